This design comes from an exercise in tuning for small area on the open sky130 flow, not from production work. RTL that was checked went through simulation tests only; none was proved equivalent to the original. The runs stand in the order in which they began. Some may have run side by side, so a run need not build on the results above it, and the first need not be the original design. Not every run is shown, and edits may drop behaviour that the tests do not exercise. Only the layout flow was run in runs 2 to 4, 6 and 7; the RTL was not checked for function there. Power and IR drop assume default switching activity.

<file path="design.v">
module dp_sink_aux_responder #(
    parameter int         AUX_DATA_WIDTH = 8,
    parameter int         DPCD_DEPTH     = 512,
    parameter logic [7:0] MAX_LINK_RATE  = 8'h14,
    parameter logic [7:0] MAX_LANE_COUNT = 8'h04,
    parameter int         TURN_CYCLES    = 4
) (
    input  logic                      clk,
    input  logic                      rst_n,
    input  logic [AUX_DATA_WIDTH-1:0] aux_in_data,
    input  logic                      aux_start_stop,
    output logic [AUX_DATA_WIDTH-1:0] aux_out_data,
    output logic                      phy_start_stop,
    output logic [7:0]                link_bw_set,
    output logic [4:0]                lane_count_set,
    output logic [1:0]                tps_set,
    output logic                      req_dropped
);
    localparam int NR = 32;    
    localparam int RL = 8;     
    typedef enum logic [1:0] {S_IDLE, S_HDR, S_WDATA, S_RSP} state_t;
    logic [2:0] r_ph;
    logic       r_clr;
    state_t     r_state;
    logic [1:0] r_hcnt;
    logic       r_hz;        
    logic [8:0] r_ptr;       
    logic       r_cwr;       
    logic       r_crd;       
    logic [3:0] r_lenm1;
    logic [4:0] r_idx;       
    logic       r_kerr;      
    logic       r_kmore;     
    logic [4:0] r_ridx;      
    logic       r_drop;
    logic [2:0] r_dly;       
    logic [8:0] r_wd [RL-1];  
    logic [1:0] r_mh1, r_mh2;  
    logic [7:0] r_cd [4];    
    logic [7:0] r_link_bw;
    logic [4:0] r_lane_cnt;
    logic [1:0] r_tps;
    logic       w_in_rsp, w_phy, w_acc, w_last;
    logic [8:0] w_tap;
    logic       w_land;
    logic [9:0] w_end;
    logic       w_range_ok;
    logic [2:0] w_pend;
    logic [8:0] w_xp;
    assign w_end      = {1'b0, r_ptr} + {6'd0, aux_in_data[3:0]};
    assign w_range_ok = r_hz && !w_end[9];
    assign w_in_rsp   = (r_state == S_RSP);
    assign w_phy      = w_in_rsp && !(r_ridx[4:2] == 3'b111);
    assign w_acc      = (r_state == S_WDATA) && aux_start_stop && ({1'b0, r_idx} <= {2'b0, r_lenm1});
    assign w_tap      = (r_dly == 3'd0) ? {w_acc, aux_in_data} : r_wd[r_dly - 3'd1];
    assign w_land     = w_tap[8];
    assign w_last     = r_kmore ? (r_kerr ? (r_ridx == 5'd1) : (r_ridx == {1'b0, r_lenm1} + 5'd1))
                                : (r_ridx == 5'd0);
    assign w_pend     = (r_idx < {2'b0, r_dly}) ? r_idx[2:0] : r_dly;
    assign w_xp       = r_ptr + {6'd0, w_pend};
    always_ff @(posedge clk) begin
        if (!rst_n) begin
            r_ph  <= 3'd0;
            r_clr <= 1'b1;
        end else begin
            r_ph <= r_ph + 3'd1;
            if (r_ph == 3'd7) r_clr <= 1'b0;
        end
    end
    always_ff @(posedge clk) begin
        if (!rst_n) begin
            r_state <= S_IDLE;
            r_hcnt  <= '0;
            r_hz    <= 1'b0;
            r_ptr   <= '0;
            r_cwr   <= 1'b0;
            r_crd   <= 1'b0;
            r_lenm1 <= '0;
            r_idx   <= '0;
            r_kerr  <= 1'b0;
            r_kmore <= 1'b0;
            r_ridx  <= '0;
            r_drop  <= 1'b0;
            r_dly   <= '0;
        end else begin
            r_drop <= aux_start_stop && w_in_rsp;
            if (w_land || (w_phy && r_kmore && !r_kerr)) r_ptr <= r_ptr + 9'd1;
            if (w_in_rsp) r_ridx <= r_ridx + 5'd1;
            case (r_state)
                S_IDLE: if (aux_start_stop) begin
                    r_state <= S_HDR;
                    r_cwr   <= (aux_in_data[7:4] == 4'b1000);
                    r_crd   <= (aux_in_data[7:4] == 4'b1001);
                    r_hz    <= (aux_in_data[3:0] == 4'd0);
                    r_hcnt  <= 2'd0;
                    r_idx   <= 5'd0;
                end
                S_HDR: begin
                    if (aux_start_stop) begin
                        case (r_hcnt)
                            2'd0: begin
                                r_hz     <= r_hz && (aux_in_data[7:1] == 7'd0);
                                r_ptr[8] <= aux_in_data[0];
                            end
                            2'd1: r_ptr[7:0] <= aux_in_data;
                            2'd2: begin
                                r_lenm1 <= aux_in_data[3:0];
                                r_crd   <= r_crd && w_range_ok;
                                r_dly   <= r_ptr[2:0] - r_ph - 3'd2;
                                if (r_cwr && w_range_ok) r_state <= S_WDATA;
                            end
                            default: ;
                        endcase
                        if (r_hcnt != 2'd3) r_hcnt <= r_hcnt + 2'd1;
                    end else if (r_hcnt == 2'd3) begin
                        r_state <= S_RSP;
                        r_kerr  <= !r_crd;
                        r_kmore <= r_crd;
                        r_ridx  <= 5'd29;
                    end else begin
                        r_state <= S_IDLE;
                    end
                end
                S_WDATA: begin
                    if (w_acc) r_idx <= r_idx + 5'd1;
                    if (!aux_start_stop) begin
                        r_state <= S_RSP;
                        r_kerr  <= ({1'b0, r_idx} <= {2'b0, r_lenm1});
                        r_kmore <= ({1'b0, r_idx} <= {2'b0, r_lenm1});
                        r_ridx  <= 5'd29;
                    end
                end
                S_RSP: if (w_phy && w_last) r_state <= S_IDLE;
                default: r_state <= S_IDLE;
            endcase
        end
    end
    always_ff @(posedge clk) begin
        r_wd[0][7:0] <= aux_in_data;
        for (int j = 1; j < RL - 1; j++) r_wd[j][7:0] <= r_wd[j-1][7:0];
        if (!rst_n) begin
            for (int j = 0; j < RL - 1; j++) r_wd[j][8] <= 1'b0;
            r_mh1 <= 2'd0;
            r_mh2 <= 2'd0;
        end else begin
            r_wd[0][8] <= w_acc;
            for (int j = 1; j < RL - 1; j++) r_wd[j][8] <= r_wd[j-1][8];
            r_mh1 <= !w_acc ? 2'd0 :
                     (w_xp == 9'h100) ? 2'd1 :
                     (w_xp == 9'h101) ? 2'd2 :
                     (w_xp == 9'h102) ? 2'd3 : 2'd0;
            r_mh2 <= r_mh1;
        end
    end
    logic [7:0] w_in0 [NR];
    logic [7:0] w_s3  [NR];
    for (genvar r = 0; r < NR; r++) begin : g_ring
        logic [7:0] s [RL];
        logic       w_wr;
        assign w_wr = w_land && r_ptr[8] && (r_ptr[7:3] == 5'(r));
        assign w_in0[r] = w_wr ? w_tap[7:0] : (r_clr ? 8'h00 : s[RL-1]);
        assign w_s3[r]  = s[3];
        always_ff @(posedge clk) begin
            s[0] <= w_in0[r];
            for (int i = 1; i < RL; i++) s[i] <= s[i-1];
        end
    end
    logic [2:0] w_p7;
    logic [8:0] w_x;
    logic [7:0] w_rv, w_rom;
    assign w_p7 = r_ph + 3'd1;
    assign w_x  = r_ptr + {7'd0, w_p7[1:0] - r_ptr[1:0]};
    always_comb begin
        case (w_x[7:0])
            8'h00:   w_rom = 8'h12;
            8'h01:   w_rom = MAX_LINK_RATE;
            8'h02:   w_rom = MAX_LANE_COUNT;
            default: w_rom = 8'h00;
        endcase
        if (!w_x[8])                w_rv = w_rom;
        else if (w_x[2] == w_p7[2]) w_rv = w_in0[w_x[7:3]];
        else                        w_rv = w_s3[w_x[7:3]];
    end
    always_ff @(posedge clk) begin
        r_cd[0] <= w_rv;
        for (int j = 1; j < 4; j++) r_cd[j] <= r_cd[j-1];
    end
    logic [1:0] w_cj;
    assign w_cj = r_ph[1:0] - r_ptr[1:0] + 2'd1;
    always_comb begin
        phy_start_stop = w_phy;
        aux_out_data   = '0;
        if (w_phy) begin
            if (r_ridx == 5'd0)  aux_out_data = r_kerr ? 8'h10 : 8'h00;
            else if (r_kerr)     aux_out_data = {3'b000, r_idx};
            else                 aux_out_data = r_cd[w_cj];
        end
    end
    always_ff @(posedge clk) begin
        if (!rst_n) begin
            r_link_bw  <= '0;
            r_lane_cnt <= '0;
            r_tps      <= '0;
        end else begin
            if (r_mh2 == 2'd1) r_link_bw  <= r_wd[1][7:0];
            if (r_mh2 == 2'd2) r_lane_cnt <= r_wd[1][4:0];
            if (r_mh2 == 2'd3) r_tps      <= r_wd[1][1:0];
        end
    end
    assign link_bw_set    = r_link_bw;
    assign lane_count_set = r_lane_cnt;
    assign tps_set        = r_tps;
    assign req_dropped    = r_drop;
endmodule
</file>
<file path="run.sh">
#!/bin/bash
# synth_recipe.tcl (not shown) runs the flow's synth.tcl, then flattens the netlist and writes it again
# the make line also repeats each setting of config.mk as NAME=value (left out here)
make -C /OpenROAD-flow-scripts/flow DESIGN_CONFIG=/design/flow/config.mk WORK_HOME=/design/flow/orfs CLKGATE_MAP_FILE= SYNTH_SCRIPT=/design/flow/synth_recipe.tcl finish
</file>
<file path="config.mk">
export PLATFORM = sky130hd
export DESIGN_NAME = dp_sink_aux_responder
export DESIGN_NICKNAME = dp_sink_aux_responder
export VERILOG_FILES = /design/flow/design.v
export SDC_FILE = /design/flow/constraint.sdc
export NUM_CORES = 4
export LEC_CHECK = 0
export CAP_MARGIN = 20
export CORE_MARGIN = 2
export CORE_UTILIZATION = 40
export SLEW_MARGIN = 20
</file>
<file path="constraint.sdc">
create_clock -name core_clock -period 12.0 [get_ports {clk}]
set_input_delay 2.4000 -clock core_clock [delete_from_list [all_inputs] [get_ports {clk}]]
set_output_delay 2.4000 -clock core_clock [all_outputs]
set_load 0.01 [all_outputs]
</file>
==> results of run 1 <==
[cell type report]
class,instances,area [um2],area share
Tap cell,1794,2240,0.0345
Antenna cell,4,10.0,0.000154
Sequential cell,2202,44100,0.677
Timing Repair Buffer,128,1060,0.0163
Inverter,42,165,0.00254
Clock buffer,274,5640,0.0866
Multi-Input combinational cell,1613,10800,0.165
Clock inverter,82,1170,0.0180
[Yosys cell counts, drive strengths merged, types with 37 or more instances]
library cell,instances
nand4,44
nor2,122
buf,72
inv,41
clkbuf,109
a22oi,96
nand2,239
nand3,193
o21ai,217
dfxtp,2202
nor3,37
a21oi,86
mux2i,113
[registers in the layout (all words and copies together), names as in the netlist, 3 cells and up, named ones only]
signal / flops
r_lenm1: 4
g_ring.s: 2048
r_cd: 32
r_wd: 63
r_ridx: 5
r_link_bw: 8
r_ptr: 9
r_ph: 3
r_idx: 5
r_lane_cnt: 5
r_dly: 3
[per-layer routing]
metal,routed length [um],track usage
met2,62000,0.303
met3,10500,0.0368
met4,6660,0.0892
met1,64800,0.280
met5,13,0
[through the flow]
| step | hold WS (ps) | util | cell area (um2) | setup WS [ps] |
|---|---|---|---|---|
| floorplan | 310 | - | 55600 | 6920 |
| global placement | 310 | 0.423 | 58300 | 5680 |
| detailed placement | 312 | 0.424 | 58300 | 5690 |
| CTS | 297 | 0.473 | 65100 | 5540 |
| global route | 309 | 0.473 | 65100 | 5350 |
| finish | 304 | 0.473 | 65100 | 5620 |
[how the worst max path moves through the flow]
stage | cells after the start | startpoint | end | slack [ps]
after floorplan | 12 | aux_start_stop | r_cd[0][4] | 6920
after global placement | 12 | aux_in_data[0] | r_cd[0][0] | 5680
after detailed placement | 12 | aux_in_data[0] | r_cd[0][0] | 5690
after CTS | 8 | r_ptr[1] | aux_out_data[2] | 5540
after global routing | 8 | r_ptr[1] | aux_out_data[2] | 5350
final | 8 | r_ptr[1] | aux_out_data[2] | 5620
[power by group through the flow]
stage / clock, W / combinational [W] / sequential (W)
after global placement: 0 / 0.000297 / 0.00754
final: 0.00650 / 0.000307 / 0.00738
after global routing: 0.00689 / 0.000321 / 0.00738
after floorplan: 0 / 0.000172 / 0.00752
after CTS: 0.00660 / 0.000302 / 0.00737
after detailed placement: 0 / 0.000300 / 0.00754
[cell families (layout without fill, tap and decap cells)]
| family | count (synthesis) | after routing | share of synthesized area |
|---|---|---|---|
| multiplexers | 137 | 137 | 0.0293 |
| XOR/XNOR | 35 | 35 | 0.00551 |
| buffers and inverters | 223 | 526 | 0.0176 |
| AND/OR/NAND/NOR | 767 | 767 | 0.0677 |
| adder cells (fa/ha/maj) | 35 | 35 | 0.00815 |
| flip-flops | 2202 | 2202 | 0.793 |
| AO/OA/AOI/OAI | 639 | 639 | 0.0790 |
| other | 0 | 4 | 0 |
==> notes.md, run 1 <==
Of the total power, the clock network draws 0.458. In this run the critical register-to-register path is launched from r_ptr[0]. The CTS H-tree depth is 4. The aggregate global routing overflow is 0.

Yosys printed 37 warnings. The critical path buffer and inverter count is 3. The combinational fraction of design power came out at 0.022. The mean routed wirelength per cell is 23.5 um. The fmax is 0.157 GHz. In this run the clock root is driven by a sky130_fd_sc_hd__clkbuf_16. The path depth of the worst reg2reg path came out at 17. The height of the chip is 377 um. The switching share of power came out at 0.205. The cell accounting for the most synthesized area is sky130_fd_sc_hd__dfxtp_1. The switching component of the power is 0.00290 W. The share of total power dissipated in sequential elements is 0.520. The top-level I/O count came out at 36. The number of global-route vias before repair was 29200. The internal cell power is 0.0113 W.

For this run, the leading register cell type out of synthesis is sky130_fd_sc_hd__dfxtp_1. The DRC violation total after the first TritonRoute iteration came out at 2960. In the routed layout, each cell is associated on average with a via count of 4.99. The number of antenna violations at the first check in global routing came out at 5. The number of gates resized after cts came out at 0. The count of different cell masters after synthesis came out at 102.

Leaving out fill and tap cells, the most frequent cell in the layout is sky130_fd_sc_hd__dfxtp_1. The sum of negative setup slack came out at 0 ps. The number of placed instances with taps included is 5778. The worst setup path is launched from a flop. The destination of the worst register-to-register timing path is r_cd[0][0]. The wire length of the first global-routing pass came out at 205000 um. The number of hold violations in the final report is 0. STA classifies the critical path endpoint as an output pin. The HPWL after detailed placement is 95800 um.

The number of nets at the end of the flow is 4229. Traced cell by cell, the critical path runs through inv_1 -> ha_1 -> inv_1 -> ha_1 -> mux4_2 -> mux2i_1 -> nor2_1 -> clkdlybuf4s50_1. The number of nets with antenna violations after detailed routing came out at 0. The total clock buffers created by CTS is 196.

The number of inserted filler cells in the final layout is 11900. The area of the die is 142000 um2. The core area came out at 138000 um2.

The sequential area share after synthesis is 0.793. Clock-pin slew was measured on the worst setup and hold paths at 70 ps. The number of instances on the worst hold path is 0. Clock latency on the worst-skew pair, taken at its later pin, is 800 ps.

The share of synthesized area in the top cell type comes to 0.793. At the pin with the least slew margin, the transition time is 1190 ps. The worst endpoint required time came out at 9600 ps. The overall power consumption is 0.0142 W. The power per cell area came out at 218 nW/um2. The post-synthesis area per instance came out at 13.8 um2.

The cell area after synthesis is 55600 um2. Setup violations remaining at the end of the flow were counted as 0. The congestion estimate from routability-driven global placement came to 0.923. Of the cells placed in the final design, the portion with a size suffix greater than 1 is 0.120. The length of the first detailed-routing pass in iterations came out at 6. The DRC violation count after routing came out at 0. The start point of the worst hold path is g_ring[25].s[4][0]. The initial cell density of the core came out at 0.404. The flow ran to the end and the layout has no timing, DRC or antenna violations. The highest cell delay on the worst timing path came out at 660 ps.

After the flow finishes, the layout carries non-filler instances totaling 6139. The slowest cell on the critical path is sky130_fd_sc_hd__ha_1. The worst slew margin relative to its limit came out at 0.204. The number of core rows came out at 136. Setup repair after global routing left no endpoint under its margin. The total wirelength of the detailed-routed design is 144000 um. The number of buffers inserted for hold repair after clock tree synthesis is 0.

The data arrival at the endpoint of the critical path came out at 3980 ps. The total of flip-flops plus latches after synthesis came out at 2202. The detailed-route via count is 30600. The worst hold path terminates at g_ring[25].s[5][0].

TritonCTS built the clock tree. No sink is reached through more buffers than the 3 on the longest clock path. The maximum number of pins on one net before global-route repair came out at 121.

The leakage power of the design is 25.5 nW. In this run the worst hold path is classified as reg2reg. The maximum vdd ir drop came out at 0.000152 V. In the post-synthesis netlist, the biggest area contributors are sky130_fd_sc_hd__dfxtp_1, sky130_fd_sc_hd__mux2i_1, sky130_fd_sc_hd__nand3_1. The maximum fanout along the worst path is 9. The portion of the clock cycle consumed by the worst path in the final layout is 0.531.

In this run the horizontal extent of the chip is 377 um. The final period demand of the worst path is 6380 ps. After clock tree synthesis, the setup repair step added 0 buffers.

In this run the tool buffered the top-level ports with 35 buffer cells. The global router's overall resource usage came out at 0.201. Leaving out fill and tap cells, the most frequent cells in the layout are sky130_fd_sc_hd__dfxtp_1, sky130_fd_sc_hd__nand2_1, sky130_fd_sc_hd__clkbuf_16, sky130_fd_sc_hd__nand3_1, sky130_fd_sc_hd__o21ai_0. The max-cap violation count is 0. The minimum setup slack among reg-to-reg paths came out at 6200 ps. The post-synthesis instance total came out at 4038.

The number of enable-type register cells in the synthesized netlist came out at 0. The startpoint-to-endpoint class of the critical path is reg2out. The total count of max-transition violations in the final report came to 0.

Compared with the post-synthesis result, the final layout area differs by 17.1%. The cell family contributing the most delay on the critical path is adder cells. The clock sink total came out at 2202. The clock tree skew after final layout is 25.7 ps. The fraction of registers with async set/reset is 0.
==> inputs of run 2 (changes only) <==
--- a/design.v
+++ b/design.v
@@ -35,12 +35,12 @@
     logic       r_drop;
     logic [2:0] r_dly;       
-    logic [8:0] r_wd [RL-1];  
+    logic [8:0] r_ln [RL-1];  
     logic [1:0] r_mh1, r_mh2;  
-    logic [7:0] r_cd [4];    
     logic [7:0] r_link_bw;
     logic [4:0] r_lane_cnt;
     logic [1:0] r_tps;
-    logic       w_in_rsp, w_phy, w_acc, w_last;
-    logic [8:0] w_tap;
+    logic       w_in_rsp, w_phy, w_acc, w_last, w_rd_out;
+    logic [8:0] w_lnsel, w_tap;
+    logic [2:0] w_lidx;
     logic       w_land;
     logic [9:0] w_end;
@@ -48,11 +48,15 @@
     logic [2:0] w_pend;
     logic [8:0] w_xp;
+    logic [7:0] w_rv;
     assign w_end      = {1'b0, r_ptr} + {6'd0, aux_in_data[3:0]};
     assign w_range_ok = r_hz && !w_end[9];
     assign w_in_rsp   = (r_state == S_RSP);
     assign w_phy      = w_in_rsp && !(r_ridx[4:2] == 3'b111);
+    assign w_rd_out   = w_in_rsp && r_kmore && !r_kerr;
     assign w_acc      = (r_state == S_WDATA) && aux_start_stop && ({1'b0, r_idx} <= {2'b0, r_lenm1});
-    assign w_tap      = (r_dly == 3'd0) ? {w_acc, aux_in_data} : r_wd[r_dly - 3'd1];
-    assign w_land     = w_tap[8];
+    assign w_lidx     = w_rd_out ? {1'b0, r_ph[1:0] - r_ptr[1:0] + 2'd1} : (r_dly - 3'd1);
+    assign w_lnsel    = r_ln[w_lidx];
+    assign w_tap      = (r_dly == 3'd0) ? {w_acc, aux_in_data} : w_lnsel;
+    assign w_land     = w_tap[8] && !w_rd_out;
     assign w_last     = r_kmore ? (r_kerr ? (r_ridx == 5'd1) : (r_ridx == {1'b0, r_lenm1} + 5'd1))
                                 : (r_ridx == 5'd0);
@@ -85,5 +89,5 @@
         end else begin
             r_drop <= aux_start_stop && w_in_rsp;
-            if (w_land || (w_phy && r_kmore && !r_kerr)) r_ptr <= r_ptr + 9'd1;
+            if (w_land || (w_phy && w_rd_out)) r_ptr <= r_ptr + 9'd1;
             if (w_in_rsp) r_ridx <= r_ridx + 5'd1;
             case (r_state)
@@ -137,13 +141,13 @@
     end
     always_ff @(posedge clk) begin
-        r_wd[0][7:0] <= aux_in_data;
-        for (int j = 1; j < RL - 1; j++) r_wd[j][7:0] <= r_wd[j-1][7:0];
-        if (!rst_n) begin
-            for (int j = 0; j < RL - 1; j++) r_wd[j][8] <= 1'b0;
+        r_ln[0][7:0] <= (r_state == S_WDATA) ? aux_in_data : w_rv;
+        for (int j = 1; j < RL - 1; j++) r_ln[j][7:0] <= r_ln[j-1][7:0];
+        if (!rst_n) begin
+            for (int j = 0; j < RL - 1; j++) r_ln[j][8] <= 1'b0;
             r_mh1 <= 2'd0;
             r_mh2 <= 2'd0;
         end else begin
-            r_wd[0][8] <= w_acc;
-            for (int j = 1; j < RL - 1; j++) r_wd[j][8] <= r_wd[j-1][8];
+            r_ln[0][8] <= w_acc;
+            for (int j = 1; j < RL - 1; j++) r_ln[j][8] <= r_ln[j-1][8];
             r_mh1 <= !w_acc ? 2'd0 :
                      (w_xp == 9'h100) ? 2'd1 :
@@ -153,14 +157,21 @@
         end
     end
-    logic [7:0] w_in0 [NR];
-    logic [7:0] w_s3  [NR];
+    logic [7:0] w_wdat;
+    logic [7:0] w_s3 [NR];
+    logic [7:0] w_s7 [NR];
+    logic [NR-1:0] w_wr, w_keep;
+    assign w_wdat = w_tap[7:0];
     for (genvar r = 0; r < NR; r++) begin : g_ring
         logic [7:0] s [RL];
-        logic       w_wr;
-        assign w_wr = w_land && r_ptr[8] && (r_ptr[7:3] == 5'(r));
-        assign w_in0[r] = w_wr ? w_tap[7:0] : (r_clr ? 8'h00 : s[RL-1]);
-        assign w_s3[r]  = s[3];
+        logic [7:0] in0;
+        assign w_wr[r]   = w_land && r_ptr[8] && (r_ptr[7:3] == 5'(r));
+        assign w_keep[r] = !w_wr[r] && !r_clr;
+        for (genvar b = 0; b < 8; b++) begin : g_bit
+            aux_a22o u_in (.a1(w_wr[r]), .a2(w_wdat[b]), .b1(w_keep[r]), .b2(s[RL-1][b]), .y(in0[b]));
+        end
+        assign w_s3[r] = s[3];
+        assign w_s7[r] = s[RL-1];
         always_ff @(posedge clk) begin
-            s[0] <= w_in0[r];
+            s[0] <= in0;
             for (int i = 1; i < RL; i++) s[i] <= s[i-1];
         end
@@ -168,8 +179,13 @@
     logic [2:0] w_p7;
     logic [8:0] w_x;
-    logic [7:0] w_rv, w_rom;
+    logic [7:0] w_rom;
+    logic [2*NR-1:0] w_sel;    
     assign w_p7 = r_ph + 3'd1;
     assign w_x  = r_ptr + {7'd0, w_p7[1:0] - r_ptr[1:0]};
     always_comb begin
+        for (int r = 0; r < NR; r++) begin
+            w_sel[2*r+1] = w_x[8] && (w_x[7:3] == 5'(r)) && (w_x[2] == w_p7[2]) && !r_clr;
+            w_sel[2*r]   = w_x[8] && (w_x[7:3] == 5'(r)) && (w_x[2] != w_p7[2]);
+        end
         case (w_x[7:0])
             8'h00:   w_rom = 8'h12;
@@ -178,14 +194,21 @@
             default: w_rom = 8'h00;
         endcase
-        if (!w_x[8])                w_rv = w_rom;
-        else if (w_x[2] == w_p7[2]) w_rv = w_in0[w_x[7:3]];
-        else                        w_rv = w_s3[w_x[7:3]];
-    end
-    always_ff @(posedge clk) begin
-        r_cd[0] <= w_rv;
-        for (int j = 1; j < 4; j++) r_cd[j] <= r_cd[j-1];
-    end
-    logic [1:0] w_cj;
-    assign w_cj = r_ph[1:0] - r_ptr[1:0] + 2'd1;
+        if (w_x[8]) w_rom = 8'h00;
+    end
+    for (genvar b = 0; b < 8; b++) begin : g_rbit
+        logic [2*NR-1:0] src;
+        logic [21:0]     grp;
+        for (genvar r = 0; r < NR; r++) begin : g_src
+            assign src[2*r+1] = w_s7[r][b];
+            assign src[2*r]   = w_s3[r][b];
+        end
+        for (genvar g = 0; g < 21; g++) begin : g_aoi
+            aux_a222oi u_g (.a1(w_sel[3*g]),   .a2(src[3*g]),
+                            .b1(w_sel[3*g+1]), .b2(src[3*g+1]),
+                            .c1(w_sel[3*g+2]), .c2(src[3*g+2]), .y(grp[g]));
+        end
+        assign grp[21] = !(w_sel[63] && src[63]);
+        assign w_rv[b] = !(&grp) || w_rom[b];
+    end
     always_comb begin
         phy_start_stop = w_phy;
@@ -194,5 +217,5 @@
             if (r_ridx == 5'd0)  aux_out_data = r_kerr ? 8'h10 : 8'h00;
             else if (r_kerr)     aux_out_data = {3'b000, r_idx};
-            else                 aux_out_data = r_cd[w_cj];
+            else                 aux_out_data = w_lnsel[7:0];
         end
     end
@@ -203,7 +226,7 @@
             r_tps      <= '0;
         end else begin
-            if (r_mh2 == 2'd1) r_link_bw  <= r_wd[1][7:0];
-            if (r_mh2 == 2'd2) r_lane_cnt <= r_wd[1][4:0];
-            if (r_mh2 == 2'd3) r_tps      <= r_wd[1][1:0];
+            if (r_mh2 == 2'd1) r_link_bw  <= r_ln[1][7:0];
+            if (r_mh2 == 2'd2) r_lane_cnt <= r_ln[1][4:0];
+            if (r_mh2 == 2'd3) r_tps      <= r_ln[1][1:0];
         end
     end
@@ -213,2 +236,14 @@
     assign req_dropped    = r_drop;
 endmodule
+module aux_a22o (
+    input  logic a1, a2, b1, b2,
+    output logic y
+);
+    assign y = (a1 & a2) | (b1 & b2);
+endmodule
+module aux_a222oi (
+    input  logic a1, a2, b1, b2, c1, c2,
+    output logic y
+);
+    assign y = !((a1 & a2) | (b1 & b2) | (c1 & c2));
+endmodule
--- a/config.mk
+++ b/config.mk
@@ -9,3 +9,5 @@
 export CORE_MARGIN = 2
 export CORE_UTILIZATION = 40
+export CTS_BUF_LIST = sky130_fd_sc_hd__clkbuf_8
 export SLEW_MARGIN = 20
+export SYNTH_HIERARCHICAL = 1
==> notes.md, run 2 <==
The run finished with no timing, DRC or antenna violations. Summed over all nets, the half-perimeter wirelength after detailed placement is 72300 um. The cell area after synthesis came out at 52400 um2. The CTS tree is built.

The met2 usage came out at 0.249. In the finished design, the share of the clock period the worst path needs comes to 0.616. Synthesis produced a netlist whose cell count is 3421. The buffer count from post-CTS setup fixing is 0. The worst slew margin relative to its limit is 0.204. Setup violations remaining at the end of the flow were counted as 0. Measured along the y axis, the die boundary spans 366 um. For this block, the initial DRC count from the detailed router was 2547. The element type at the critical path start is a flop.

The max-cap violation count is 0. The fraction of registers with async set/reset came out at 0. During I/O placement, the number of pins put on the boundary was 36. The library cell with the highest instance count after synthesis is sky130_fd_sc_hd__dfxtp_1. For this run, the total global-route usage over all layers was measured as 0.170. The total clock buffers created by CTS is 329.

Leaving out fill and tap cells, the most frequent cell in the layout is sky130_fd_sc_hd__dfxtp_1. The detailed-route via count is 27800. Final hold analysis gives a worst-case slack of 277 ps. The final weighted congestion of routability-driven global placement came out at 0.847. The maximum number of pins on one net before global-route repair came out at 73. Once the clock tree was built, the resizer swapped 0 gates to a different size.

In the layout the commonest cells are sky130_fd_sc_hd__dfxtp_1, sky130_fd_sc_hd__clkbuf_8, sky130_fd_sc_hd__a22o_1, sky130_fd_sc_hd__a222oi_1, sky130_fd_sc_hd__nor2_1. The mean routed wirelength per cell is 20.2 um. The maximum vdd ir drop is 0.000124 V. In the synthesized netlist the dominant register cell turns out to be sky130_fd_sc_hd__dfxtp_1. The count of yosys warnings during synthesis came out at 77. The area of the die came out at 134000 um2. The class of the most critical hold timing path is reg2reg. The total of flip-flops plus latches after synthesis is 2170. For met1 alone, demand over resource in global routing was 0.239. The number of buffers inserted for hold repair after clock tree synthesis is 0. The number of enable-type register cells in the synthesized netlist is 0.

The number of nets at the end of the flow is 3814. The wire length of the first global-routing pass is 171000 um. The total count of max-transition violations in the final report is 0. The clock insertion delay at the later pin of the skew report is 970 ps. By count the netlist is led by sky130_fd_sc_hd__dfxtp_1, sky130_fd_sc_hd__a22o_1, sky130_fd_sc_hd__a222oi_1.

The overall die width came out at 366 um. The largest registers in the layout are g_ring.s (2048), r_ln (63), r_ptr (9). The initial cell density of the core came out at 0.404. The root buffer cell is sky130_fd_sc_hd__clkbuf_8. Setup repair after global routing left no endpoint under its margin.

The count of different cell masters after synthesis came out at 75. The fraction of synthesized cell area taken by the top area cell type is 0.829. Port buffering added 35 buffers. STA puts the critical path data arrival time at 4990 ps. The total wirelength of the detailed-routed design came out at 116000 um. The leakage power of the design is 24.4 nW. Dividing total power by cell area gives a power density of 219 nW/um2. The post-synthesis area per instance came out at 15.3 um2. The maximum fanout along the worst path is 12. The worst setup path is captured at an output pin. met2 is the most crowded layer. The slew at the pin closest to its max-slew limit came out at 1180 ps.

The routed design could run at a clock period as short as 7390 ps. Ranked by total cell area, the synthesized netlist is headed by sky130_fd_sc_hd__dfxtp_1, sky130_fd_sc_hd__a22o_1, sky130_fd_sc_hd__a222oi_1. The fraction of layout cells with a size suffix above 1 is 0.138. In the routed design, unresolved DRC markers number 0. The sum of negative setup slack came out at 0 ps. sky130_fd_sc_hd__dfxtp_1 takes more of the synthesized area than any other cell. Data on the critical path is required at its endpoint by 9600 ps.

The detail-routed via count per cell came out at 4.84. The number of hold violations in the final report is 0. The number of nets with antenna violations after detailed routing is 0. The register with the most flip-flops in the layout has 2048 of them. The clock tree skew after final layout came out at 70.9 ps. By startpoint and endpoint, the worst setup path is classified as reg2out. The number of core rows came out at 132. Counting flops per register, the top entry is g_ring.s. The sequential area share after synthesis came out at 0.829.

The region available for standard cell placement spans 130000 um2. The number of antenna violations at the first check in global routing is 1. The tree built by TritonCTS fans out to 2170 sinks.

Timing would allow up to 0.135 GHz. Compared with the post-synthesis result, the final layout area differs by 17.9%. The aggregate global routing overflow is 0. The length of the first detailed-routing pass in iterations is 9. The number of global-route vias before repair is 27300. No sink is reached through more buffers than the 4 on the longest clock path. The H-tree was split into 5 levels. The global-route met3 utilization is 0.0442.

The clock edge transition at the registers on the reported setup and hold paths came out at 60 ps.
-- run 2: changes by cell type in the layout (fill, tap and decap cells not counted), moves of 84 or more --
| cell | delta |
|---|---|
| sky130_fd_sc_hd__a222oi_1 | +155 |
| sky130_fd_sc_hd__a22o_1 | +234 |
| sky130_fd_sc_hd__a22oi_1 | -89 |
| sky130_fd_sc_hd__clkbuf_16 | -198 |
| sky130_fd_sc_hd__clkbuf_8 | +371 |
| sky130_fd_sc_hd__inv_1 | +84 |
| sky130_fd_sc_hd__nand2_1 | -169 |
| sky130_fd_sc_hd__nand3_1 | -164 |
| sky130_fd_sc_hd__o21ai_0 | -155 |
-- run 2: cells by family after synthesis --
family / share of synthesized area
adder cells (fa/ha/maj): 0.00913
buffers and inverters: 0.00678
AO/OA/AOI/OAI: 0.0973
AND/OR/NAND/NOR: 0.0442
XOR/XNOR: 0.00583
multiplexers: 0.00736
flip-flops: 0.829
-- run 2: path summary, 6_finish.rpt --
path,slack (ps),cells after the start,end,start
max,4610,9,aux_out_data[0],r_state[0]
min,280,0,g_ring[29].s[3][7],g_ring[29].s[2][7]
max reg2reg,6000,16,r_ln[0][5],r_ph[0]
min reg2reg,280,0,g_ring[29].s[3][7],g_ring[29].s[2][7]
-- run 2: critical path, stage by stage, from the launching register on --
cell,delay (ps)
sky130_fd_sc_hd__dfxtp_1,390
sky130_fd_sc_hd__ha_1,490
sky130_fd_sc_hd__and3b_1,540
sky130_fd_sc_hd__mux2i_4,590
sky130_fd_sc_hd__mux2i_1,250
sky130_fd_sc_hd__nor2_1,50
sky130_fd_sc_hd__a2111oi_0,900
sky130_fd_sc_hd__nor2b_1,220
sky130_fd_sc_hd__a211oi_1,70
sky130_fd_sc_hd__clkdlybuf4s50_1,540
-- run 2: layout make-up --
class                           instances  area [um2]
Inverter                               33         124
Antenna cell                            4        10.0
Clock buffer                          411        5660
Multi-Input combinational cell       1164        8790
Clock inverter                        146         960
Sequential cell                      2170       43400
Fill cell                           11200       67900
Timing Repair Buffer                   68         593
Tap cell                             1742        2180
-- run 2: where the power goes --
part	internal [W]	switching, W
Clock	0.00333	0.00262
Sequential	0.00725	0.0000367
Combinational	0.0000850	0.000184
-- run 2: layer usage --
layer  vias up  routed length (um)  part of all wire
met5         -                   0                 0
met1     13700               55300              0.48
li1      12900                   -                 -
met2       891               50100              0.43
met4         0                2990             0.026
met3       210                7520             0.065
-- run 2: metrics by stage --
step	std cells	worst slack, ps	total power [W]	area (um2)	utilization
2_1_floorplan	3421	7130	0.00759	52400	-
3_3_place_gp	5175	5310	0.00771	55000	0.424
3_5_place_dp	5177	5520	0.00771	55100	0.425
4_1_cts	5734	4450	0.0136	61700	0.476
5_1_grt	5738	4270	0.0140	61800	0.476
6_report	5738	4610	0.0135	61800	0.476
-- run 2: Yosys stat by module (local to each module, per instance) --
module / cells inside / flip-flops and latches / cell area (um2) / times used
aux_a222oi: 1 / 0 / 10.0 / 168
dp_sink_aux_responder: 2997 / 2170 / 48500 / 1
aux_a22o: 1 / 0 / 8.76 / 256
==> inputs of run 3 (changes only) <==
--- a/config.mk
+++ b/config.mk
@@ -9,5 +9,5 @@
 export CORE_MARGIN = 2
 export CORE_UTILIZATION = 40
-export CTS_BUF_LIST = sky130_fd_sc_hd__clkbuf_8
+export CTS_BUF_LIST = sky130_fd_sc_hd__clkbuf_4
 export SLEW_MARGIN = 20
 export SYNTH_HIERARCHICAL = 1
==> notes.md, run 3 <==
The cell area after synthesis came out at 52400 um2. The total clock buffers created by CTS came out at 490. Setup repair after global routing left no endpoint under its margin. The clock sink total came out at 2170.

The mean routed wirelength per cell came out at 19.4 um. Entering global routing, the biggest net connects 73 pins. The overall die width is 366 um. The analysis attributes to cell leakage a power of 24.3 nW. The worst endpoint required time came out at 9600 ps. The DRC violation total after the first TritonRoute iteration is 2758.

The clock edge transition at the registers on the reported setup and hold paths came out at 70 ps. g_ring.s holds more flip-flops than any other register. By instance count, the leading cell after synthesis is sky130_fd_sc_hd__dfxtp_1. In the synthesized netlist the dominant register cell turns out to be sky130_fd_sc_hd__dfxtp_1. The portion of synthesized area spent on multiplexers is 0.00736. The layout-stage area growth over the synthesis result came out at 16.9%. The count of different cell masters after synthesis came out at 75.

The fraction of registers with async set/reset came out at 0. The max-cap violation count came out at 0. The number of inserted filler cells in the final layout came out at 11400. Synthesis handed over a netlist of 3421 instances. The worst setup path is launched from a flop. The maximum fanout along the worst path is 12. The launch instance of the worst register-to-register path is r_ptr[0]. The total count of max-transition violations in the final report is 0. The adder-cell share of the synthesized area came out at 0.00913. On the worst path, the slowest cell contributes a delay of 900 ps.

The setup path with the least slack is of type reg2out. In this run the worst hold path is classified as reg2reg. The top-level I/O count is 36. Traced cell by cell, the critical path runs through ha_1 -> and3b_1 -> mux2i_4 -> mux2i_1 -> nor2_1 -> a2111oi_0 -> nor2b_1 -> a211oi_1 -> clkdlybuf4s50_1. For this run, design rule violations remaining after detail routing come to 0. The fmax is 0.130 GHz. The sequential cells in the finished layout cover a total of 43400 um2.

The commonest cells after synthesis are sky130_fd_sc_hd__dfxtp_1, sky130_fd_sc_hd__a22o_1, sky130_fd_sc_hd__a222oi_1. The final number of setup-violating endpoints is 0. The post-detailed-placement cell area came out at 55100 um2. The H-tree generated during clock tree synthesis spans 5 levels.

The parity-gate share of the synthesized area counting xor and xnor cells is 0.00583. The flip-flop count of the largest register after layout is 2048. For this run, the register share of the synthesized area comes to 0.829.

The slowest stage of the critical path is the sky130_fd_sc_hd__a2111oi_0 cell. Summing all multi-input logic gate instances after layout gives 8790 um2. The number of hold violations in the final report is 0. The start point of the worst hold path is g_ring[14].s[4][3]. The core region is 130000 um2. The number of hold buffers added after CTS was 0.

The detail route stage leaves a number of antenna-violating nets equal to 0. In the layout the commonest cells are sky130_fd_sc_hd__dfxtp_1, sky130_fd_sc_hd__clkbuf_4, sky130_fd_sc_hd__a22o_1, sky130_fd_sc_hd__a222oi_1, sky130_fd_sc_hd__nor2_1. The HPWL after detailed placement came out at 72300 um. Of the cells placed in the final design, the portion with a size suffix greater than 1 is 0.197. The number of core rows came out at 132. The worst register-to-register path ends at r_ln[0][7]. Counting cells, the worst reg-to-reg path comes to 16. The number of antenna violations at the first check in global routing is 3. Of the available clock period, the critical path in the final layout requires 0.640. Leaving out fill and tap cells, the most frequent cell in the layout is sky130_fd_sc_hd__dfxtp_1.

The worst slack at placement is 5520 ps. The final weighted congestion of routability-driven global placement is 0.847. The hold slack came out at 240 ps. The number of gates resized after cts is 0. The slew at the pin closest to its max-slew limit came out at 1160 ps. For this run the aggregate overflow at the end of global routing stands at 0. The data arrival at the endpoint of the critical path is 5280 ps. After synthesis, the largest family of logic cells by area is compound AO/OA/AOI/OAI gates.

The number of nets at the end of the flow is 3975. The length of the first detailed-routing pass in iterations came out at 8. The area of the die is 134000 um2. The initial cell density of the core came out at 0.404. The run finished with no timing, DRC or antenna violations. The CTS tree is built.

Power spread over the standard cell area amounts to 212 nW/um2. The post-synthesis simple-gate area fraction is 0.0442. Once routing completed, OpenROAD measured the worst setup slack at 4320 ps.

Synthesis inferred 2170 register bits. The count of yosys warnings during synthesis is 77. The area fraction in compound gates after synthesis is 0.0973. The number of buffers on the longest clock path came out at 4.

The worst pin sits at a relative slew slack of 0.224. By area the synthesized netlist is led by sky130_fd_sc_hd__dfxtp_1, sky130_fd_sc_hd__a22o_1, sky130_fd_sc_hd__a222oi_1. For hold timing, the worst endpoint is g_ring[14].s[5][3]. The global router's overall resource usage came out at 0.172. The maximum vdd ir drop is 0.000128 V. The number of instances on the worst hold path came out at 0.

The clock insertion delay at the later pin of the skew report came out at 1300 ps. The number of global-route vias before repair came out at 28700. The final non-filler cell area is 61200 um2. STA classifies the critical path endpoint as an output pin.

The number of I/O port buffers is 35. The detail-routed via count per cell is 4.78. The minimum setup slack among reg-to-reg paths is 6040 ps. The die is 366 um tall. The routed design has 117000 um of wire.

The wire length of the first global-routing pass came out at 174000 um. For this block, the via count after detailed routing is 28900. Of all cell types, the one taking the most synthesized area is sky130_fd_sc_hd__dfxtp_1. The post-synthesis area per instance came out at 15.3 um2. The sum of negative setup slack came out at 0 ps. Of the post-synthesis cell area, the dominant cell type holds 0.829.

The final period demand of the worst path came out at 7680 ps. CTS placed an instance of sky130_fd_sc_hd__clkbuf_4 at the clock tree root. The buffer count from post-CTS setup fixing is 0. The largest registers in the layout are g_ring.s (2048), r_ln (63), r_ptr (9).

The number of enable-type register cells in the synthesized netlist came out at 0. The overall power consumption came out at 0.0130 W. The clock arrives with 103 ps of skew.
-- run 3: per-layer routing --
layer / GRT usage / routed length, um / up-vias
met5: 0 / 13 / -
met4: 0.0723 / 3280 / 2
met3: 0.0485 / 7460 / 196
met2: 0.251 / 50800 / 1028
met1: 0.237 / 55400 / 14100
li1: - / - / 13500
-- run 3: kinds of logic (layout without fill, tap and decap cells) --
family / after synthesis / after routing
flip-flops: 2170 / 2170
adder cells (fa/ha/maj): 37 / 37
other: 0 / 9
AO/OA/AOI/OAI: 600 / 600
XOR/XNOR: 34 / 34
buffers and inverters: 87 / 948
multiplexers: 37 / 37
AND/OR/NAND/NOR: 456 / 456
-- run 3: area by class of cell --
cell class              count  share of cell area
diodes                      9            0.000368
clock buffers             737              0.0904
clock inverters           110             0.00859
inverters                  33             0.00202
multi-input cells        1164               0.144
flip-flops and latches   2170               0.710
well taps                1742              0.0356
repair buffers             68             0.00969
-- run 3: power breakdown --
group | switching (W) | leakage (nW) | internal, W
Sequential | 0.0000371 | 17.5 | 0.00724
Combinational | 0.000184 | 3.16 | 0.0000850
Clock | 0.00260 | 3.63 | 0.00285
Total | 0.00282 | 24.3 | 0.0102
-- run 3: critical path, delay by kind of cell (launching register included) --
family                     cells  cell delay [ps]
muxes                          2              840
adders and majority gates      1              500
AOI/OAI and AO/OA              2              970
and+or+nand+nor                3              830
DFF                            1              390
buffers and inverters          1              540
-- run 3: worst max path at each step --
stage                         startpoint                  to  slack (ps)  cells past startpoint
after detailed placement      r_state[0]     aux_out_data[0]        5520                      9
after global routing          r_state[0]     aux_out_data[0]        3920                      9
final                         r_state[0]     aux_out_data[0]        4320                      9
after global placement    aux_start_stop  g_ring[11].s[0][1]        5310                      8
after floorplan                 r_ptr[1]     aux_out_data[4]        7130                     11
after CTS                     r_state[0]     aux_out_data[0]        4130                      9
-- run 3: modules after synthesis (local to each module, per instance) --
module | flip-flops and latches | copies in the design | cells inside
dp_sink_aux_responder | 2170 | 1 | 2997
aux_a222oi | 0 | 168 | 1
aux_a22o | 0 | 256 | 1
-- run 3: per-stage QoR --
stage	std cells	util
floorplan	3421	-
global route	6031	0.472
finish	6033	0.472
global placement	5175	0.424
CTS	6024	0.472
detailed placement	5177	0.425
==> inputs of run 4 (changes only) <==
--- a/design.v
+++ b/design.v
@@ -20,5 +20,5 @@
     localparam int RL = 8;     
     typedef enum logic [1:0] {S_IDLE, S_HDR, S_WDATA, S_RSP} state_t;
-    logic [2:0] r_ph;
+    logic [3:0] r_ph;
     logic       r_clr;
     state_t     r_state;
@@ -41,5 +41,5 @@
     logic [1:0] r_tps;
     logic       w_in_rsp, w_phy, w_acc, w_last, w_rd_out;
-    logic [8:0] w_lnsel, w_tap;
+    logic [8:0] w_lnin, w_tap;
     logic [2:0] w_lidx;
     logic       w_land;
@@ -55,7 +55,7 @@
     assign w_rd_out   = w_in_rsp && r_kmore && !r_kerr;
     assign w_acc      = (r_state == S_WDATA) && aux_start_stop && ({1'b0, r_idx} <= {2'b0, r_lenm1});
-    assign w_lidx     = w_rd_out ? {1'b0, r_ph[1:0] - r_ptr[1:0] + 2'd1} : (r_dly - 3'd1);
-    assign w_lnsel    = r_ln[w_lidx];
-    assign w_tap      = (r_dly == 3'd0) ? {w_acc, aux_in_data} : w_lnsel;
+    assign w_lnin     = (r_state == S_WDATA) ? {w_acc, aux_in_data} : {1'b0, w_rv};
+    assign w_lidx     = w_rd_out ? (r_ph[2:0] - r_ptr[2:0]) : (r_dly - 3'd1);
+    assign w_tap      = (w_lidx == 3'd7) ? w_lnin : r_ln[w_lidx];
     assign w_land     = w_tap[8] && !w_rd_out;
     assign w_last     = r_kmore ? (r_kerr ? (r_ridx == 5'd1) : (r_ridx == {1'b0, r_lenm1} + 5'd1))
@@ -65,9 +65,9 @@
     always_ff @(posedge clk) begin
         if (!rst_n) begin
-            r_ph  <= 3'd0;
+            r_ph  <= 4'd0;
             r_clr <= 1'b1;
         end else begin
-            r_ph <= r_ph + 3'd1;
-            if (r_ph == 3'd7) r_clr <= 1'b0;
+            r_ph <= r_ph + 4'd1;
+            if (r_ph[2:0] == 3'd7) r_clr <= 1'b0;
         end
     end
@@ -89,5 +89,5 @@
         end else begin
             r_drop <= aux_start_stop && w_in_rsp;
-            if (w_land || (w_phy && w_rd_out)) r_ptr <= r_ptr + 9'd1;
+            if (w_land || (w_phy && w_rd_out && r_ridx != 5'd0)) r_ptr <= r_ptr + 9'd1;
             if (w_in_rsp) r_ridx <= r_ridx + 5'd1;
             case (r_state)
@@ -111,5 +111,5 @@
                                 r_lenm1 <= aux_in_data[3:0];
                                 r_crd   <= r_crd && w_range_ok;
-                                r_dly   <= r_ptr[2:0] - r_ph - 3'd2;
+                                r_dly   <= r_ptr[2:0] - r_ph[2:0] - 3'd2;
                                 if (r_cwr && w_range_ok) r_state <= S_WDATA;
                             end
@@ -141,5 +141,5 @@
     end
     always_ff @(posedge clk) begin
-        r_ln[0][7:0] <= (r_state == S_WDATA) ? aux_in_data : w_rv;
+        r_ln[0][7:0] <= w_lnin[7:0];
         for (int j = 1; j < RL - 1; j++) r_ln[j][7:0] <= r_ln[j-1][7:0];
         if (!rst_n) begin
@@ -148,5 +148,5 @@
             r_mh2 <= 2'd0;
         end else begin
-            r_ln[0][8] <= w_acc;
+            r_ln[0][8] <= w_lnin[8];
             for (int j = 1; j < RL - 1; j++) r_ln[j][8] <= r_ln[j-1][8];
             r_mh1 <= !w_acc ? 2'd0 :
@@ -158,17 +158,15 @@
     end
     logic [7:0] w_wdat;
-    logic [7:0] w_s3 [NR];
     logic [7:0] w_s7 [NR];
-    logic [NR-1:0] w_wr, w_keep;
-    assign w_wdat = w_tap[7:0];
+    logic [NR-1:0] w_wr, w_p;
+    assign w_wdat = w_tap[7:0] ^ {8{!r_ph[3]}};
     for (genvar r = 0; r < NR; r++) begin : g_ring
         logic [7:0] s [RL];
         logic [7:0] in0;
-        assign w_wr[r]   = w_land && r_ptr[8] && (r_ptr[7:3] == 5'(r));
-        assign w_keep[r] = !w_wr[r] && !r_clr;
+        assign w_wr[r] = w_land && r_ptr[8] && (r_ptr[7:3] == 5'(r));
+        assign w_p[r]  = w_wr[r] || r_clr;
         for (genvar b = 0; b < 8; b++) begin : g_bit
-            aux_a22o u_in (.a1(w_wr[r]), .a2(w_wdat[b]), .b1(w_keep[r]), .b2(s[RL-1][b]), .y(in0[b]));
-        end
-        assign w_s3[r] = s[3];
+            aux_o22ai u_in (.a1(w_p[r]), .a2(s[RL-1][b]), .b1(!w_wr[r]), .b2(w_wdat[b]), .y(in0[b]));
+        end
         assign w_s7[r] = s[RL-1];
         always_ff @(posedge clk) begin
@@ -178,13 +176,15 @@
     end
     logic [2:0] w_p7;
-    logic [8:0] w_x;
+    logic [8:0] w_n, w_x;
     logic [7:0] w_rom;
-    logic [2*NR-1:0] w_sel;    
-    assign w_p7 = r_ph + 3'd1;
-    assign w_x  = r_ptr + {7'd0, w_p7[1:0] - r_ptr[1:0]};
+    logic [NR-1:0] w_sel;      
+    logic       w_rinv;        
+    assign w_p7 = r_ph[2:0] + 3'd1;
+    assign w_n  = (r_state == S_HDR && r_hcnt == 2'd1) ? {r_ptr[8], aux_in_data} : r_ptr;
+    assign w_x  = {w_n[8:3] + {5'd0, (w_p7 < w_n[2:0])}, w_p7};
+    assign w_rinv = w_x[8] && !r_clr && !r_ph[3];
     always_comb begin
         for (int r = 0; r < NR; r++) begin
-            w_sel[2*r+1] = w_x[8] && (w_x[7:3] == 5'(r)) && (w_x[2] == w_p7[2]) && !r_clr;
-            w_sel[2*r]   = w_x[8] && (w_x[7:3] == 5'(r)) && (w_x[2] != w_p7[2]);
+            w_sel[r] = w_x[8] && (w_x[7:3] == 5'(r)) && !r_clr;
         end
         case (w_x[7:0])
@@ -197,17 +197,16 @@
     end
     for (genvar b = 0; b < 8; b++) begin : g_rbit
-        logic [2*NR-1:0] src;
-        logic [21:0]     grp;
+        logic [NR-1:0] src;
+        logic [10:0]   grp;
         for (genvar r = 0; r < NR; r++) begin : g_src
-            assign src[2*r+1] = w_s7[r][b];
-            assign src[2*r]   = w_s3[r][b];
-        end
-        for (genvar g = 0; g < 21; g++) begin : g_aoi
+            assign src[r] = w_s7[r][b];
+        end
+        for (genvar g = 0; g < 10; g++) begin : g_aoi
             aux_a222oi u_g (.a1(w_sel[3*g]),   .a2(src[3*g]),
                             .b1(w_sel[3*g+1]), .b2(src[3*g+1]),
                             .c1(w_sel[3*g+2]), .c2(src[3*g+2]), .y(grp[g]));
         end
-        assign grp[21] = !(w_sel[63] && src[63]);
-        assign w_rv[b] = !(&grp) || w_rom[b];
+        aux_a222oi u_g10 (.a1(w_sel[30]), .a2(src[30]), .b1(w_sel[31]), .b2(src[31]), .c1(1'b0), .c2(1'b0), .y(grp[10]));
+        assign w_rv[b] = (!(&grp) ^ w_rinv) || w_rom[b];
     end
     always_comb begin
@@ -217,5 +216,5 @@
             if (r_ridx == 5'd0)  aux_out_data = r_kerr ? 8'h10 : 8'h00;
             else if (r_kerr)     aux_out_data = {3'b000, r_idx};
-            else                 aux_out_data = w_lnsel[7:0];
+            else                 aux_out_data = w_tap[7:0];
         end
     end
@@ -236,9 +235,9 @@
     assign req_dropped    = r_drop;
 endmodule
-module aux_a22o (
+module aux_o22ai (
     input  logic a1, a2, b1, b2,
     output logic y
 );
-    assign y = (a1 & a2) | (b1 & b2);
+    assign y = !((a1 | a2) & (b1 | b2));
 endmodule
 module aux_a222oi (
--- a/config.mk
+++ b/config.mk
@@ -8,6 +8,9 @@
 export CAP_MARGIN = 20
 export CORE_MARGIN = 2
-export CORE_UTILIZATION = 40
-export CTS_BUF_LIST = sky130_fd_sc_hd__clkbuf_4
+export CORE_UTILIZATION = 60
+export CTS_BUF_LIST = sky130_fd_sc_hd__clkbuf_8
+export CTS_CLUSTER_DIAMETER = 60
+export CTS_CLUSTER_SIZE = 20
+export PLACE_DENSITY = 0.7
 export SLEW_MARGIN = 20
 export SYNTH_HIERARCHICAL = 1
==> notes.md, run 4 <==
The die is 295 um tall. The overall die width came out at 295 um. The worst path needs 10980 ps of the cycle, external delays included.

The number of gates resized after cts came out at 0. The number of buffers on the longest clock path is 3. TritonCTS built the clock tree. The switching share of power is 0.211.

The layout-stage area growth over the synthesis result is 7.97%. The core area is 83700 um2. The HPWL after detailed placement is 68900 um. In the final layout, the registers with the most flip-flops are g_ring.s (2048), r_ln (63), r_ptr (9). The post-synthesis area per instance is 15.5 um2. The final number of setup-violating endpoints is 0.

The final weighted congestion of routability-driven global placement is 0.923. Entering global routing, the biggest net connects 67 pins. The commonest non-fill, non-tap cell in the layout is sky130_fd_sc_hd__dfxtp_1. By area the synthesized netlist is led by sky130_fd_sc_hd__dfxtp_1, sky130_fd_sc_hd__o22ai_1, sky130_fd_sc_hd__a222oi_1. Clock-pin slew was measured on the worst setup and hold paths at 110 ps. The max-cap violation count is 0. The first routing iteration left 2595 violations. Among all cell types in the netlist, the one instantiated most often is sky130_fd_sc_hd__dfxtp_1. The count of yosys warnings during synthesis is 75. The tree is rooted in a sky130_fd_sc_hd__clkbuf_8. The sum of negative setup slack came out at 0 ps. The total clock buffers created by CTS is 131.

The class of the most critical hold timing path is reg2reg. The aggregate global routing overflow is 0. Setup repair after global routing left no endpoint under its margin. The fraction of layout cells with a size suffix above 1 is 0.0643. The register name with the most flops is g_ring.s.

The leakage power of the design is 21.1 nW. The start point of the worst hold path is g_ring[2].s[3][4]. The number of antenna violations at the first check in global routing was 1. The critical path is of the in2out type. The post-synthesis instance total came out at 3267. In this run the count of I/O pins placed on the die edge is 36. The fraction of registers with async set/reset came out at 0.

The portion of the clock cycle consumed by the worst path in the final layout came out at 0.915. The maximum vdd ir drop is 0.000137 V. The maximum fanout along the worst path is 8. For this run, the detailed router's first-pass iteration total came to 7. The library cells used most frequently in the layout, excluding fill and tap cells, are sky130_fd_sc_hd__dfxtp_1, sky130_fd_sc_hd__o22ai_1, sky130_fd_sc_hd__clkbuf_8, sky130_fd_sc_hd__nand2_1, sky130_fd_sc_hd__a222oi_1. The number of global-route vias before repair is 23900. The flip-flop count of the largest register after layout is 2048. The minimum setup slack among reg-to-reg paths came out at 3760 ps. Counting cells, the worst reg-to-reg path comes to 24. The count of different cell masters after synthesis is 72.

The number of instances on the worst hold path came out at 0. The sequential area share after synthesis is 0.858. CTS built an H-tree with a depth of 4. The number of enable-type register cells in the synthesized netlist came out at 0. With fillers left out, the area of the finished cells amounts to 54700 um2. The combinational fraction of design power came out at 0.021. The buffer count from post-CTS setup fixing came out at 0. The most used flip-flop cell after synthesis is sky130_fd_sc_hd__dfxtp_1. The internal power of the cells totals 0.00844 W.

The switching component of the power came out at 0.00226 W. Row generation in the floorplan step produced 106 rows. For this configuration, the core starts out at a cell density of 0.605. The register share of total power is 0.684. The DRC violation count after routing is 0. The worst endpoint required time is 9600 ps. The mean routed wirelength per cell came out at 22.2 um. The cell accounting for the most synthesized area is sky130_fd_sc_hd__dfxtp_1. The worst setup path is captured at an output pin. The number of I/O port buffers came out at 35.

Timing would allow up to 0.0911 GHz. The wire length of the first global-routing pass came out at 150000 um. The area of the die is 86800 um2. The clock insertion delay at the later pin of the skew report came out at 830 ps.

For the pin with the worst max-slew slack, the measured transition is 1100 ps. The area taken by flip-flops and latches came out at 43500 um2. The run finished with no timing, DRC or antenna violations. Using the TritonRoute via totals, the vias-per-cell ratio works out to 5.34. The power per cell area came out at 196 nW/um2.

The combined area of the multi-input logic cells came out at 7040 um2. The total count of max-transition violations in the final report came out at 0. On the final layout, the worst clock skew is 28.7 ps.

The number of nets at the end of the flow is 3472. After synthesis the cells add up to 50700 um2. The total of flip-flops plus latches after synthesis is 2171. The worst setup path is launched from a primary input. The clock sink total came out at 2171. The destination of the worst register-to-register timing path is g_ring[13].s[0][1]. The post-detailed-placement cell area came out at 52500 um2. The worst hold path terminates at g_ring[2].s[4][4]. For the worst setup path, the data arrival time is 8580 ps. The worst slew margin relative to its limit is 0.264. The number of nets with antenna violations after detailed routing is 0. The global router's overall resource usage came out at 0.237.

The commonest cells after synthesis are sky130_fd_sc_hd__dfxtp_1, sky130_fd_sc_hd__o22ai_1, sky130_fd_sc_hd__nand2_1. The number of buffers inserted for hold repair after clock tree synthesis came out at 0. The number of hold violations in the final report came to 0. The share of total power dissipated in the clock network is 0.295. The total wirelength of the detailed-routed design came out at 102000 um. Of the post-synthesis cell area, the dominant cell type holds 0.858. The detailed-route via count came out at 24500. The layout has 5775 filler cells.
==> run 4: cell types whose count changed after synthesis, moves of 17 or more <==
cell / previous run / this run
sky130_fd_sc_hd__o22ai_1: 2 / 261
sky130_fd_sc_hd__nor4_1: 17 / 0
sky130_fd_sc_hd__nor2_1: 167 / 61
sky130_fd_sc_hd__a222oi_1: 168 / 93
sky130_fd_sc_hd__nand2_1: 68 / 127
sky130_fd_sc_hd__nand3_1: 27 / 53
sky130_fd_sc_hd__a22o_1: 262 / 0
==> run 4: worst max path at each step <==
| stage | slack [ps] | from | endpoint | depth (start not counted) |
|---|---|---|---|---|
| 2_1_floorplan | 3780 | aux_in_data[1] | aux_out_data[2] | 19 |
| 3_3_place_gp | 1200 | aux_in_data[1] | aux_out_data[5] | 21 |
| 3_5_place_dp | 1150 | aux_in_data[1] | aux_out_data[5] | 21 |
| 4_1_cts | 1120 | aux_in_data[1] | aux_out_data[5] | 21 |
| 5_1_grt | 600 | aux_in_data[1] | aux_out_data[5] | 21 |
| 6_report | 1020 | aux_in_data[1] | aux_out_data[1] | 21 |
==> run 4: per-module statistics from Yosys (local to each module, per instance) <==
module	copies in the design	flops+latches	area, um2
dp_sink_aux_responder	1	2171	48200
aux_a222oi	88	0	10.0
aux_o22ai	256	0	6.26
==> run 4: layout make-up <==
type / count / share of cell area
Timing Repair Buffer: 52 / 0.00864
Antenna cell: 1 / 0.0000457
Sequential cell: 2171 / 0.794
Inverter: 37 / 0.00254
Clock buffer: 137 / 0.0345
Tap cell: 1134 / 0.0259
Clock inverter: 28 / 0.00537
Multi-Input combinational cell: 1026 / 0.129
==> run 4: logic make-up after synthesis <==
kind of cell | Yosys count | share of synthesized area
compound gates | 499 | 0.0697
mux | 42 | 0.00906
other cells | 1 | 0.0000740
fa+ha+maj | 42 | 0.0107
buf+inv | 85 | 0.00684
xor+xnor | 48 | 0.00874
simple gates | 379 | 0.0372
flops | 2171 | 0.858
==> run 4: per-stage QoR <==
stage,hold slack [ps],std cells,utilization,worst slack (ps),power (W)
6_report,321,4586,0.654,1020,0.0107
4_1_cts,306,4585,0.654,1120,0.0108
3_5_place_dp,312,4420,0.628,1150,0.00771
2_1_floorplan,310,3282,-,3780,0.00758
3_3_place_gp,310,4420,0.628,1200,0.00770
5_1_grt,313,4586,0.654,605,0.0111
==> run 4: per-layer routing <==
| layer | track usage | wire length (um) |
|---|---|---|
| met1 | 0.338 | 47900 |
| met2 | 0.358 | 44300 |
| met3 | 0.0489 | 6250 |
| met4 | 0.0895 | 3500 |
| met5 | 0 | 0 |
==> run 4: power by group through the flow <==
stage	Sequential [W]	Clock, W	Combinational [W]
floorplan	0.00747	0	0.000114
global placement	0.00749	0	0.000214
detailed placement	0.00749	0	0.000216
CTS	0.00733	0.00324	0.000217
global route	0.00734	0.00349	0.000230
finish	0.00733	0.00316	0.000220
==> run 4: critical path, cell delays in order <==
cell	delay (ps)
sky130_fd_sc_hd__clkdlybuf4s50_1	650
sky130_fd_sc_hd__mux2i_1	140
sky130_fd_sc_hd__ha_1	300
sky130_fd_sc_hd__o21ai_0	70
sky130_fd_sc_hd__nand2b_1	80
sky130_fd_sc_hd__a21oi_1	240
sky130_fd_sc_hd__ha_1	300
sky130_fd_sc_hd__ha_1	260
sky130_fd_sc_hd__o21ai_0	140
sky130_fd_sc_hd__xnor2_1	270
sky130_fd_sc_hd__nor3b_1	410
sky130_fd_sc_hd__nand3_1	260
sky130_fd_sc_hd__nor2_1	500
sky130_fd_sc_hd__a222oi_1	240
sky130_fd_sc_hd__nand4_1	180
sky130_fd_sc_hd__nor3_1	90
sky130_fd_sc_hd__xnor2_1	350
sky130_fd_sc_hd__o221ai_1	220
sky130_fd_sc_hd__a221oi_1	800
sky130_fd_sc_hd__a211oi_1	170
sky130_fd_sc_hd__clkdlybuf4s50_1	520
==> inputs of run 5 (changes only) <==
--- a/design.v
+++ b/design.v
@@ -19,18 +19,17 @@
     localparam int NR = 32;    
     localparam int RL = 8;     
-    typedef enum logic [1:0] {S_IDLE, S_HDR, S_WDATA, S_RSP} state_t;
+    typedef enum logic [2:0] {S_IDLE, S_HDR, S_WDATA, S_RSP, S_DATA} state_t;
     logic [3:0] r_ph;
     logic       r_clr;
     state_t     r_state;
-    logic [1:0] r_hcnt;
+    logic [1:0] r_hcnt;      
     logic       r_hz;        
     logic [8:0] r_ptr;       
     logic       r_cwr;       
     logic       r_crd;       
-    logic [3:0] r_lenm1;
+    logic [3:0] r_lenm1;     
     logic [4:0] r_idx;       
     logic       r_kerr;      
     logic       r_kmore;     
-    logic [4:0] r_ridx;      
     logic       r_drop;
     logic [2:0] r_dly;       
@@ -40,5 +39,5 @@
     logic [4:0] r_lane_cnt;
     logic [1:0] r_tps;
-    logic       w_in_rsp, w_phy, w_acc, w_last, w_rd_out;
+    logic       w_in_rsp, w_phy, w_acc, w_rd_out;
     logic [8:0] w_lnin, w_tap;
     logic [2:0] w_lidx;
@@ -51,7 +50,7 @@
     assign w_end      = {1'b0, r_ptr} + {6'd0, aux_in_data[3:0]};
     assign w_range_ok = r_hz && !w_end[9];
-    assign w_in_rsp   = (r_state == S_RSP);
-    assign w_phy      = w_in_rsp && !(r_ridx[4:2] == 3'b111);
-    assign w_rd_out   = w_in_rsp && r_kmore && !r_kerr;
+    assign w_in_rsp   = (r_state == S_RSP) || (r_state == S_DATA);
+    assign w_phy      = (r_state == S_DATA) || (r_state == S_RSP && r_hcnt == 2'd3);
+    assign w_rd_out   = (r_state == S_DATA) && !r_kerr;
     assign w_acc      = (r_state == S_WDATA) && aux_start_stop && ({1'b0, r_idx} <= {2'b0, r_lenm1});
     assign w_lnin     = (r_state == S_WDATA) ? {w_acc, aux_in_data} : {1'b0, w_rv};
@@ -59,6 +58,4 @@
     assign w_tap      = (w_lidx == 3'd7) ? w_lnin : r_ln[w_lidx];
     assign w_land     = w_tap[8] && !w_rd_out;
-    assign w_last     = r_kmore ? (r_kerr ? (r_ridx == 5'd1) : (r_ridx == {1'b0, r_lenm1} + 5'd1))
-                                : (r_ridx == 5'd0);
     assign w_pend     = (r_idx < {2'b0, r_dly}) ? r_idx[2:0] : r_dly;
     assign w_xp       = r_ptr + {6'd0, w_pend};
@@ -84,11 +81,9 @@
             r_kerr  <= 1'b0;
             r_kmore <= 1'b0;
-            r_ridx  <= '0;
             r_drop  <= 1'b0;
             r_dly   <= '0;
         end else begin
             r_drop <= aux_start_stop && w_in_rsp;
-            if (w_land || (w_phy && w_rd_out && r_ridx != 5'd0)) r_ptr <= r_ptr + 9'd1;
-            if (w_in_rsp) r_ridx <= r_ridx + 5'd1;
+            if (w_land || w_rd_out) r_ptr <= r_ptr + 9'd1;
             case (r_state)
                 S_IDLE: if (aux_start_stop) begin
@@ -121,5 +116,5 @@
                         r_kerr  <= !r_crd;
                         r_kmore <= r_crd;
-                        r_ridx  <= 5'd29;
+                        r_hcnt  <= 2'd0;
                     end else begin
                         r_state <= S_IDLE;
@@ -132,8 +127,16 @@
                         r_kerr  <= ({1'b0, r_idx} <= {2'b0, r_lenm1});
                         r_kmore <= ({1'b0, r_idx} <= {2'b0, r_lenm1});
-                        r_ridx  <= 5'd29;
+                        r_lenm1 <= 4'd0;
+                        r_hcnt  <= 2'd0;
                     end
                 end
-                S_RSP: if (w_phy && w_last) r_state <= S_IDLE;
+                S_RSP: begin
+                    r_hcnt <= r_hcnt + 2'd1;
+                    if (r_hcnt == 2'd3) r_state <= r_kmore ? S_DATA : S_IDLE;
+                end
+                S_DATA: begin
+                    r_lenm1 <= r_lenm1 - 4'd1;
+                    if (r_lenm1 == 4'd0) r_state <= S_IDLE;
+                end
                 default: r_state <= S_IDLE;
             endcase
@@ -213,9 +216,6 @@
         phy_start_stop = w_phy;
         aux_out_data   = '0;
-        if (w_phy) begin
-            if (r_ridx == 5'd0)  aux_out_data = r_kerr ? 8'h10 : 8'h00;
-            else if (r_kerr)     aux_out_data = {3'b000, r_idx};
-            else                 aux_out_data = w_tap[7:0];
-        end
+        if (r_state == S_RSP && r_hcnt == 2'd3) aux_out_data = r_kerr ? 8'h10 : 8'h00;
+        else if (r_state == S_DATA)            aux_out_data = r_kerr ? {3'b000, r_idx} : w_tap[7:0];
     end
     always_ff @(posedge clk) begin
==> notes.md, run 5 <==
The flow ran to the end and the layout has no timing, DRC or antenna violations. The flip-flop count of the largest register after layout came out at 2048. Of the total synthesized cell area, the portion taken by AND, OR, NAND and NOR gates is 0.0380.

Leaving out fill and tap cells, the most frequent cell in the layout is sky130_fd_sc_hd__dfxtp_1. The number of antenna violations at the first check in global routing is 2. The fraction of synthesized cell area taken by the top area cell type came out at 0.859.

The number of global-route vias before repair came out at 23600. The buffer count from post-CTS setup fixing is 0. The final weighted congestion of routability-driven global placement is 0.917. The max-cap violation count is 0.

The detailed-route via count is 24400. The internal cell power is 0.00858 W. The number of hold violations in the final report is 0. STA classifies the critical path endpoint as an output pin. The final period demand of the worst path is 10870 ps.

The fraction of layout cells with a size suffix above 1 came out at 0.0633. The adder-cell share of the synthesized area came out at 0.00947. The maximum fanout along the worst path is 8.

The length of the first detailed-routing pass in iterations came out at 6. In this run the critical register-to-register path is launched from r_hcnt[0]. The leakage power of the design is 20.9 nW. Setup total negative slack on the finished layout was measured at 0 ps. The worst register-to-register path ends at g_ring[25].s[0][1]. The number of buffers inserted for hold repair after clock tree synthesis is 0.

The cell accounting for the most synthesized area is sky130_fd_sc_hd__dfxtp_1. The minimum setup slack among reg-to-reg paths is 4320 ps. At the end of the flow the core is filled with cells to 0.651.

The synthesized netlist occupies a cell area of 50500 um2. The switching share of power is 0.234. A synthesized cell averages 15.5 um2.

The clock reaches the later pin of the worst-skew pair after 830 ps. After routing the design area is 54300 um2. By instance count, the leading cell after synthesis is sky130_fd_sc_hd__dfxtp_1.

The total count of max-transition violations in the final report was 0. The height of the chip came out at 294 um. The clock edge transition at the registers on the reported setup and hold paths came out at 110 ps. Counting distinct cell types in the post-synthesis netlist gives 73.

The top-level I/O count is 36. The worst slack at placement came out at 1360 ps. The global router's overall resource usage came out at 0.251. Headroom to the max-slew limit came out at 0.219. The combinational fraction of design power is 0.055. The CTS H-tree depth is 4. The area fraction in compound gates after synthesis was 0.0721. The DRC violation count after routing came out at 0. The most frequently used flop master after synthesis is sky130_fd_sc_hd__dfxtp_1. The layout-stage area growth over the synthesis result came out at 7.64%. The first global-routing pass estimated 156000 um of wire. The worst hold endpoint is g_ring[4].s[6][5]. The mean routed wirelength per cell is 24.0 um. The total clock buffers created by CTS is 131. Measured against the total synthesized area, the mux share comes to 0.00672. The overall die width is 294 um. The aggregate global routing overflow is 0. By area, the combinational part of the netlist is dominated by compound AO/OA/AOI/OAI gates. In the finished design, the share of the clock period the worst path needs comes to 0.906. For this run, the top clock speed supported by timing is 0.0920 GHz. Yosys printed 75 warnings. The clock tree skew after final layout came out at 42.2 ps. Using the TritonRoute via totals, the vias-per-cell ratio works out to 5.42. The register share of total power came out at 0.664. The number of enable-type register cells in the synthesized netlist is 0.

The number of instances on the worst hold path came out at 0. By count the netlist is led by sky130_fd_sc_hd__dfxtp_1, sky130_fd_sc_hd__o22ai_1, sky130_fd_sc_hd__nand2_1. The parity-gate share of the synthesized area counting xor and xnor cells is 0.00704. TritonCTS built the clock tree. The tightest min-delay check is of the reg2reg type. STA puts the critical path data arrival time at 8470 ps.

For the worst setup path, the data required time is 9600 ps. The start point of the worst hold path is g_ring[4].s[5][5]. The number of core rows came out at 106. The maximum number of pins on one net before global-route repair came out at 40. Setup repair after global routing left no endpoint under its margin. The detail route stage leaves a number of antenna-violating nets equal to 0. The number of cells on the worst reg-to-reg path is 26. The fraction of registers with async set/reset is 0. The switching component of the power is 0.00262 W. The worst path setup slack after routing came out at 1130 ps.

The initial cell density of the core is 0.605. The HPWL after detailed placement came out at 73400 um. The critical path is of the in2out type. The placed instances occupy a cell area of 52200 um2.

By area the synthesized netlist is led by sky130_fd_sc_hd__dfxtp_1, sky130_fd_sc_hd__o22ai_1, sky130_fd_sc_hd__a222oi_1. The number of nets at the end of the flow came out at 3449. The maximum vdd ir drop is 0.000176 V. g_ring.s holds more flip-flops than any other register. The sequential area share after synthesis is 0.859. The number of gates resized after cts came out at 0. For the pin with the worst max-slew slack, the measured transition is 1170 ps.

In the final layout, the registers with the most flip-flops are g_ring.s (2048), r_ln (63), r_ptr (9). The synthesized design contains 2167 register bits. The final layout contains routed wiring with a total length of 108000 um.

In the layout the commonest cells are sky130_fd_sc_hd__dfxtp_1, sky130_fd_sc_hd__o22ai_1, sky130_fd_sc_hd__clkbuf_8, sky130_fd_sc_hd__nand2_1, sky130_fd_sc_hd__a222oi_1. Final hold analysis gives a worst-case slack of 315 ps. The final number of setup-violating endpoints came out at 0. The post-synthesis instance total is 3254. Counting every sink on the clock net gives 2167. The floorplan step defined a die boundary enclosing 86500 um2. The part of the power in the clock network is 0.281. The DRC violation total after the first TritonRoute iteration is 2283.

In this run the power density over the cells is 206 nW/um2. The floorplan step defined a core boundary enclosing 83400 um2. The number of buffers on the longest clock path came out at 3.

The worst setup path is launched from a primary input. The tree is rooted in a sky130_fd_sc_hd__clkbuf_8. The number of I/O port buffers came out at 35.
-- run 5: cell types whose count changed in the layout (fill, tap and decap cells not counted), sizes merged, moves of 6 or more --
cell | before | now
nor3 | 18 | 32
a21boi | 15 | 2
nand4 | 31 | 23
nor4 | 0 | 10
nand2 | 129 | 98
nor2b | 26 | 12
o21ai | 40 | 32
a21oi | 35 | 46
mux2i | 36 | 27
a22oi | 2 | 10
nand2b | 7 | 15
nor2 | 62 | 92
clkinv | 8 | 2
xnor2 | 33 | 26
-- run 5: routing by layer --
metal / up-vias / wire [um] / part of all wire / global-route usage
met5: - / 0 / 0 / 0
met2: 732 / 49000 / 0.45 / 0.395
met1: 12000 / 49700 / 0.46 / 0.348
li1: 11500 / - / - / -
met4: 0 / 4250 / 0.039 / 0.104
met3: 216 / 5340 / 0.049 / 0.0402
-- run 5: cell families (layout without fill, tap and decap cells) --
kind of cell,count (synthesis),count (layout)
compound gates,511,511
fa+ha+maj,37,37
buf+inv,83,241
xor+xnor,39,39
simple gates,384,384
flops,2167,2167
other cells,1,17
mux,32,32
-- run 5: power groups by stage --
stage                     sequential [W]  combinational (W)  clock, W
after global routing             0.00745           0.000641   0.00346
after detailed placement         0.00760           0.000603         0
after CTS                        0.00743           0.000606   0.00322
after global placement           0.00759           0.000598         0
final                            0.00743           0.000618   0.00314
after floorplan                  0.00754           0.000337         0
-- run 5: stage by stage --
step,total power (W),std cells
after floorplan,0.00788,3269
after global placement,0.00819,4348
after detailed placement,0.00820,4348
after CTS,0.0113,4507
after global routing,0.0116,4508
final,0.0112,4508
-- run 5: how the worst max path moves through the flow --
stage                              start               to
final                     aux_in_data[1]  aux_out_data[2]
after CTS                 aux_in_data[1]  aux_out_data[2]
after floorplan           aux_in_data[0]  aux_out_data[4]
after detailed placement  aux_in_data[1]  aux_out_data[2]
after global routing      aux_in_data[1]  aux_out_data[2]
after global placement    aux_in_data[1]  aux_out_data[1]
-- run 5: critical path, stage by stage --
cell and delay (ps):
sky130_fd_sc_hd__clkdlybuf4s50_1 650, sky130_fd_sc_hd__a21oi_1 130, sky130_fd_sc_hd__ha_1 290, sky130_fd_sc_hd__o21ai_0 90
sky130_fd_sc_hd__nand2b_1 80, sky130_fd_sc_hd__a21oi_1 190, sky130_fd_sc_hd__ha_1 300, sky130_fd_sc_hd__ha_1 350
sky130_fd_sc_hd__nand3_1 140, sky130_fd_sc_hd__xnor2_1 180, sky130_fd_sc_hd__mux2i_1 140, sky130_fd_sc_hd__nor3b_1 200
sky130_fd_sc_hd__nand2_1 210, sky130_fd_sc_hd__nor2_1 180, sky130_fd_sc_hd__a222oi_1 640, sky130_fd_sc_hd__nand4_1 200
sky130_fd_sc_hd__nor3_1 510, sky130_fd_sc_hd__xor2_1 230, sky130_fd_sc_hd__a211oi_1 110, sky130_fd_sc_hd__o31ai_1 530
sky130_fd_sc_hd__o21a_1 170, sky130_fd_sc_hd__clkdlybuf4s50_1 540
-- run 5: per-module statistics from Yosys, one instance, submodules excluded --
| module | copies in the design | area (um2) |
|---|---|---|
| dp_sink_aux_responder | 1 | 48000 |
| aux_a222oi | 88 | 10.0 |
| aux_o22ai | 256 | 6.26 |
-- run 5: final cells by class --
| type | instances | area, um2 |
|---|---|---|
| clock inverter | 25 | 290 |
| inverter | 30 | 113 |
| fill | 5825 | 29100 |
| clock buffer | 134 | 1840 |
| antenna | 1 | 2.50 |
| tap | 1080 | 1350 |
| timing repair buffer | 52 | 478 |
| sequential | 2167 | 43400 |
| multi-input combinational | 1019 | 6870 |
==> inputs of run 6 (changes only) <==
--- a/design.v
+++ b/design.v
@@ -26,6 +26,4 @@
     logic       r_hz;        
     logic [8:0] r_ptr;       
-    logic       r_cwr;       
-    logic       r_crd;       
     logic [3:0] r_lenm1;     
     logic [4:0] r_idx;       
@@ -46,5 +44,6 @@
     logic       w_range_ok;
     logic [2:0] w_pend;
-    logic [8:0] w_xp;
+    logic [3:0] w_xl;
+    logic       w_x100;
     logic [7:0] w_rv;
     assign w_end      = {1'b0, r_ptr} + {6'd0, aux_in_data[3:0]};
@@ -59,5 +58,6 @@
     assign w_land     = w_tap[8] && !w_rd_out;
     assign w_pend     = (r_idx < {2'b0, r_dly}) ? r_idx[2:0] : r_dly;
-    assign w_xp       = r_ptr + {6'd0, w_pend};
+    assign w_xl       = {1'b0, r_ptr[2:0]} + {1'b0, w_pend};
+    assign w_x100     = w_xl[3] ? (r_ptr[8:3] == 6'b011111) : (r_ptr[8:3] == 6'b100000);
     always_ff @(posedge clk) begin
         if (!rst_n) begin
@@ -75,6 +75,4 @@
             r_hz    <= 1'b0;
             r_ptr   <= '0;
-            r_cwr   <= 1'b0;
-            r_crd   <= 1'b0;
             r_lenm1 <= '0;
             r_idx   <= '0;
@@ -89,6 +87,6 @@
                 S_IDLE: if (aux_start_stop) begin
                     r_state <= S_HDR;
-                    r_cwr   <= (aux_in_data[7:4] == 4'b1000);
-                    r_crd   <= (aux_in_data[7:4] == 4'b1001);
+                    r_kmore <= (aux_in_data[7:4] == 4'b1000);
+                    r_kerr  <= (aux_in_data[7:4] == 4'b1001);
                     r_hz    <= (aux_in_data[3:0] == 4'd0);
                     r_hcnt  <= 2'd0;
@@ -105,7 +103,7 @@
                             2'd2: begin
                                 r_lenm1 <= aux_in_data[3:0];
-                                r_crd   <= r_crd && w_range_ok;
+                                r_kerr  <= r_kerr && w_range_ok;
                                 r_dly   <= r_ptr[2:0] - r_ph[2:0] - 3'd2;
-                                if (r_cwr && w_range_ok) r_state <= S_WDATA;
+                                if (r_kmore && w_range_ok) r_state <= S_WDATA;
                             end
                             default: ;
@@ -114,6 +112,6 @@
                     end else if (r_hcnt == 2'd3) begin
                         r_state <= S_RSP;
-                        r_kerr  <= !r_crd;
-                        r_kmore <= r_crd;
+                        r_kerr  <= !r_kerr;
+                        r_kmore <= r_kerr;
                         r_hcnt  <= 2'd0;
                     end else begin
@@ -153,8 +151,8 @@
             r_ln[0][8] <= w_lnin[8];
             for (int j = 1; j < RL - 1; j++) r_ln[j][8] <= r_ln[j-1][8];
-            r_mh1 <= !w_acc ? 2'd0 :
-                     (w_xp == 9'h100) ? 2'd1 :
-                     (w_xp == 9'h101) ? 2'd2 :
-                     (w_xp == 9'h102) ? 2'd3 : 2'd0;
+            r_mh1 <= (!w_acc || !w_x100) ? 2'd0 :
+                     (w_xl[2:0] == 3'd0) ? 2'd1 :
+                     (w_xl[2:0] == 3'd1) ? 2'd2 :
+                     (w_xl[2:0] == 3'd2) ? 2'd3 : 2'd0;
             r_mh2 <= r_mh1;
         end
--- a/config.mk
+++ b/config.mk
@@ -6,5 +6,5 @@
 export NUM_CORES = 4
 export LEC_CHECK = 0
-export CAP_MARGIN = 20
+export CAP_MARGIN = 0
 export CORE_MARGIN = 2
 export CORE_UTILIZATION = 60
@@ -12,5 +12,6 @@
 export CTS_CLUSTER_DIAMETER = 60
 export CTS_CLUSTER_SIZE = 20
+export GPL_TIMING_DRIVEN = 0
 export PLACE_DENSITY = 0.7
-export SLEW_MARGIN = 20
+export SLEW_MARGIN = 0
 export SYNTH_HIERARCHICAL = 1
==> notes.md, run 6 <==
The combined area of the multi-input logic cells came out at 6820 um2. The cell count after synthesis came out at 3241. The area of the die came out at 86300 um2. The library cell used most frequently in the layout, excluding fill and tap cells, is sky130_fd_sc_hd__dfxtp_1. The worst endpoint required time came out at 9600 ps. The path with the worst hold slack has its endpoint at g_ring[14].s[4][1]. The most frequently used flop master after synthesis is sky130_fd_sc_hd__dfxtp_1.

After synthesis the cells add up to 50400 um2. The maximum number of pins on one net before global-route repair is 21. The total overflow left after global routing is 0. Gates resized during post-CTS repair numbered 0. The destination of the worst register-to-register timing path is g_ring[30].s[0][1]. The core area came out at 83400 um2.

The total wirelength of the detailed-routed design came out at 93900 um. The critical path goes through clkdlybuf4s50_1 -> a21oi_1 -> ha_1 -> o21ai_0 -> nand2b_1 -> a21oi_1 -> ha_1 -> ha_1 -> nand3_1 -> xor2_1 -> mux2i_1 -> nor3_1 -> nand2_1 -> nor2_1 -> a222oi_1 -> nand4_1 -> nor3_1 -> xnor2_1 -> a21boi_0 -> o21ai_0 -> o21ba_2 -> clkdlybuf4s50_1. The number of buffers on the longest clock path came out at 3. The power per cell area is 197 nW/um2. The most common cell type on the critical path is sky130_fd_sc_hd__ha_1. TritonCTS built the clock tree.

The slowest cell on the critical path is sky130_fd_sc_hd__o21ai_0. The number of buffers inserted for hold repair after clock tree synthesis came out at 0. The number of core rows is 106. The highest cell delay on the worst timing path is 720 ps. The synthesized design contains 0 enable-type register cells.

Setup violations remaining at the end of the flow were counted as 0. After detailed routing, the average wire length per cell comes to 20.6 um. Across the VDD grid, the largest voltage drop is 0.000163 V. The HPWL after detailed placement came out at 63300 um. In this run, synthesis produced a sequential element count of 2165. The fraction of registers with async set/reset came out at 0.

The critical path buffer and inverter count is 2. Dividing the final minimum period by the clock period gives 0.983. The clock sink total is 2165. The leakage power of the design came out at 21.1 nW. The length of the first detailed-routing pass in iterations came out at 8. The sequential area share after synthesis is 0.860. The top-level I/O count came out at 36.

The final weighted congestion of routability-driven global placement came out at 0.940. The flip-flop count of the largest register after layout is 2048. The number of I/O port buffers is 30.

The number of nets with antenna violations after detailed routing is 0. The count of different cell masters after synthesis is 75. The clock insertion delay at the later pin of the skew report came out at 840 ps.

Setup repair after global routing left no endpoint under its margin. The total clock buffers created by CTS came out at 130. The startpoint-to-endpoint class of the critical path is in2out.

The fraction of synthesized cell area taken by the top area cell type is 0.860. The largest registers in the layout are g_ring.s (2048), r_ln (63), r_ptr (9). The fmax came out at 0.0848 GHz. The total count of max-transition violations in the final report was 0. The cell sitting at the root of the clock tree is a sky130_fd_sc_hd__clkbuf_8.

The flow ran to the end and the layout has no timing, DRC or antenna violations. The sum of negative setup slack came out at 0 ps. The global router's overall resource usage came out at 0.218.

From left edge to right edge, the die measures 294 um. The number of antenna violations at the first check in global routing came out at 3. The top cell types in the final layout, fill and taps aside, are sky130_fd_sc_hd__dfxtp_1, sky130_fd_sc_hd__o22ai_1, sky130_fd_sc_hd__clkbuf_8, sky130_fd_sc_hd__nand2_1, sky130_fd_sc_hd__a222oi_1. After synthesis, the cell types taking the most area are sky130_fd_sc_hd__dfxtp_1, sky130_fd_sc_hd__o22ai_1, sky130_fd_sc_hd__a222oi_1. The final non-filler cell area is 54600 um2. The initial cell density of the core is 0.604. The fraction of layout cells with a size suffix above 1 came out at 0.0643.

The slew at the pin closest to its max-slew limit came out at 1300 ps. In this run the most critical hold path is launched from g_ring[14].s[3][1]. The number of instances on the worst hold path is 0. The commonest cells after synthesis are sky130_fd_sc_hd__dfxtp_1, sky130_fd_sc_hd__o22ai_1, sky130_fd_sc_hd__a222oi_1, sky130_fd_sc_hd__nand2_1, sky130_fd_sc_hd__nor2_1. The clock tree skew after final layout is 45.1 ps. After the last flow step, the layout net total stands at 3486.

The final period demand of the worst path is 11790 ps. The register name with the most flops is g_ring.s. The number of global-route vias before repair is 24300. The post-detailed-placement cell area is 52500 um2.

For the worst setup path, the data arrival time is 9390 ps. STA classifies the critical path startpoint as a primary input. The number of hold violations in the final report was 0.

The path depth of the worst reg2reg path came out at 27. The buffer count from post-CTS setup fixing is 0. The DRC violation total after the first TritonRoute iteration is 1965. The wire length of the first global-routing pass came out at 142000 um.

Across the whole layout, storage elements account for 43300 um2. sky130_fd_sc_hd__dfxtp_1 is the most common cell in the netlist. The post-synthesis area per instance came out at 15.6 um2. The max-cap violation count came out at 0. The worst slew margin relative to its limit came out at 0.135. The endpoint kind of the worst setup timing path is an output pin. The cell family contributing the most delay on the critical path is compound AO/OA/AOI/OAI gates.

The launch instance of the worst register-to-register path is r_hcnt[0]. The count of yosys warnings during synthesis is 75. After clock tree synthesis, the clock-pin slew on the worst setup and hold paths is 110 ps.

The worst register-to-register path has a setup slack of 3380 ps. The cell accounting for the most synthesized area is sky130_fd_sc_hd__dfxtp_1. The detailed-route via count came out at 24300.

Fill cells in the final layout number 5822. The class of the most critical hold timing path is reg2reg. The hold slack is 316 ps. The CTS H-tree depth came out at 4. The die is 294 um tall. The DRC violation count after routing is 0. The detail-routed via count per cell is 5.33.

The maximum fanout along the worst path is 8. The layout-stage area growth over the synthesis result is 8.30%.
run 6: cell types whose count changed after synthesis, sizes merged, moves of 5 or more:
| cell | delta |
|---|---|
| nand3 | -19 |
| o21a | -6 |
| nor4 | -6 |
| a211oi | +8 |
| a21o | +18 |
| xnor2 | -5 |
| o21ai | +7 |
| clkbuf | +5 |
| nor2b | -6 |
| nor3 | -12 |
run 6: through the flow:
step                 util  std cells  total power [W]  worst slack, ps
CTS                 0.654       4546           0.0108              514
detailed placement  0.629       4386          0.00778              542
global route        0.654       4549           0.0111             20.2
finish              0.654       4550           0.0107              208
floorplan               -       3256          0.00760             3740
global placement    0.625       4366          0.00773             -952
run 6: cell type report:
cell class                 instances  share of cell area
buffer                            56             0.00422
timing repair buffer              50              0.0108
clock inverter                    28             0.00532
inverter                          35             0.00241
antenna                            4            0.000183
clock buffer                     132              0.0333
multi-input combinational       1000               0.125
tap                             1080              0.0248
sequential                      2165               0.794
run 6: how the worst max path moves through the flow:
stage / start / endpoint / slack [ps] / cells past startpoint
2_1_floorplan: aux_in_data[0] / aux_out_data[4] / 3740 / 20
3_3_place_gp: aux_in_data[1] / g_ring[23].s[0][3] / -950 / 22
3_5_place_dp: aux_in_data[1] / aux_out_data[3] / 540 / 22
4_1_cts: aux_in_data[1] / aux_out_data[3] / 510 / 22
5_1_grt: aux_in_data[1] / aux_out_data[3] / 20 / 22
6_report: aux_in_data[1] / aux_out_data[3] / 210 / 22
run 6: kinds of logic (layout without fill, tap and decap cells):
group,count (synthesis),after routing,share of synthesized area
compound gates,534,534,0.0753
xor+xnor,37,37,0.00673
fa+ha+maj,37,37,0.00948
buf+inv,91,301,0.00717
flops,2165,2165,0.860
mux,35,35,0.00737
other cells,1,20,0.0000744
simple gates,341,341,0.0339
run 6: worst reg2reg max path: stages (launching register included):
cell and delay [ps]:
sky130_fd_sc_hd__dfxtp_1 430, sky130_fd_sc_hd__ha_1 220, sky130_fd_sc_hd__nor4bb_1 570, sky130_fd_sc_hd__buf_2 300, sky130_fd_sc_hd__clkbuf_1 360, sky130_fd_sc_hd__nor2_1 70
sky130_fd_sc_hd__a21oi_1 140, sky130_fd_sc_hd__ha_1 250, sky130_fd_sc_hd__o21ai_0 90, sky130_fd_sc_hd__nand2b_1 100, sky130_fd_sc_hd__a21oi_1 180, sky130_fd_sc_hd__ha_1 260
sky130_fd_sc_hd__ha_1 320, sky130_fd_sc_hd__nand3_1 130, sky130_fd_sc_hd__xor2_1 180, sky130_fd_sc_hd__mux2i_1 270, sky130_fd_sc_hd__nor3_1 160, sky130_fd_sc_hd__nand2_1 340
sky130_fd_sc_hd__nor2_1 290, sky130_fd_sc_hd__a222oi_1 660, sky130_fd_sc_hd__nand4_1 430, sky130_fd_sc_hd__nor3_1 340, sky130_fd_sc_hd__xor2_1 300, sky130_fd_sc_hd__o221ai_1 330
sky130_fd_sc_hd__a21oi_1 640, sky130_fd_sc_hd__xor2_4 670, sky130_fd_sc_hd__buf_12 280, sky130_fd_sc_hd__o22ai_1 180
run 6: layer usage:
metal	track usage	wire (um)	share of wire	vias to the layer above
met5	0	34	0.00036	-
met4	0.0851	3330	0.035	4
met3	0.0454	5350	0.057	204
met2	0.332	41100	0.44	807
met1	0.309	44100	0.47	11800
li1	-	-	-	11500
run 6: Yosys stat by module, one instance, submodules excluded:
module                 flops+latches  cells inside  times used
dp_sink_aux_responder           2165          2897           1
aux_o22ai                          0             1         256
aux_a222oi                         0             1          88
run 6: power breakdown:
group / internal (W) / switching (W)
logic: 0.0000949 / 0.000212
clock network: 0.00107 / 0.00204
registers: 0.00727 / 0.0000420
total: 0.00843 / 0.00230
==> inputs of run 7 (changes only) <==
--- a/design.v
+++ b/design.v
@@ -55,5 +55,16 @@
     assign w_lnin     = (r_state == S_WDATA) ? {w_acc, aux_in_data} : {1'b0, w_rv};
     assign w_lidx     = w_rd_out ? (r_ph[2:0] - r_ptr[2:0]) : (r_dly - 3'd1);
-    assign w_tap      = (w_lidx == 3'd7) ? w_lnin : r_ln[w_lidx];
+    logic [7:0] w_tsel;
+    always_comb for (int j = 0; j < 8; j++) w_tsel[j] = (w_lidx == 3'(j));
+    for (genvar b = 0; b < 9; b++) begin : g_tap
+        logic [2:0] t;
+        aux_a222oi u_t0 (.a1(w_tsel[0]), .a2(r_ln[0][b]), .b1(w_tsel[1]), .b2(r_ln[1][b]),
+                         .c1(w_tsel[2]), .c2(r_ln[2][b]), .y(t[0]));
+        aux_a222oi u_t1 (.a1(w_tsel[3]), .a2(r_ln[3][b]), .b1(w_tsel[4]), .b2(r_ln[4][b]),
+                         .c1(w_tsel[5]), .c2(r_ln[5][b]), .y(t[1]));
+        aux_a222oi u_t2 (.a1(w_tsel[6]), .a2(r_ln[6][b]), .b1(w_tsel[7]), .b2(w_lnin[b]),
+                         .c1(1'b0), .c2(1'b0), .y(t[2]));
+        aux_nand3 u_o (.a(t[0]), .b(t[1]), .c(t[2]), .y(w_tap[b]));
+    end
     assign w_land     = w_tap[8] && !w_rd_out;
     assign w_pend     = (r_idx < {2'b0, r_dly}) ? r_idx[2:0] : r_dly;
@@ -160,13 +171,21 @@
     logic [7:0] w_wdat;
     logic [7:0] w_s7 [NR];
-    logic [NR-1:0] w_wr, w_p;
+    logic [NR-1:0] w_nwr, w_p;
+    logic [7:0]    w_wh;       
+    logic [3:0]    w_wl;       
+    logic          w_nclr;
+    always_comb begin
+        for (int i = 0; i < 8; i++) w_wh[i] = w_land && r_ptr[8] && (r_ptr[7:5] == 3'(i));
+        for (int j = 0; j < 4; j++) w_wl[j] = (r_ptr[4:3] == 2'(j));
+    end
+    assign w_nclr = !r_clr;
     assign w_wdat = w_tap[7:0] ^ {8{!r_ph[3]}};
     for (genvar r = 0; r < NR; r++) begin : g_ring
         logic [7:0] s [RL];
         logic [7:0] in0;
-        assign w_wr[r] = w_land && r_ptr[8] && (r_ptr[7:3] == 5'(r));
-        assign w_p[r]  = w_wr[r] || r_clr;
+        aux_nand2 u_nwr (.a(w_wh[r/4]), .b(w_wl[r%4]), .y(w_nwr[r]));
+        aux_nand2 u_p   (.a(w_nwr[r]), .b(w_nclr), .y(w_p[r]));
         for (genvar b = 0; b < 8; b++) begin : g_bit
-            aux_o22ai u_in (.a1(w_p[r]), .a2(s[RL-1][b]), .b1(!w_wr[r]), .b2(w_wdat[b]), .y(in0[b]));
+            aux_o22ai u_in (.a1(w_p[r]), .a2(s[RL-1][b]), .b1(w_nwr[r]), .b2(w_wdat[b]), .y(in0[b]));
         end
         assign w_s7[r] = s[RL-1];
@@ -185,8 +204,14 @@
     assign w_x  = {w_n[8:3] + {5'd0, (w_p7 < w_n[2:0])}, w_p7};
     assign w_rinv = w_x[8] && !r_clr && !r_ph[3];
-    always_comb begin
-        for (int r = 0; r < NR; r++) begin
-            w_sel[r] = w_x[8] && (w_x[7:3] == 5'(r)) && !r_clr;
-        end
+    logic [7:0] w_rhn;
+    logic [3:0] w_rln;
+    always_comb begin
+        for (int i = 0; i < 8; i++) w_rhn[i] = !(w_x[8] && !r_clr && (w_x[7:5] == 3'(i)));
+        for (int j = 0; j < 4; j++) w_rln[j] = !(w_x[4:3] == 2'(j));
+    end
+    for (genvar r = 0; r < NR; r++) begin : g_rsel
+        aux_nor2 u_s (.a(w_rhn[r/4]), .b(w_rln[r%4]), .y(w_sel[r]));
+    end
+    always_comb begin
         case (w_x[7:0])
             8'h00:   w_rom = 8'h12;
@@ -245,2 +270,20 @@
     assign y = !((a1 & a2) | (b1 & b2) | (c1 & c2));
 endmodule
+module aux_nand2 (
+    input  logic a, b,
+    output logic y
+);
+    assign y = !(a & b);
+endmodule
+module aux_nand3 (
+    input  logic a, b, c,
+    output logic y
+);
+    assign y = !(a & b & c);
+endmodule
+module aux_nor2 (
+    input  logic a, b,
+    output logic y
+);
+    assign y = !(a | b);
+endmodule
--- a/config.mk
+++ b/config.mk
@@ -6,5 +6,5 @@
 export NUM_CORES = 4
 export LEC_CHECK = 0
-export CAP_MARGIN = 0
+export CAP_MARGIN = 20
 export CORE_MARGIN = 2
 export CORE_UTILIZATION = 60
@@ -12,6 +12,5 @@
 export CTS_CLUSTER_DIAMETER = 60
 export CTS_CLUSTER_SIZE = 20
-export GPL_TIMING_DRIVEN = 0
 export PLACE_DENSITY = 0.7
-export SLEW_MARGIN = 0
+export SLEW_MARGIN = 20
 export SYNTH_HIERARCHICAL = 1
==> notes.md, run 7 <==
The maximum number of pins on one net before global-route repair is 39. The length of the first detailed-routing pass in iterations came out at 7. The worst endpoint required time came out at 9600 ps. Setup repair after global routing left no endpoint under its margin.

The slew at the pin closest to its max-slew limit came out at 1140 ps. Dividing the final minimum period by the clock period gives 0.939. In the layout the commonest cells are sky130_fd_sc_hd__dfxtp_1, sky130_fd_sc_hd__o22ai_1, sky130_fd_sc_hd__clkbuf_8, sky130_fd_sc_hd__a222oi_1, sky130_fd_sc_hd__nand2_1. The final number of setup-violating endpoints came out at 0. The number of nets with antenna violations after detailed routing is 0. The largest registers in the layout are g_ring.s (2048), r_ln (63), r_ptr (9).

The clock insertion delay at the later pin of the skew report is 830 ps. The met2 usage came out at 0.362. The layout-stage area growth over the synthesis result is 8.24%.

The final layout contains routed wiring with a total length of 99700 um. The top-level I/O count came out at 36. The total clock buffers created by CTS came out at 133. The cell area that synthesis handed to floorplanning was 50000 um2.

The number of gates resized after cts came out at 0. The maximum fanout along the worst path came out at 8. Including well taps, the total number of placed cells is 4292. The number of buffers on the longest clock path came out at 3.

Counting distinct cell types in the post-synthesis netlist gives 70. The min-delay analysis places its worst path in the category reg2reg. After detailed routing, the number of remaining DRC violations is 0. TritonCTS built the clock tree. The number of antenna violations at the first check in global routing came out at 2. Routability-driven placement finished with a final weighted congestion of 0.872. The total count of max-transition violations in the final report was 0. Sorting the synthesized cells by how often they occur yields sky130_fd_sc_hd__dfxtp_1, sky130_fd_sc_hd__o22ai_1, sky130_fd_sc_hd__a222oi_1. By startpoint and endpoint, the worst setup path is classified as in2out. The floorplan step defined a core boundary enclosing 82200 um2.

The number of I/O port buffers is 35. The worst setup path is captured at an output pin. The cell accounting for the most synthesized area is sky130_fd_sc_hd__dfxtp_1. The commonest non-fill, non-tap cell in the layout is sky130_fd_sc_hd__dfxtp_1.

The DRC violation total after the first TritonRoute iteration came out at 2277. The detail-routed via count per cell is 5.30. The clock edge transition at the registers on the reported setup and hold paths came out at 110 ps. Once the clock tree was built, the setup fixing pass inserted 0 buffers. In the final layout, the share of cells above drive strength 1 is 0.0655. The most common cell in the synthesized netlist is sky130_fd_sc_hd__dfxtp_1. The minimum setup slack among reg-to-reg paths came out at 3470 ps.

The number of enable-type register cells in the synthesized netlist came out at 0. The aggregate global routing overflow came out at 0. The most used flip-flop cell after synthesis is sky130_fd_sc_hd__dfxtp_1. The run finished with no timing, DRC or antenna violations. After global routing, the most crowded layer is met2.

The worst setup path is launched from a primary input. On the final layout, the worst hold slack is 288 ps. The fraction of registers with async set/reset came out at 0. The detailed-route via count is 23600. The count of yosys warnings during synthesis is 75.

Synthesis handed over a netlist of 3175 instances. Once layout is complete, the cells apart from fillers number 4461. More flip-flops sit in one register than any other, and that register is g_ring.s. The max-cap violation count is 0. The number of hold violations in the final report came to 0. The leakage power of the design came out at 21.0 nW. The number of nets at the end of the flow is 3405. The number of buffers inserted for hold repair after clock tree synthesis came out at 0. The number of global-route vias before repair came out at 23400. Counting every sink on the clock net gives 2165. The clock tree skew after final layout came out at 55.7 ps. The smallest clock period supported by the final layout is computed as 11270 ps. The post-synthesis area per instance came out at 15.7 um2. The wire length of the first global-routing pass is 147000 um.

For this run, the register share of the synthesized area comes to 0.867. The flip-flop count of the largest register after layout is 2048. The HPWL after detailed placement is 66500 um.

Of the post-synthesis cell area, the dominant cell type holds 0.867. The power per cell area came out at 204 nW/um2. The data arrival at the endpoint of the critical path came out at 8870 ps. The initial cell density of the core came out at 0.608. Adding up every negative setup slack in the final design gives 0 ps.

Derived from the worst setup path, the maximum achievable clock frequency is 0.0888 GHz. For met1 alone, demand over resource in global routing was 0.333. The CTS H-tree depth is 4. The maximum vdd ir drop came out at 0.000143 V. The root buffer cell chosen for the clock tree is sky130_fd_sc_hd__clkbuf_8. The floorplan step defined a die boundary enclosing 85600 um2.

The height of the chip is 293 um. The number of core rows came out at 105. Yosys attributes the largest share of cell area to sky130_fd_sc_hd__dfxtp_1, sky130_fd_sc_hd__o22ai_1, sky130_fd_sc_hd__a222oi_1. The global-route met3 utilization is 0.0407. The overall die width is 293 um. The synthesized design contains 2165 register bits.

The global router's overall resource usage came out at 0.234. The worst slew margin relative to its limit is 0.235. The mean routed wirelength per cell is 22.3 um.
==> run 7: cell types whose count changed after synthesis, moves of 6 or more <==
cell                       before  now
sky130_fd_sc_hd__a21o_1        25    5
sky130_fd_sc_hd__a222oi_1      97  115
sky130_fd_sc_hd__clkbuf_1      39   21
sky130_fd_sc_hd__nor2_1        89  103
sky130_fd_sc_hd__o21ai_0       36   22
sky130_fd_sc_hd__a21oi_1       43   31
sky130_fd_sc_hd__a22oi_1       13    1
sky130_fd_sc_hd__a211oi_1      12    4
sky130_fd_sc_hd__nand2_1       97  105
sky130_fd_sc_hd__nor3_1        19   27
sky130_fd_sc_hd__nand2b_1      18   12
==> run 7: power by group <==
group	switching, W	internal, W
combinational	0.000321	0.000134
clock	0.00205	0.00113
sequential	0.0000922	0.00731
==> run 7: cell type report <==
cell class / count / area [um2]
diodes: 1 / 2.50
clock buffers: 141 / 1940
clock inverters: 27 / 295
fillers: 5753 / 28100
inverters: 29 / 109
multi-input cells: 978 / 6600
flip-flops and latches: 2165 / 43300
well taps: 1070 / 1340
repair buffers: 50 / 483
==> run 7: modules after synthesis (local to each module, per instance) <==
module,flops+latches,cells,area [um2]
dp_sink_aux_responder,2165,2699,46800
aux_nand3,0,1,5.00
aux_a222oi,0,1,10.0
aux_nor2,0,1,3.75
aux_nand2,0,1,3.75
aux_o22ai,0,1,6.26
==> run 7: logic make-up (layout without fill, tap and decap cells) <==
group | after synthesis | after routing | share of synthesized area
flops | 2165 | 2165 | 0.867
fa+ha+maj | 37 | 37 | 0.00956
compound gates | 479 | 479 | 0.0692
mux | 33 | 33 | 0.00696
buf+inv | 65 | 247 | 0.00598
other cells | 1 | 35 | 0.0000750
xor+xnor | 42 | 42 | 0.00766
simple gates | 353 | 353 | 0.0335
==> run 7: final timing paths <==
| check | start | endpoint | cells past startpoint |
|---|---|---|---|
| hold / removal | g_ring[3].s[5][7] | g_ring[3].s[6][7] | 0 |
| setup / recovery | aux_in_data[1] | aux_out_data[4] | 22 |
| setup reg to reg | r_state[0] | g_ring[18].s[0][2] | 23 |
| hold reg to reg | g_ring[3].s[5][7] | g_ring[3].s[6][7] | 0 |
==> run 7: stage by stage <==
step | power, W | utilization | worst slack, ps | instance area, um2
CTS | 0.0111 | 0.658 | 819 | 54100
global placement | 0.00800 | 0.630 | 891 | 51800
global route | 0.0114 | 0.658 | 418 | 54100
floorplan | 0.00777 | - | 3300 | 50100
detailed placement | 0.00802 | 0.631 | 845 | 51900
finish | 0.0110 | 0.658 | 733 | 54100
==> run 7: metal layers <==
| metal | wire, um | part of all wire | vias up |
|---|---|---|---|
| met5 | 0 | 0 | - |
| met4 | 3180 | 0.032 | 0 |
| met3 | 5190 | 0.052 | 186 |
| met2 | 44700 | 0.45 | 679 |
| met1 | 46700 | 0.47 | 11500 |
| li1 | - | - | 11200 |
==> run 7: worst max-delay path, cell delays in order <==
cell	delay, ps
sky130_fd_sc_hd__clkdlybuf4s50_1	680
sky130_fd_sc_hd__mux2i_1	130
sky130_fd_sc_hd__ha_1	300
sky130_fd_sc_hd__a21o_1	160
sky130_fd_sc_hd__a21oi_1	170
sky130_fd_sc_hd__ha_1	350
sky130_fd_sc_hd__ha_1	400
sky130_fd_sc_hd__nand3_1	140
sky130_fd_sc_hd__xor2_1	180
sky130_fd_sc_hd__mux2i_1	160
sky130_fd_sc_hd__nor3b_2	250
sky130_fd_sc_hd__nand3_1	340
sky130_fd_sc_hd__nor2_1	210
sky130_fd_sc_hd__a222oi_1	570
sky130_fd_sc_hd__nand4_1	290
sky130_fd_sc_hd__nor3_1	550
sky130_fd_sc_hd__xor2_2	190
sky130_fd_sc_hd__o211ai_2	100
sky130_fd_sc_hd__a222oi_1	230
sky130_fd_sc_hd__nand3_1	290
sky130_fd_sc_hd__a22o_1	280
sky130_fd_sc_hd__clkdlybuf4s50_1	470
==> inputs of run 8 (changes only) <==
--- a/design.v
+++ b/design.v
@@ -31,5 +31,5 @@
     logic       r_kmore;     
     logic       r_drop;
-    logic [2:0] r_dly;       
+    logic [2:0] r_tix;       
     logic [8:0] r_ln [RL-1];  
     logic [1:0] r_mh1, r_mh2;  
@@ -37,11 +37,10 @@
     logic [4:0] r_lane_cnt;
     logic [1:0] r_tps;
-    logic       w_in_rsp, w_phy, w_acc, w_rd_out;
+    logic       w_in_rsp, w_phy, w_acc, w_rd_out, w_early;
     logic [8:0] w_lnin, w_tap;
-    logic [2:0] w_lidx;
     logic       w_land;
     logic [9:0] w_end;
     logic       w_range_ok;
-    logic [2:0] w_pend;
+    logic [3:0] w_pend;
     logic [3:0] w_xl;
     logic       w_x100;
@@ -54,7 +53,6 @@
     assign w_acc      = (r_state == S_WDATA) && aux_start_stop && ({1'b0, r_idx} <= {2'b0, r_lenm1});
     assign w_lnin     = (r_state == S_WDATA) ? {w_acc, aux_in_data} : {1'b0, w_rv};
-    assign w_lidx     = w_rd_out ? (r_ph[2:0] - r_ptr[2:0]) : (r_dly - 3'd1);
     logic [7:0] w_tsel;
-    always_comb for (int j = 0; j < 8; j++) w_tsel[j] = (w_lidx == 3'(j));
+    always_comb for (int j = 0; j < 8; j++) w_tsel[j] = (r_tix == 3'(j));
     for (genvar b = 0; b < 9; b++) begin : g_tap
         logic [2:0] t;
@@ -67,7 +65,8 @@
         aux_nand3 u_o (.a(t[0]), .b(t[1]), .c(t[2]), .y(w_tap[b]));
     end
-    assign w_land     = w_tap[8] && !w_rd_out;
-    assign w_pend     = (r_idx < {2'b0, r_dly}) ? r_idx[2:0] : r_dly;
-    assign w_xl       = {1'b0, r_ptr[2:0]} + {1'b0, w_pend};
+    assign w_land     = w_tap[8];
+    assign w_early    = ({1'b0, r_idx} <= {2'b0, r_tix});
+    assign w_pend     = (r_tix == 3'd7) ? 4'd0 : w_early ? {1'b0, r_idx[2:0]} : ({1'b0, r_tix} + 4'd1);
+    assign w_xl       = {1'b0, r_ptr[2:0]} + w_pend;
     assign w_x100     = w_xl[3] ? (r_ptr[8:3] == 6'b011111) : (r_ptr[8:3] == 6'b100000);
     always_ff @(posedge clk) begin
@@ -91,5 +90,5 @@
             r_kmore <= 1'b0;
             r_drop  <= 1'b0;
-            r_dly   <= '0;
+            r_tix   <= '0;
         end else begin
             r_drop <= aux_start_stop && w_in_rsp;
@@ -115,5 +114,5 @@
                                 r_lenm1 <= aux_in_data[3:0];
                                 r_kerr  <= r_kerr && w_range_ok;
-                                r_dly   <= r_ptr[2:0] - r_ph[2:0] - 3'd2;
+                                r_tix   <= r_ptr[2:0] - r_ph[2:0] - 3'd3;
                                 if (r_kmore && w_range_ok) r_state <= S_WDATA;
                             end
@@ -126,4 +125,5 @@
                         r_kmore <= r_kerr;
                         r_hcnt  <= 2'd0;
+                        r_tix   <= r_ph[2:0] + 3'd5 - r_ptr[2:0];
                     end else begin
                         r_state <= S_IDLE;
==> notes.md, run 8 <==
Counting along the longest clock path gives a buffer depth of 3. The layout-stage area growth over the synthesis result is 8.35%. At the end of the flow, the number of nets in the layout was 3422. The detailed-route via count is 23900. The first global-routing pass estimated 147000 um of wire.

The endpoint kind of the worst setup timing path is an output pin. The commonest non-fill, non-tap cell in the layout is sky130_fd_sc_hd__dfxtp_1. The register share of total power came out at 0.680.

The switching share of power is 0.214. In the layout the commonest cells are sky130_fd_sc_hd__dfxtp_1, sky130_fd_sc_hd__o22ai_1, sky130_fd_sc_hd__clkbuf_8, sky130_fd_sc_hd__nand2_1, sky130_fd_sc_hd__a222oi_1. The fraction of synthesized cell area taken by the top area cell type is 0.868.

Summed over all failing endpoints, the final setup total negative slack is 0 ps. For the worst setup path, the data arrival time is 8760 ps. After synthesis, the largest family of logic cells by area is compound AO/OA/AOI/OAI gates. The final core area utilization came out at 0.658. By count the netlist is led by sky130_fd_sc_hd__dfxtp_1, sky130_fd_sc_hd__o22ai_1, sky130_fd_sc_hd__a222oi_1, sky130_fd_sc_hd__nand2_1, sky130_fd_sc_hd__nor2_1. The area fraction in compound gates after synthesis came out at 0.0691. The post-synthesis simple-gate area fraction is 0.0357. The critical path crosses 23 cells after its start point. The number of gates resized after cts came out at 0. The number of global-route vias before repair came out at 23200. Of the total synthesized cell area, the portion taken by full adders, half adders and majority gates is 0.0109. The combinational fraction of design power is 0.026. TritonCTS built the clock tree. The internal cell power came out at 0.00847 W. The detail-routed via count per cell came out at 5.35.

The fraction of layout cells with a size suffix above 1 came out at 0.0601. The number of nets with antenna violations after detailed routing came out at 0. The critical path goes through clkdlybuf4s50_1 -> a21oi_1 -> ha_1 -> o21ai_0 -> nand2b_1 -> a21oi_1 -> ha_1 -> nand2_1 -> o211a_1 -> o41ai_2 -> nor2b_1 -> nand3_1 -> nor2_1 -> a222oi_1 -> nand3_1 -> nor3_1 -> xor2_1 -> o21ai_1 -> a222oi_1 -> nand3_1 -> mux2i_1 -> nor2_1 -> clkdlybuf4s50_1.

The clock tree skew after final layout is 36.7 ps. The number of I/O port buffers came out at 35. Setup repair after global routing left no endpoint under its margin. The leakage power of the design is 21.0 nW. The slew at the pin closest to its max-slew limit is 1150 ps. The final period demand of the worst path came out at 11160 ps.

The total clock buffers created by CTS is 132. Clock latency on the worst-skew pair, taken at its later pin, is 820 ps. The maximum vdd ir drop is 0.000139 V. The flip-flop count of the largest register after layout is 2048.

The critical path buffer and inverter count is 2. The total wirelength of the detailed-routed design came out at 100000 um. The number of buffers inserted for hold repair after clock tree synthesis is 0. The clock sink total came out at 2165. The max-cap violation count is 0.

In the post-synthesis netlist, the biggest area contributors are sky130_fd_sc_hd__dfxtp_1, sky130_fd_sc_hd__o22ai_1, sky130_fd_sc_hd__a222oi_1. The core region is 82200 um2. Ranked by flip-flop count, first place goes to g_ring.s. The maximum number of pins on one net before global-route repair is 41. The most used flip-flop cell after synthesis is sky130_fd_sc_hd__dfxtp_1. The startpoint-to-endpoint class of the critical path is in2out.

The worst setup path is launched from a primary input. The largest registers in the layout are g_ring.s (2048), r_ln (63), r_ptr (9). The number of enable-type register cells in the synthesized netlist is 0. The number of hold violations in the final report came out at 0. The combined area of the multi-input logic cells came out at 6640 um2.

The class of the most critical hold timing path is reg2reg. Counting distinct cell types in the post-synthesis netlist gives 66. The fmax came out at 0.0896 GHz. The most common cell type on the critical path is sky130_fd_sc_hd__nand3_1. The number of antenna violations at the first check in global routing came out at 3. The path depth of the worst reg2reg path came out at 24. The library cell with the highest instance count after synthesis is sky130_fd_sc_hd__dfxtp_1. The part of the power in the clock network is 0.294. The total of flip-flops plus latches after synthesis came out at 2165. The portion of synthesized area spent on multiplexers is 0.00504. The worst slew margin relative to its limit is 0.231.

The area taken by flip-flops and latches came out at 43300 um2. In this run, the number of DRC markers left after iteration 0 of detailed routing was 2375. At the placement stage, the worst setup path has a slack of 949 ps. For this configuration, the core starts out at a cell density of 0.607.

The highest cell delay on the worst timing path is 630 ps. The parity-gate share of the synthesized area counting xor and xnor cells came out at 0.00684. On the critical path, the stage with the largest delay is an instance of sky130_fd_sc_hd__clkdlybuf4s50_1. The die covers 85600 um2. The global router's overall resource usage is 0.234. The top-level I/O count is 36. The power per cell area is 199 nW/um2. Counting every instance in the synthesized netlist gives 3181. The aggregate global routing overflow is 0. The total count of max-transition violations in the final report is 0. The final number of setup-violating endpoints is 0. The root buffer cell is sky130_fd_sc_hd__clkbuf_8. After synthesis, the mean cell area works out to 15.7 um2. The CTS H-tree depth is 4. The number of instances on the worst hold path came out at 0. The count of yosys warnings during synthesis came out at 75. The portion of the clock cycle consumed by the worst path in the final layout is 0.930. The sequential area share after synthesis came out at 0.868. The cell area after synthesis is 49900 um2. The worst endpoint required time is 9600 ps. Detailed placement ended at an HPWL of 66500 um.

The mean routed wirelength per cell is 22.5 um. The clock edge transition at the registers on the reported setup and hold paths is 110 ps. The height of the chip came out at 293 um.

The DRC violation count after routing came out at 0. The cell accounting for the most synthesized area is sky130_fd_sc_hd__dfxtp_1. The length of the first detailed-routing pass in iterations is 10. In this run the power spent charging and discharging nets is 0.00231 W. The number of core rows came out at 105. The worst path setup slack after routing is 840 ps. The final weighted congestion of routability-driven global placement is 0.908. The fraction of registers with async set/reset is 0. The flow ran to the end and the layout has no timing, DRC or antenna violations. The overall die width came out at 293 um.

Along the worst path, the maximum fanout reaches 8. Broken down by cell family, the worst path's largest delay share belongs to simple AND/OR/NAND/NOR gates. The number of inserted filler cells in the final layout is 5659. The buffer count from post-CTS setup fixing came out at 0.
==> run 8: final timing paths <==
| check | slack (ps) | startpoint | endpoint |
|---|---|---|---|
| max | 840 | aux_in_data[1] | aux_out_data[3] |
| min reg2reg | 310 | g_ring[8].s[3][6] | g_ring[8].s[4][6] |
| min | 310 | g_ring[8].s[3][6] | g_ring[8].s[4][6] |
| max reg2reg | 3950 | r_state[0] | g_ring[4].s[0][2] |
==> run 8: kinds of logic after synthesis <==
group           after synthesis
compound gates              478
xor+xnor                     39
fa+ha+maj                    43
buf+inv                      56
flops                      2165
mux                          25
other cells                   1
simple gates                374
==> run 8: metal layers <==
| metal | global-route usage | share of wire | vias up |
|---|---|---|---|
| li1 | - | - | 11300 |
| met1 | 0.333 | 0.47 | 11600 |
| met2 | 0.364 | 0.45 | 806 |
| met3 | 0.0372 | 0.055 | 194 |
| met4 | 0.0863 | 0.032 | 0 |
| met5 | 0 | 0 | - |
==> run 8: power groups by stage <==
stage	clock [W]	combinational, W	sequential (W)
2_1_floorplan	0	0.000139	0.00746
3_3_place_gp	0	0.000269	0.00749
3_5_place_dp	0	0.000274	0.00749
4_1_cts	0.00324	0.000275	0.00733
5_1_grt	0.00349	0.000288	0.00734
6_report	0.00317	0.000279	0.00733
==> run 8: area by class of cell <==
| type | instances | area share |
|---|---|---|
| antenna | 1 | 0.0000462 |
| clock buffer | 135 | 0.0343 |
| clock inverter | 26 | 0.00624 |
| inverter | 24 | 0.00166 |
| multi-input combinational | 993 | 0.123 |
| sequential | 2165 | 0.801 |
| tap | 1070 | 0.0247 |
| timing repair buffer | 52 | 0.00920 |
==> run 8: Yosys stat by module (local to each module, per instance) <==
| module | flip-flops and latches | cells | area (um2) | copies in the design |
|---|---|---|---|---|
| aux_a222oi | 0 | 1 | 10.0 | 115 |
| aux_nand2 | 0 | 1 | 3.75 | 64 |
| aux_nand3 | 0 | 1 | 5.00 | 9 |
| aux_nor2 | 0 | 1 | 3.75 | 32 |
| aux_o22ai | 0 | 1 | 6.26 | 256 |
| dp_sink_aux_responder | 2165 | 2705 | 46800 | 1 |
==> run 8: metrics by stage <==
step | hold slack (ps) | cell area, um2 | total power [W] | cells
floorplan | 310 | 50100 | 0.00760 | 3214
global placement | 309 | 51900 | 0.00776 | 4302
detailed placement | 312 | 51900 | 0.00777 | 4303
CTS | 317 | 54100 | 0.0108 | 4464
global route | 316 | 54100 | 0.0111 | 4466
finish | 312 | 54100 | 0.0108 | 4466
==> run 8: worst register-to-register path: cells and delay by family, from the launching register on <==
| family | cells | cell delay [ps] |
|---|---|---|
| compound gates | 9 | 2340 |
| flops | 1 | 720 |
| simple gates | 10 | 2760 |
| buf+inv | 1 | 530 |
| xor+xnor | 2 | 1080 |
| fa+ha+maj | 2 | 480 |
==> inputs of run 9 (changes only) <==
==> flow/run.sh (new file) <==
#!/bin/bash
set -euo pipefail
cd "$(dirname "$0")/.."
bash standard.sh \
  "CTS_ARGS=-sink_clustering_enable -repair_clock_nets -buf_list sky130_fd_sc_hd__clkbuf_8 -sink_clustering_size 20 -sink_clustering_max_diameter 60 -dont_use_dummy_load" \
  "BUFFER_PORTS_ARGS=-buffer_cell sky130_fd_sc_hd__buf_1" \
  finish > standard.log 2>&1
test -f out/final.def
==> standard.sh (new file) <==
#!/bin/bash
# synth_recipe.tcl (not shown) runs the flow's synth.tcl, then flattens the netlist and writes it again
# the make line also repeats each setting of config.mk as NAME=value (left out here)
make -C /OpenROAD-flow-scripts/flow DESIGN_CONFIG=/design/flow/config.mk WORK_HOME=/design/flow/orfs CLKGATE_MAP_FILE= SYNTH_SCRIPT=/design/flow/synth_recipe.tcl "${@:-finish}"
==> config.mk (replaced) <==
export PLATFORM = sky130hd
export DESIGN_NAME = dp_sink_aux_responder
export DESIGN_NICKNAME = dp_sink_aux_responder
export VERILOG_FILES = /design/flow/design.v
export SDC_FILE = /design/flow/constraint.sdc
export NUM_CORES = 4
export LEC_CHECK = 0
export CAP_MARGIN = 0
export CORE_MARGIN = 2
export CORE_UTILIZATION = 60
export PLACE_DENSITY = 0.7
export SLEW_MARGIN = 0
export SYNTH_HIERARCHICAL = 1
removed: run.sh
==> notes.md, run 9 <==
The fmax is 0.0954 GHz. The portion of the clock cycle consumed by the worst path in the final layout came out at 0.874. The DRC violation count after routing is 0.

The CTS H-tree depth came out at 4. The detail route stage leaves a number of antenna-violating nets equal to 0. The post-synthesis instance total is 3181. The most common cell in the synthesized netlist is sky130_fd_sc_hd__dfxtp_1. The count of yosys warnings during synthesis is 75.

The register with the most flip-flops in the layout has 2048 of them. The top-level I/O count came out at 36. TritonCTS built the clock tree. The floorplan step defined a die boundary enclosing 85600 um2.

In the layout the commonest cells are sky130_fd_sc_hd__dfxtp_1, sky130_fd_sc_hd__o22ai_1, sky130_fd_sc_hd__clkbuf_8, sky130_fd_sc_hd__nand2_1, sky130_fd_sc_hd__a222oi_1. The number of gates resized after cts is 0. For this configuration, the core starts out at a cell density of 0.607. Setup repair after global routing left no endpoint under its margin. The root buffer cell is sky130_fd_sc_hd__clkbuf_8.

The number of standard cells in the layout, taps in and fillers out is 4435. The buffer count from post-CTS setup fixing is 0. The total count of max-transition violations in the final report came out at 0.

After detailed routing, the average wire length per cell comes to 22.6 um. The maximum number of pins on one net before global-route repair is 34. The region available for standard cell placement spans 82200 um2. The number of buffers inserted for hold repair after clock tree synthesis came out at 0. The maximum vdd ir drop is 0.000133 V. The clock sink total came out at 2165. Measured against its own limit, the worst slew margin works out to 0.189. The global router's overall resource usage came out at 0.233.

The total clock buffers created by CTS is 132. The number of enable-type register cells in the synthesized netlist came out at 0. The startpoint-to-endpoint class of the critical path is in2out. The overall die width came out at 293 um. The layout-stage area growth over the synthesis result came out at 7.02%.

In this run, the number of DRC markers left after iteration 0 of detailed routing was 2223. For this block, the routed nets add up to 100000 um of wire. The routed layout has 23900 vias. The floorplan has 105 rows. The run finished with no timing, DRC or antenna violations. The clock insertion delay at the later pin of the skew report came out at 830 ps. Counting flops and latches in the post-synthesis netlist gives 2165. The clock edge transition at the registers on the reported setup and hold paths came out at 110 ps. The sequential area share after synthesis is 0.868. The area taken by flip-flops and latches came out at 43300 um2. The combined area of the multi-input logic cells is 6620 um2. Setup violations remaining at the end of the flow were counted as 0. For this design the ratio of total power to cell area is 197 nW/um2.

The fraction of registers with async set/reset came out at 0. The worst endpoint required time came out at 9600 ps. In this run the worst path has a maximum fanout of 8. After layout, the minimum clock period comes to 10480 ps. The number of placed instances with taps included came out at 4302. The highest metal layer used by the detailed router is met4. The detail-routed via count per cell is 5.39. The post-synthesis area per instance is 15.7 um2. The element type at the critical path start is a primary input. Port buffering added 35 buffers. The fraction of synthesized cell area taken by the top area cell type is 0.868.

The sum of routed wire segments on met1 is 45700 um. The commonest non-fill, non-tap cell in the layout is sky130_fd_sc_hd__dfxtp_1. After synthesis, the cell types taking the most area are sky130_fd_sc_hd__dfxtp_1, sky130_fd_sc_hd__o22ai_1, sky130_fd_sc_hd__a222oi_1. Summed over all cells, the static leakage comes to 20.7 nW.

The routed length on met3 came out at 5820 um. After filler insertion, the fill cell instance count of the layout stands at 5810. The max-cap violation count came out at 0. The aggregate global routing overflow came out at 0. The amount of wire on met2 after detailed routing is 44700 um.

After synthesis, the netlist uses 66 different library cells. The largest total area in the synthesized netlist belongs to sky130_fd_sc_hd__dfxtp_1. The clock tree skew after final layout came out at 130 ps. The slew at the pin closest to its max-slew limit came out at 1210 ps. The number of hold violations in the final report came to 0. The path class of the tightest hold or removal check is reg2reg. The HPWL after detailed placement is 66400 um. Counting along the longest clock path gives a buffer depth of 3. Ranked by instance count, the synthesized netlist is headed by sky130_fd_sc_hd__dfxtp_1, sky130_fd_sc_hd__o22ai_1, sky130_fd_sc_hd__a222oi_1, sky130_fd_sc_hd__nand2_1, sky130_fd_sc_hd__nor2_1.

The number of antenna violations at the first check in global routing is 1. The length of the first detailed-routing pass in iterations came out at 9. For this run, the leading register cell type out of synthesis is sky130_fd_sc_hd__dfxtp_1. The endpoint kind of the worst setup timing path is an output pin. The wire length of the first global-routing pass came out at 147000 um. The register name with the most flops is g_ring.s. The height of the chip came out at 293 um. The final weighted congestion of routability-driven global placement came out at 0.946. The number of global-route vias before repair came out at 23300. The sum of negative setup slack came out at 0 ps.

The number of nets at the end of the flow came out at 3420. Of the cells placed in the final design, the portion with a size suffix greater than 1 is 0.0517. The cell area after synthesis came out at 49900 um2. The largest registers in the layout are g_ring.s (2048), r_ln (63), r_ptr (9). Data on the critical path arrives at its endpoint at 8080 ps.
[run 9: cell counts after synthesis]
Identical to the previous run, type by type.
[run 9: Yosys stat by module (local to each module, per instance)]
module | flip-flops and latches | times used
aux_a222oi | 0 | 115
aux_nand2 | 0 | 64
dp_sink_aux_responder | 2165 | 1
aux_nor2 | 0 | 32
aux_o22ai | 0 | 256
aux_nand3 | 0 | 9
[run 9: through the flow]
stage               instance area, um2  power, W  hold WS (ps)   util  worst slack, ps
floorplan                        50100   0.00760           310      -             3560
finish                           53400    0.0105           265  0.650             1520
global route                     53400    0.0109           253  0.650             1080
CTS                              53400    0.0106           253  0.650             1630
global placement                 51600   0.00775           309  0.628             1810
detailed placement               51600   0.00776           312  0.628             1680
[run 9: where the power goes]
part | switching [W] | internal, W | leakage (nW)
clock network | 0.00194 | 0.000996 | 0.949
registers | 0.0000542 | 0.00728 | 17.5
logic | 0.000200 | 0.0000731 | 2.31
total | 0.00219 | 0.00834 | 20.7
[run 9: cell families (layout without fill, tap and decap cells)]
group,count (synthesis),count (layout),share of synthesized area
adder cells (fa/ha/maj),43,43,0.0109
other,1,35,0.0000751
flip-flops,2165,2165,0.868
multiplexers,25,25,0.00504
XOR/XNOR,39,39,0.00684
buffers and inverters,56,206,0.00448
AO/OA/AOI/OAI,478,478,0.0691
AND/OR/NAND/NOR,374,374,0.0357
[run 9: routing by layer]
layer | vias to the layer above | track usage
li1 | 11300 | -
met1 | 11700 | 0.322
met2 | 762 | 0.363
met3 | 218 | 0.0458
met4 | 0 | 0.0973
met5 | - | 0
[run 9: final timing paths]
kind | from | endpoint | slack (ps) | depth (start not counted)
worst max-delay path | aux_in_data[1] | aux_out_data[2] | 1520 | 23
worst min-delay path | g_ring[18].s[4][1] | g_ring[18].s[5][1] | 260 | 0
worst max register to register | r_state[0] | g_ring[2].s[0][2] | 3880 | 24
worst min register to register | g_ring[18].s[4][1] | g_ring[18].s[5][1] | 260 | 0
[run 9: area by class of cell]
type                            count  share of cell area
Sequential cell                  2165               0.811
Clock buffer                      132              0.0340
Multi-Input combinational cell    993               0.124
Timing Repair Buffer               50             0.00456
Tap cell                         1070              0.0250
Inverter                           24             0.00169
Antenna cell                        1           0.0000468
[run 9: critical path, cell delays in order]
cell and delay (ps):
sky130_fd_sc_hd__buf_1 300, sky130_fd_sc_hd__a21oi_1 130, sky130_fd_sc_hd__ha_1 300, sky130_fd_sc_hd__o21ai_0 70, sky130_fd_sc_hd__nand2b_1 70, sky130_fd_sc_hd__a21oi_1 190, sky130_fd_sc_hd__ha_1 230, sky130_fd_sc_hd__nand2_1 130
sky130_fd_sc_hd__o211a_1 290, sky130_fd_sc_hd__o41ai_2 600, sky130_fd_sc_hd__nor2b_1 210, sky130_fd_sc_hd__nand3_1 330, sky130_fd_sc_hd__nor2_1 200, sky130_fd_sc_hd__a222oi_1 480, sky130_fd_sc_hd__nand4_1 190, sky130_fd_sc_hd__nor3_1 520
sky130_fd_sc_hd__xor2_1 210, sky130_fd_sc_hd__o221ai_1 170, sky130_fd_sc_hd__a222oi_1 320, sky130_fd_sc_hd__nand3_1 290, sky130_fd_sc_hd__mux2i_1 210, sky130_fd_sc_hd__nor2_1 70, sky130_fd_sc_hd__buf_1 160

-- static timing again, ports no longer ideal --
The results above use ideal ports. As a check the final layouts listed here were re-extracted and re-timed, cells and wires unchanged. Step 1 (the two cells are an assumption about what drives the block):
set clk [get_ports {clk}]
set_driving_cell -lib_cell sky130_fd_sc_hd__clkbuf_16 $clk
set_driving_cell -lib_cell sky130_fd_sc_hd__buf_2 [delete_from_list [all_inputs] $clk]
Step 2 adds t to the input delays and takes it off the output delays; t is the mean of the earliest and latest rising clock arrival at the registers after step 1. Input paths then give back, and output paths get back, about the clock's delay inside the block. Three values: no drivers, after step 1, after step 2; two values: the first two.
run	shift t [ns]	setup slack, ns	worst slew at a driven data input, ns
run 1	0.865	5.624 / 5.546 / 5.499	0.03
run 2	1.012	4.613 / 4.540 / 5.552	0.04
run 3	1.307	4.322 / 4.251 / 5.558	0.04
run 4	0.879	1.020 / 0.993 / 0.993	0.03
run 5	0.865	1.129 / 1.096 / 1.096	0.07
run 6	0.878	0.208 / 0.183 / 0.183	0.04
run 7	0.863	0.733 / 0.698 / 0.698	0.04
run 8	0.859	0.840 / 0.808 / 0.808	0.05
run 9	0.826	1.516 / 1.489 / 1.489	0.04
After both steps setup and hold are still met in every run listed. For run 1, which loses most, drivers alone change the setup slack by -0.078 ns; drivers and shift together by -0.125 ns.
